From an optimization exercise on the open Yosys and OpenROAD flow, aimed at a short achievable clock period and few clock cycles; shortcuts taken in it are not production practice.
RTL that was checked went through simulation tests only; none was proved equivalent to the original.
Runs are listed by start time; runs that overlapped did not see each other's results, and the first one shown may already differ from the original design.
Some runs may be left out. An edit can pass the tests and still lose a function that they never use.
No functional check of the RTL was part of runs 2 and 3.
No driver is modelled on the clock port, so clocking that relies on it looks cheaper here than on a real chip.
Power is estimated from default activity; no workload was simulated.

==> run.sh <==
#!/bin/bash
# synth_recipe.tcl (not shown) runs the flow's synth.tcl, then flattens the netlist and writes it again
# the make line also repeats each setting of config.mk as NAME=value (left out here)
make -C /OpenROAD-flow-scripts/flow DESIGN_CONFIG=/design/flow/config.mk WORK_HOME=/design/flow/orfs CLKGATE_MAP_FILE= SYNTH_SCRIPT=/design/flow/synth_recipe.tcl finish
==> config.mk <==
export PLATFORM = sky130hd
export DESIGN_NAME = cpu
export DESIGN_NICKNAME = cpu
export VERILOG_FILES = /design/flow/design.v
export SDC_FILE = /design/flow/constraint.sdc
export NUM_CORES = 4
export LEC_CHECK = 0
export CAP_MARGIN = 20
export CELL_PAD_IN_SITES_DETAIL_PLACEMENT = 1
export CELL_PAD_IN_SITES_GLOBAL_PLACEMENT = 2
export CORE_MARGIN = 2
export CORE_UTILIZATION = 35
export PLACE_DENSITY = 0.5
export SLEW_MARGIN = 20
==> constraint.sdc <==
create_clock -name core_clock -period 10.0 [get_ports {clk}]
set_input_delay 2.0000 -clock core_clock [delete_from_list [all_inputs] [get_ports {clk}]]
set_output_delay 2.0000 -clock core_clock [all_outputs]
set_load 0.01 [all_outputs]
==> design.v <==
package mips_pkg;
    typedef logic [31:0] word_t;
    typedef logic [4:0]  reg_addr_t;
    typedef enum logic [5:0] {
        OP_SPECIAL = 6'h00,
        OP_J       = 6'h02,
        OP_BEQ     = 6'h04,
        OP_BNE     = 6'h05,
        OP_ADDIU   = 6'h09,
        OP_LW      = 6'h23,
        OP_SW      = 6'h2b
    } opcode_e;
    typedef enum logic [5:0] {
        FN_ADDU = 6'h21,
        FN_SUBU = 6'h23,
        FN_AND  = 6'h24,
        FN_OR   = 6'h25,
        FN_SLT  = 6'h2a
    } funct_e;
    typedef enum logic [2:0] {
        ALU_ADD,
        ALU_SUB,
        ALU_AND,
        ALU_OR,
        ALU_SLT
    } alu_op_e;
    localparam reg_addr_t REG_LINK = 5'd28;
    typedef struct packed {
        logic      en;
        reg_addr_t addr;
        word_t     data;
    } rf_write_t;
    typedef struct packed {
        logic  valid;
        word_t pc4;
        word_t instr;
    } if_id_t;
    typedef struct packed {
        logic      valid;
        alu_op_e   alu_op;
        logic      b_is_imm;
        word_t     rs_data;
        word_t     rt_data;
        word_t     imm;
        reg_addr_t dest;
        logic      wr_en;
        logic      mem_rd;
        logic      mem_wr;
    } id_ex_t;
    typedef struct packed {
        word_t     alu_data;
        word_t     store_data;
        reg_addr_t dest;
        logic      wr_en;
        logic      mem_rd;
        logic      mem_wr;
    } ex_mem_t;
endpackage
`timescale 1ns/1ps
module fetch_stage #(
    parameter mips_pkg::word_t RESET_PC = 32'h0040_0000
) (
    input  logic             clk,
    input  logic             arst_n,
    input  logic             ena,
    input  logic             stall,
    input  logic             redirect,
    input  mips_pkg::word_t  target,
    input  mips_pkg::word_t  instr,
    output mips_pkg::word_t  pc,
    output mips_pkg::if_id_t if_id
);
    mips_pkg::word_t pc4;
    assign pc4 = pc + 32'd4;
    always_ff @(posedge clk or negedge arst_n) begin
        if (!arst_n) begin
            pc <= RESET_PC;
        end else if (ena && !stall) begin
            pc <= redirect ? target : pc4;
        end
    end
    always_ff @(posedge clk or negedge arst_n) begin
        if (!arst_n) begin
            if_id <= '0;
        end else if (ena && !stall) begin
            if_id.valid <= !redirect;
            if_id.pc4   <= pc4;
            if_id.instr <= instr;
        end
    end
endmodule
`timescale 1ns/1ps
module reg_file (
    input  logic                clk,
    input  logic                arst_n,
    input  mips_pkg::rf_write_t wb,
    input  mips_pkg::reg_addr_t rs_addr,
    input  mips_pkg::reg_addr_t rt_addr,
    output mips_pkg::word_t     rs_data,
    output mips_pkg::word_t     rt_data,
    output mips_pkg::word_t     reg28
);
    mips_pkg::word_t regs [32];
    always_ff @(posedge clk or negedge arst_n) begin
        if (!arst_n) begin
            for (int i = 0; i < 32; i++) begin
                regs[i] <= '0;
            end
        end else if (wb.en && wb.addr != '0) begin
            regs[wb.addr] <= wb.data;
        end
    end
    assign rs_data = (rs_addr == '0) ? '0 :
                     (wb.en && wb.addr == rs_addr) ? wb.data : regs[rs_addr];
    assign rt_data = (rt_addr == '0) ? '0 :
                     (wb.en && wb.addr == rt_addr) ? wb.data : regs[rt_addr];
    assign reg28 = regs[mips_pkg::REG_LINK];
endmodule
`timescale 1ns/1ps
module decode_stage (
    input  logic                clk,
    input  logic                arst_n,
    input  logic                ena,
    input  mips_pkg::if_id_t    if_id,
    input  mips_pkg::rf_write_t ex_fwd,
    input  mips_pkg::rf_write_t mem_fwd,
    input  mips_pkg::rf_write_t wb,
    output logic                stall,
    output logic                redirect,
    output mips_pkg::word_t     target,
    output mips_pkg::id_ex_t    id_ex,
    output mips_pkg::word_t     reg28
);
    mips_pkg::opcode_e   op;
    mips_pkg::funct_e    fn;
    mips_pkg::reg_addr_t rs_addr;
    mips_pkg::reg_addr_t rt_addr;
    mips_pkg::reg_addr_t rd_addr;
    mips_pkg::reg_addr_t dest;
    mips_pkg::word_t     imm;
    mips_pkg::word_t     rf_rs;
    mips_pkg::word_t     rf_rt;
    mips_pkg::word_t     rs_val;
    mips_pkg::word_t     rt_val;
    mips_pkg::alu_op_e   alu_op;
    logic      b_is_imm;
    logic      wr_req;
    logic      mem_rd;
    logic      mem_wr;
    logic      use_rs;
    logic      use_rt;
    logic      is_beq;
    logic      is_bne;
    logic      is_j;
    logic      load_use;
    logic      taken;
    function automatic mips_pkg::word_t pick_operand(input mips_pkg::reg_addr_t addr, input mips_pkg::word_t rf_val,
                                           input logic ex_en, input mips_pkg::reg_addr_t ex_addr,
                                           input mips_pkg::word_t ex_data,
                                           input logic mem_en, input mips_pkg::reg_addr_t mem_addr,
                                           input mips_pkg::word_t mem_data);
        if (ex_en && ex_addr == addr)
            pick_operand = ex_data;
        else if (mem_en && mem_addr == addr)
            pick_operand = mem_data;
        else
            pick_operand = rf_val;
    endfunction
    reg_file reg_file_i (
        .clk(clk),
        .arst_n(arst_n),
        .wb(wb),
        .rs_addr(rs_addr),
        .rt_addr(rt_addr),
        .rs_data(rf_rs),
        .rt_data(rf_rt),
        .reg28(reg28)
    );
    assign op      = mips_pkg::opcode_e'(if_id.instr[31:26]);
    assign fn      = mips_pkg::funct_e'(if_id.instr[5:0]);
    assign rs_addr = if_id.instr[25:21];
    assign rt_addr = if_id.instr[20:16];
    assign rd_addr = if_id.instr[15:11];
    assign imm     = {{16{if_id.instr[15]}}, if_id.instr[15:0]};
    always_comb begin
        alu_op   = mips_pkg::ALU_ADD;
        b_is_imm = 1'b0;
        dest     = rd_addr;
        wr_req   = 1'b0;
        mem_rd   = 1'b0;
        mem_wr   = 1'b0;
        use_rs   = 1'b0;
        use_rt   = 1'b0;
        is_beq   = 1'b0;
        is_bne   = 1'b0;
        is_j     = 1'b0;
        case (op)
            mips_pkg::OP_SPECIAL: begin
                use_rs = 1'b1;
                use_rt = 1'b1;
                wr_req = 1'b1;
                case (fn)
                    mips_pkg::FN_ADDU: alu_op = mips_pkg::ALU_ADD;
                    mips_pkg::FN_SUBU: alu_op = mips_pkg::ALU_SUB;
                    mips_pkg::FN_AND:  alu_op = mips_pkg::ALU_AND;
                    mips_pkg::FN_OR:   alu_op = mips_pkg::ALU_OR;
                    mips_pkg::FN_SLT:  alu_op = mips_pkg::ALU_SLT;
                    default: begin
                        use_rs = 1'b0;
                        use_rt = 1'b0;
                        wr_req = 1'b0;
                    end
                endcase
            end
            mips_pkg::OP_ADDIU, mips_pkg::OP_LW: begin
                use_rs   = 1'b1;
                b_is_imm = 1'b1;
                dest     = rt_addr;
                wr_req   = 1'b1;
                mem_rd   = (op == mips_pkg::OP_LW);
            end
            mips_pkg::OP_SW: begin
                use_rs   = 1'b1;
                use_rt   = 1'b1;
                b_is_imm = 1'b1;
                mem_wr   = 1'b1;
            end
            mips_pkg::OP_BEQ, mips_pkg::OP_BNE: begin
                use_rs = 1'b1;
                use_rt = 1'b1;
                is_beq = (op == mips_pkg::OP_BEQ);
                is_bne = (op == mips_pkg::OP_BNE);
            end
            mips_pkg::OP_J:    is_j = 1'b1;
            default: ;
        endcase
    end
    assign rs_val = pick_operand(rs_addr, rf_rs, ex_fwd.en, ex_fwd.addr, ex_fwd.data,
                           mem_fwd.en, mem_fwd.addr, mem_fwd.data);
    assign rt_val = pick_operand(rt_addr, rf_rt, ex_fwd.en, ex_fwd.addr, ex_fwd.data,
                           mem_fwd.en, mem_fwd.addr, mem_fwd.data);
    assign load_use = id_ex.valid && id_ex.mem_rd && id_ex.wr_en &&
                      ((use_rs && id_ex.dest == rs_addr) || (use_rt && id_ex.dest == rt_addr));
    assign stall    = if_id.valid && load_use;
    assign taken    = (is_beq && rs_val == rt_val) || (is_bne && rs_val != rt_val) || is_j;
    assign redirect = if_id.valid && !stall && taken;
    assign target   = is_j ? {if_id.pc4[31:28], if_id.instr[25:0], 2'b00}
                           : if_id.pc4 + {imm[29:0], 2'b00};
    always_ff @(posedge clk or negedge arst_n) begin
        if (!arst_n) begin
            id_ex <= '0;
        end else if (ena) begin
            id_ex.valid    <= if_id.valid && !stall;
            id_ex.alu_op   <= alu_op;
            id_ex.b_is_imm <= b_is_imm;
            id_ex.rs_data  <= rs_val;
            id_ex.rt_data  <= rt_val;
            id_ex.imm      <= imm;
            id_ex.dest     <= dest;
            id_ex.wr_en    <= wr_req && (dest != '0);
            id_ex.mem_rd   <= mem_rd;
            id_ex.mem_wr   <= mem_wr;
        end
    end
endmodule
`timescale 1ns/1ps
module execute_stage (
    input  logic                clk,
    input  logic                arst_n,
    input  logic                ena,
    input  mips_pkg::id_ex_t    id_ex,
    output mips_pkg::rf_write_t ex_fwd,
    output mips_pkg::ex_mem_t   ex_mem
);
    mips_pkg::word_t b_operand;
    mips_pkg::word_t alu_res;
    assign b_operand = id_ex.b_is_imm ? id_ex.imm : id_ex.rt_data;
    always_comb begin
        case (id_ex.alu_op)
            mips_pkg::ALU_ADD: alu_res = id_ex.rs_data + b_operand;
            mips_pkg::ALU_SUB: alu_res = id_ex.rs_data - b_operand;
            mips_pkg::ALU_AND: alu_res = id_ex.rs_data & b_operand;
            mips_pkg::ALU_OR:  alu_res = id_ex.rs_data | b_operand;
            mips_pkg::ALU_SLT: alu_res = {31'd0, $signed(id_ex.rs_data) < $signed(b_operand)};
            default: alu_res = '0;
        endcase
    end
    assign ex_fwd.en   = id_ex.valid && id_ex.wr_en && !id_ex.mem_rd;
    assign ex_fwd.addr = id_ex.dest;
    assign ex_fwd.data = alu_res;
    always_ff @(posedge clk or negedge arst_n) begin
        if (!arst_n) begin
            ex_mem <= '0;
        end else if (ena) begin
            ex_mem.alu_data   <= alu_res;
            ex_mem.store_data <= id_ex.rt_data;
            ex_mem.dest       <= id_ex.dest;
            ex_mem.wr_en      <= id_ex.valid && id_ex.wr_en;
            ex_mem.mem_rd     <= id_ex.valid && id_ex.mem_rd;
            ex_mem.mem_wr     <= id_ex.valid && id_ex.mem_wr;
        end
    end
endmodule
`timescale 1ns/1ps
module mem_stage #(
    parameter integer DMEM_WORDS = 64
) (
    input  logic                clk,
    input  logic                arst_n,
    input  logic                ena,
    input  mips_pkg::ex_mem_t   ex_mem,
    output mips_pkg::rf_write_t mem_fwd,
    output mips_pkg::rf_write_t wb
);
    localparam integer ADDR_W = $clog2(DMEM_WORDS);
    mips_pkg::word_t             dmem [DMEM_WORDS];
    logic [ADDR_W-1:0] word_idx;
    mips_pkg::word_t             load_data;
    mips_pkg::rf_write_t         wb_q;
    assign word_idx = ex_mem.alu_data[ADDR_W+1:2];
    always_ff @(posedge clk) begin
        if (ena && ex_mem.mem_wr) begin
            dmem[word_idx] <= ex_mem.store_data;
        end
    end
    assign load_data = dmem[word_idx];
    assign mem_fwd.en   = ex_mem.wr_en;
    assign mem_fwd.addr = ex_mem.dest;
    assign mem_fwd.data = ex_mem.mem_rd ? load_data : ex_mem.alu_data;
    always_ff @(posedge clk or negedge arst_n) begin
        if (!arst_n) begin
            wb_q <= '0;
        end else if (ena) begin
            wb_q <= mem_fwd;
        end
    end
    assign wb.en   = wb_q.en && ena;
    assign wb.addr = wb_q.addr;
    assign wb.data = wb_q.data;
endmodule
`timescale 1ns/1ps
module cpu #(
    parameter mips_pkg::word_t RESET_PC   = 32'h0040_0000,
    parameter integer          DMEM_WORDS = 64
) (
    input  logic                clk,
    input  logic                arst_n,
    input  logic                ena,
    input  mips_pkg::word_t     instr,
    output mips_pkg::word_t     pc,
    output mips_pkg::rf_write_t wb,
    output mips_pkg::word_t     reg28
);
    logic      stall;
    logic      redirect;
    mips_pkg::word_t     target;
    mips_pkg::if_id_t    if_id;
    mips_pkg::id_ex_t    id_ex;
    mips_pkg::ex_mem_t   ex_mem;
    mips_pkg::rf_write_t ex_fwd;
    mips_pkg::rf_write_t mem_fwd;
    fetch_stage #(
        .RESET_PC(RESET_PC)
    ) fetch_i (
        .clk(clk),
        .arst_n(arst_n),
        .ena(ena),
        .stall(stall),
        .redirect(redirect),
        .target(target),
        .instr(instr),
        .pc(pc),
        .if_id(if_id)
    );
    decode_stage decode_i (
        .clk(clk),
        .arst_n(arst_n),
        .ena(ena),
        .if_id(if_id),
        .ex_fwd(ex_fwd),
        .mem_fwd(mem_fwd),
        .wb(wb),
        .stall(stall),
        .redirect(redirect),
        .target(target),
        .id_ex(id_ex),
        .reg28(reg28)
    );
    execute_stage execute_i (
        .clk(clk),
        .arst_n(arst_n),
        .ena(ena),
        .id_ex(id_ex),
        .ex_fwd(ex_fwd),
        .ex_mem(ex_mem)
    );
    mem_stage #(
        .DMEM_WORDS(DMEM_WORDS)
    ) mem_i (
        .clk(clk),
        .arst_n(arst_n),
        .ena(ena),
        .ex_mem(ex_mem),
        .mem_fwd(mem_fwd),
        .wb(wb)
    );
endmodule
==> impl_metrics.tcl, run 1 <==
set metrics [dict create \
    status "no timing/DRC/antenna violations" \
    synth.avg_cell_area_sq_um 13.37 \
    postCtsResizedCells 0 \
    routabilityCongestion 0.9260 \
    end_kind "flop" \
    grt_pass1_vias 113200 \
    crit_buf_inv 4 \
    maxSlewViolCount 0 \
    max-cap-violations 0 \
    boundaryPins 137 \
    postRouteAntennaNets 0 \
    p_comb_share_pct 27.0 \
    drt-total-wl_um 814200 \
    critPathSlowestCell "a211oi_1" \
    ys_seq_elements 3340 \
    max-clock-path-buffers 4 \
    switching_share_pct 36.15 \
    cts_sinks 3340 \
    power.internal_mw 28.28 \
    grt_pass1_wl_um 1082000 \
    ys_async_sr_fraction_pct 38.68 \
    syn-instance-count 11250 \
    dieArea_sq_um 434900 \
    yosysMostFrequentCell "edfxtp_1" \
    chipHeight_um 659.5 \
    post-route-period-util_pct 91.39 \
    core_sq_um 427600 \
    hp-class "reg2reg" \
    vias 112900 \
    ctsHtreeMaxLevel 5 \
    crit_path_cell_trace "buf_4 -> clkinv_1 -> buf_4 -> a21oi_1 -> ha_1 -> a21o_1 -> nand2b_1 -> or3_1 -> a211oi_1 -> o311ai_0 -> o21ai_0 -> a21oi_1 -> o21ai_0 -> o21ai_1 -> xor2_1 -> nor2_1 -> nand4_1 -> nor4_1 -> o2111ai_1 -> xor2_1 -> o21ai_2 -> and2b_2 -> inv_2 -> o32ai_1" \
    drt_iter0_drc 13650 \
    port_buffers 136 \
    cts_tree "built" \
    setup_viol 0 \
    dp_slack_ps 826.6 \
    tightest_slew_ps 1317 \
    synth_common_cells "2048 x edfxtp_1, 1291 x dfrtp_1, 1143 x mux2_2" \
    post_cts_buffers 0 \
    finClkSkew_ps 95.06 \
    crit_cells 24 \
    p_seq_share_pct 39.8 \
    initial_utilization_pct 35.17 \
    worst_ep_arrival_time_ps 10030 \
    cts_buffers 390 \
    slew_headroom_pct 11.99 \
    clock_power_share_pct 33.2 \
    fmax_mhz 109.4 \
    row_count 240 \
    ys.warnings.count 6 \
    insertion_delay_ps 1040 \
    fillers 43320 \
    postLayoutCoreUtil_pct 40.87 \
    drt_drc_violations_left 0 \
    cts-root-buf "clkbuf_16" \
    wl_per_cell_um 46.55 \
    vdd.ir_drop.worst_mv 0.1675 \
    rsz0062_at_grt "false" \
    synth.distinct_cells 98 \
    cp_max_fo 27 \
    critPathTopFamily "compound AO/OA/AOI/OAI gates" \
    final_nets 11620 \
    synth_edf_count 2048 \
    ys_seq_area_share_pct 62.40 \
    areaGrowthSynthToFinish_pct 16.21 \
    reg2reg_depth 24 \
    startpoint "decode_i.id_ex[104]" \
    power.switching_mw 16.01 \
    critPathLaunchType "flop" \
    timing.rr.end "fetch_i.pc[30]" \
    cp-endpoint "fetch_i.pc[30]" \
    holdWs_ps 496.1 \
    drive_above_1_share_pct 23.80 \
    antenna_found_initial 73 \
    die_w_um 659.5 \
    vias_per_cell 6.455 \
    synth-main-ff-cell "edfxtp_1" \
    r2r-start "decode_i.id_ex[104]" \
    cts_hold_buf 0 \
    grt_overflow_total 0 \
    critPathRequiredTime_ps 10890 \
    synth_area_sq_um 150400 \
    grt_max_degree 156 \
    path_class "reg2reg" \
    worst_slack_ps 860.9 \
    grt_usage_pct 36.67 \
    netlist_top_cells_area "edfxtp_1 41%, dfrtp_1 21%, mux2_2 8.6%, a22oi_1 3.5%, mux2i_1 2.2%" \
    powerDensity_nw_per_um2 253.5 \
    first_pass_iters 6 \
    finalHoldViolCount 0 \
    reg2reg_slack_ps 860 \
    yosysTopAreaCell "edfxtp_1" \
    cts.clk_slew.worst_paths_ps 60 \
    crit_path_max_incr_delay_ps 900 \
    dpl.hpwl_um 522400 \
    yosys.area.top_type_share_pct 40.90 \
    layout_min_cycle_time_ps 9139 \
    power.leakage_nw 66.23 \
    setup_tns_ps 0 \
]
-- state kept, by name, indices dropped and copies added (netlist names) --
register                  cells
decode_i.id_ex               93
execute_i.ex_mem             72
fetch_i.if_id                65
fetch_i.pc                   32
mem_i.dmem                 2048
mem_i.wb_q                   38
decode_i.reg_file_i.regs    992
-- worst register-to-register path, stage by stage (launching register included) --
cell       delay, ps
dfrtp_1          330
buf_4            330
clkinv_1         150
buf_4            240
a21oi_1          500
ha_1             480
a21o_1           270
nand2b_1         160
or3_1            370
a211oi_1         900
o311ai_0         450
o21ai_0          320
a21oi_1           70
o21ai_0          900
o21ai_1          340
xor2_1           250
nor2_1           160
nand4_1          160
nor4_1           330
o2111ai_1        440
xor2_1           290
o21ai_2          680
and2b_2          370
inv_2            250
o32ai_1          350
-- cells in the final DEF (no fill, tap or decap), types with 36 or more instances in the layout --
master and instances:
mux2i_1 324, a22o_1 116, o22ai_1 103, dfrtp_1 1243, mux2_2 1143, xor2_1 42, clkinv_1 74, clkbuf_8 46
a221o_1 42, clkbuf_16 397, xnor2_1 86, nor2_1 375, nor3_1 88, clkinv_2 64, nand2_1 624, nor2_4 147
ha_1 143, clkbuf_1 77, a22oi_1 694, dfrtp_2 43, nand3_1 174, and3_1 185, nand2b_1 37, buf_12 42
a211oi_1 54, a21oi_1 462, clkdlybuf4s50_1 134, nor3b_1 36, diode_2 41, o221ai_1 49, mux4_2 110, a31oi_1 78
o21ai_0 423, inv_1 146, edfxtp_1 2048, buf_4 546, nand4_1 149, a221oi_1 353, o211ai_1 53, a2111oi_0 51
-- routing by layer --
metal  share of wire [%]  vias up  global-route usage [%]
li1                    -    44310                       -
met5               0.020        -                       0
met4                 7.5       28                   22.69
met1                  39    61080                   46.21
met3                 7.0     1805                   6.017
met2                  46     5694                   59.06
-- cell type report --
class                   instances  area [sq um]  area share [%]
diodes                         41         102.6         0.05871
flip-flops and latches       3340         93900           53.74
clock inverters               194          2011           1.151
multi-input cells            6821         53700           30.73
inverters                     155         591.8          0.3387
well taps                    5687          7116           4.072
repair buffers                734          6466           3.700
clock buffers                 520         10860           6.213
-- metrics by stage --
stage	cells	area, sq um	total power, mW
5_1_grt	17470	174700	45.41
3_5_place_dp	16730	161700	29.66
4_1_cts	17450	174500	44.34
6_report	17490	174800	44.30
2_1_floorplan	11250	150400	23.00
3_3_place_gp	16730	161500	29.53
-- cells by family (layout without fill, tap and decap cells) --
| family | count (synthesis) | count (layout) | synth area share (%) |
|---|---|---|---|
| compound gates | 2845 | 2845 | 13.40 |
| buf+inv | 1087 | 1603 | 3.034 |
| flops | 3340 | 3340 | 62.40 |
| simple gates | 2125 | 2125 | 6.829 |
| mux | 1577 | 1577 | 12.36 |
| xor+xnor | 128 | 128 | 0.7455 |
| fa+ha+maj | 146 | 146 | 1.230 |
| other cells | 0 | 41 | 0 |
-- worst min-delay path by stage --
stage / startpoint / to / slack (ps) / cells past startpoint
floorplan: fetch_i.if_id[32] / fetch_i.if_id[32] / 450 / 2
global placement: fetch_i.if_id[53] / fetch_i.if_id[53] / 470 / 2
detailed placement: fetch_i.if_id[53] / fetch_i.if_id[53] / 480 / 2
CTS: fetch_i.if_id[53] / fetch_i.if_id[53] / 500 / 2
global route: fetch_i.if_id[53] / fetch_i.if_id[53] / 530 / 2
finish: fetch_i.if_id[58] / fetch_i.if_id[58] / 500 / 2
-- power groups by stage --
| stage | registers [mW] | logic, mW | clock network (mW) |
|---|---|---|---|
| after floorplan | 17.4 | 5.61 | 0 |
| after global placement | 17.8 | 11.7 | 0 |
| after detailed placement | 17.8 | 11.8 | 0 |
| after CTS | 17.6 | 11.9 | 14.9 |
| after global routing | 17.7 | 12.3 | 15.4 |
| final | 17.6 | 12.0 | 14.7 |
Testbench counts, summed over its fixed seeds: cycles 18,051.
==> run 2, diff against run 1 <==
==> design.v (replaced) <==
package mips_pkg;
    typedef logic [31:0] word_t;
    typedef logic [4:0]  reg_addr_t;
    typedef enum logic [5:0] {
        OP_SPECIAL = 6'h00,
        OP_J       = 6'h02,
        OP_BEQ     = 6'h04,
        OP_BNE     = 6'h05,
        OP_ADDIU   = 6'h09,
        OP_LW      = 6'h23,
        OP_SW      = 6'h2b
    } opcode_e;
    typedef enum logic [5:0] {
        FN_ADDU = 6'h21,
        FN_SUBU = 6'h23,
        FN_AND  = 6'h24,
        FN_OR   = 6'h25,
        FN_SLT  = 6'h2a
    } funct_e;
    typedef enum logic [2:0] {
        ALU_ADD,
        ALU_SUB,
        ALU_AND,
        ALU_OR,
        ALU_SLT
    } alu_op_e;
    localparam reg_addr_t REG_LINK = 5'd28;
    typedef struct packed {
        logic      en;
        reg_addr_t addr;
        word_t     data;
    } rf_write_t;
    typedef struct packed {
        logic  valid;
        word_t pc4;
        word_t instr;
    } if_id_t;
    typedef struct packed {
        logic      valid;
        alu_op_e   alu_op;
        logic      b_is_imm;
        word_t     rs_data;
        word_t     rt_data;
        word_t     imm;
        reg_addr_t dest;
        logic      wr_en;
        logic      mem_rd;
        logic      mem_wr;
    } id_ex_t;
    typedef struct packed {
        word_t     alu_data;
        word_t     store_data;
        reg_addr_t dest;
        logic      wr_en;
        logic      mem_rd;
        logic      mem_wr;
    } ex_mem_t;
endpackage
`timescale 1ns/1ps
module cpu #(
    parameter mips_pkg::word_t RESET_PC   = 32'h0040_0000,
    parameter integer          DMEM_WORDS = 64
) (
    input  logic                clk,
    input  logic                arst_n,
    input  logic                ena,
    input  mips_pkg::word_t     instr,
    output mips_pkg::word_t     pc,
    output mips_pkg::rf_write_t wb,
    output mips_pkg::word_t     reg28
);
    localparam integer ADDR_W = $clog2(DMEM_WORDS);
    logic [31:0] pc_q;
    logic        x_valid;
    logic [31:0] x_rs_val;
    logic [31:0] x_rt_val;
    logic        x_fwd_rs;
    logic        x_fwd_rt;
    logic [15:0] x_imm;
    logic [4:0]  x_dest;
    logic        x_wr;
    logic        x_b_imm;
    logic        x_sub;
    logic        x_and;
    logic        x_or;
    logic        x_slt;
    logic        x_ld;
    logic        x_st;
    logic        x_br;
    logic        x_bne;
    logic        x_pred;
    logic [31:0] x_alt;
    logic        w_en;
    logic [4:0]  w_addr;
    logic [31:0] w_data;
    logic [31:0] reg28_q;
    logic [31:0] regs [1:31];
    logic [31:0] dmem [DMEM_WORDS];
    logic [5:0]  f_op;
    logic [5:0]  f_fn;
    logic [4:0]  f_rs;
    logic [4:0]  f_rt;
    logic [4:0]  f_rd;
    logic [31:0] f_pc4;
    logic [31:0] f_br_tgt;
    logic [31:0] f_j_tgt;
    logic        f_is_j;
    logic        f_is_br;
    logic        f_pred;
    logic [31:0] f_next;
    logic [31:0] f_alt;
    logic        f_rtype;
    logic        f_wr;
    logic [4:0]  f_dest;
    logic [31:0] f_rs_val;
    logic [31:0] f_rt_val;
    logic        x_mispredict;
    logic [31:0] x_res;
    logic        x_wen;
    assign f_op = instr[31:26];
    assign f_fn = instr[5:0];
    assign f_rs = instr[25:21];
    assign f_rt = instr[20:16];
    assign f_rd = instr[15:11];
    assign f_pc4 = pc_q + 32'd4;
    logic [16:0] f_lo;
    logic [13:0] f_hi;
    logic [13:0] f_hi_p1;
    logic [13:0] f_hi_m1;
    assign f_hi_p1 = f_pc4[31:18] + 14'd1;
    assign f_hi_m1 = f_pc4[31:18] - 14'd1;
    assign f_lo    = {1'b0, f_pc4[17:2]} + {1'b0, instr[15:0]};
    always_comb begin
        case ({instr[15], f_lo[16]})
            2'b01:   f_hi = f_hi_p1;
            2'b10:   f_hi = f_hi_m1;
            default: f_hi = f_pc4[31:18];
        endcase
    end
    assign f_br_tgt = {f_hi, f_lo[15:0], 2'b00};
    assign f_j_tgt  = {f_pc4[31:28], instr[25:0], 2'b00};
    assign f_is_j  = (f_op == 6'h02);
    assign f_is_br = (f_op == 6'h04) || (f_op == 6'h05);
    assign f_pred  = f_is_j || (f_is_br && (instr[15] || f_op[0]));
    assign f_next = f_pred ? (f_is_j ? f_j_tgt : f_br_tgt) : f_pc4;
    assign f_alt  = f_pred ? f_pc4 : f_br_tgt;
    assign f_rtype = (f_op == 6'h00) &&
                     (f_fn == 6'h21 || f_fn == 6'h23 || f_fn == 6'h24 ||
                      f_fn == 6'h25 || f_fn == 6'h2a);
    assign f_dest  = f_rtype ? f_rd : f_rt;
    assign f_wr    = (f_rtype || f_op == 6'h09 || f_op == 6'h23) && (f_dest != 5'd0);
    assign f_rs_val = (f_rs == 5'd0) ? 32'd0 : regs[f_rs];
    assign f_rt_val = (f_rt == 5'd0) ? 32'd0 : regs[f_rt];
    always_ff @(posedge clk or negedge arst_n) begin
        if (!arst_n) begin
            pc_q <= RESET_PC;
        end else if (ena) begin
            pc_q <= x_mispredict ? x_alt : f_next;
        end
    end
    always_ff @(posedge clk or negedge arst_n) begin
        if (!arst_n) begin
            x_valid  <= 1'b0;
            x_rs_val <= '0;
            x_rt_val <= '0;
            x_fwd_rs <= 1'b0;
            x_fwd_rt <= 1'b0;
            x_imm    <= '0;
            x_dest   <= '0;
            x_wr     <= 1'b0;
            x_b_imm  <= 1'b0;
            x_sub    <= 1'b0;
            x_and    <= 1'b0;
            x_or     <= 1'b0;
            x_slt    <= 1'b0;
            x_ld     <= 1'b0;
            x_st     <= 1'b0;
            x_br     <= 1'b0;
            x_bne    <= 1'b0;
            x_pred   <= 1'b0;
            x_alt    <= '0;
        end else if (ena) begin
            x_valid  <= !x_mispredict;
            x_rs_val <= f_rs_val;
            x_rt_val <= f_rt_val;
            x_fwd_rs <= x_wen && (x_dest == f_rs);
            x_fwd_rt <= x_wen && (x_dest == f_rt);
            x_imm    <= instr[15:0];
            x_dest   <= f_dest;
            x_wr     <= f_wr;
            x_b_imm  <= (f_op != 6'h00);
            x_sub    <= (f_op == 6'h00) && (f_fn == 6'h23 || f_fn == 6'h2a);
            x_and    <= (f_op == 6'h00) && (f_fn == 6'h24);
            x_or     <= (f_op == 6'h00) && (f_fn == 6'h25);
            x_slt    <= (f_op == 6'h00) && (f_fn == 6'h2a);
            x_ld     <= (f_op == 6'h23);
            x_st     <= (f_op == 6'h2b);
            x_br     <= f_is_br;
            x_bne    <= f_op[0];
            x_pred   <= f_pred;
            x_alt    <= f_alt;
        end
    end
    logic [31:0] x_a;
    logic [31:0] x_rt;
    logic [31:0] x_b;
    logic [31:0] x_sum;
    logic        x_lt;
    logic [31:0] x_alu;
    logic [7:0]  x_ea;
    logic [31:0] x_load;
    logic        x_eq;
    logic        x_taken;
    assign x_a  = x_fwd_rs ? w_data : x_rs_val;
    assign x_rt = x_fwd_rt ? w_data : x_rt_val;
    assign x_b  = x_b_imm ? {{16{x_imm[15]}}, x_imm} : x_rt;
    assign x_sum = x_a + (x_sub ? ~x_b : x_b) + {31'd0, x_sub};
    assign x_lt  = (x_a[31] ^ x_b[31]) ? x_a[31] : x_sum[31];
    always_comb begin
        if (x_and)      x_alu = x_a & x_b;
        else if (x_or)  x_alu = x_a | x_b;
        else if (x_slt) x_alu = {31'd0, x_lt};
        else            x_alu = x_sum;
    end
    assign x_ea   = x_a[7:0] + x_imm[7:0];
    assign x_load = dmem[x_ea[ADDR_W+1:2]];
    assign x_res  = x_ld ? x_load : x_alu;
    assign x_wen = x_valid && x_wr;
    assign x_eq         = (x_a == x_rt);
    assign x_taken      = x_bne ? !x_eq : x_eq;
    assign x_mispredict = x_valid && x_br && (x_taken != x_pred);
    always_ff @(posedge clk) begin
        if (ena && x_valid && x_st) begin
            dmem[x_ea[ADDR_W+1:2]] <= x_rt;
        end
    end
    always_ff @(posedge clk or negedge arst_n) begin
        if (!arst_n) begin
            for (int i = 1; i < 32; i++) begin
                regs[i] <= '0;
            end
        end else if (ena && x_wen) begin
            regs[x_dest] <= x_res;
        end
    end
    always_ff @(posedge clk or negedge arst_n) begin
        if (!arst_n) begin
            w_en   <= 1'b0;
            w_addr <= '0;
            w_data <= '0;
        end else if (ena) begin
            w_en   <= x_wen;
            w_addr <= x_dest;
            w_data <= x_res;
        end
    end
    always_ff @(posedge clk or negedge arst_n) begin
        if (!arst_n) begin
            reg28_q <= '0;
        end else if (ena && w_en && w_addr == mips_pkg::REG_LINK) begin
            reg28_q <= w_data;
        end
    end
    assign pc       = pc_q;
    assign wb.en    = w_en && ena;
    assign wb.addr  = w_addr;
    assign wb.data  = w_data;
    assign reg28    = reg28_q;
endmodule
==> impl_metrics.tcl, run 2 <==
set metrics [dict create \
    path_common_cell "o21ai_0" \
    cts-root-buf "clkbuf_16" \
    worst_ep_arrival_time_ps 8670 \
    synth_area_sq_um 144000 \
    hold_end "reg28_q[31]" \
    finalNonFillerCells 18540 \
    crit_buf_inv 3 \
    drt_drc_violations_left 0 \
    boundaryPins 137 \
    placed_cell_area_sq_um 154600 \
    cp_max_fo 34 \
    ys_seq_elements 3273 \
    timing.rr.end "regs[17][5]" \
    fillers 43170 \
    initial_utilization_pct 35.17 \
    port_buffers 136 \
    final_common_cell "nand2_1" \
    ys_seq_area_share_pct 63.98 \
    ctsHtreeMaxLevel 5 \
    chipHeight_um 645.5 \
    clock_power_share_pct 32.0 \
    synth_common_cells "3231 x nand2_1, 2048 x edfxtp_1, 1224 x dfrtp_1" \
    vias_per_cell 6.148 \
    drt_iter0_drc 11930 \
    postCtsResizedCells 0 \
    cts_hold_buf 0 \
    critPathSlowestCell "clkdlybuf4s50_1" \
    ys.warnings.count 2 \
    yosys.area.top_type_share_pct 42.70 \
    slew_headroom_pct 15.02 \
    post_cts_buffers 0 \
    reg2reg_slack_ps 2320 \
    vdd.ir_drop.worst_mv 0.1532 \
    cts.clk_slew.worst_paths_ps 60 \
    powerDensity_nw_per_um2 264.8 \
    p_comb_share_pct 28.6 \
    routabilityCongestion 0.8874 \
    first_pass_iters 8 \
    finalHoldViolCount 0 \
    power.leakage_nw 63.81 \
    r2r-start "x_fwd_rs" \
    power.internal_mw 27.70 \
    synth_edf_count 2048 \
    row_count 235 \
    setup_tns_ps 0 \
    die_w_um 645.5 \
    p_seq_share_pct 39.4 \
    synth.avg_cell_area_sq_um 11.34 \
    post-route-period-util_pct 78.14 \
    reg2reg_depth 16 \
    path_class "in2reg" \
    rsz0062_at_grt "false" \
    max-clock-path-buffers 4 \
    dieArea_sq_um 416700 \
    ys_async_sr_fraction_pct 37.43 \
    end_kind "flop" \
    stdcell_area_sq_um 167100 \
    maxSlewViolCount 0 \
    largest_reg_flops 2048 \
    yosysMostFrequentCell "nand2_1" \
    grt_usage_pct 34.11 \
    core_sq_um 409600 \
    grt_overflow_total 0 \
    syn-instance-count 12710 \
    grt_pass1_wl_um 989900 \
    postRouteAntennaNets 0 \
    power.switching_mw 16.56 \
    antenna_found_initial 42 \
    tightest_slew_ps 1263 \
    dp_cells 17810 \
    startpoint "instr[0]" \
    mostFrequentLayoutCells "3202 x nand2_1, 2048 x edfxtp_1, 1219 x dfrtp_1" \
    min-delay-start "reg28_q[31]" \
    wl_per_cell_um 39.05 \
    final_nets 12850 \
    drive_above_1_share_pct 14.23 \
    dpl.hpwl_um 427300 \
    netlist_top_cells_area "edfxtp_1 43%, dfrtp_1 21%, nand2_1 8.4%, a21oi_1 4.1%, mux2_2 3.8%" \
    cts_tree "built" \
    drt-total-wl_um 723800 \
    switching_share_pct 37.40 \
    finClkSkew_ps 56.84 \
    layout_min_cycle_time_ps 7814 \
    holdWs_ps 489.8 \
    grt_pass1_vias 115500 \
    critPathRequiredTime_ps 10860 \
    min_path_cells 2 \
    max-cap-violations 0 \
    cts_sinks 3273 \
    grt_max_degree 170 \
    vias 114000 \
    critPathLaunchType "input port" \
    setup_viol 0 \
    areaGrowthSynthToFinish_pct 16.04 \
    insertion_delay_ps 1000 \
    fmax_mhz 128.0 \
    status "no timing/DRC/antenna violations" \
    hp-class "reg2reg" \
    synth-main-ff-cell "edfxtp_1" \
    synth.distinct_cells 102 \
    yosysTopAreaCell "edfxtp_1" \
    crit_path_max_incr_delay_ps 630 \
    cts_buffers 384 \
    critPathTopFamily "compound AO/OA/AOI/OAI gates" \
]
[run 2: how the worst max path moves through the flow]
| stage | end | depth (start not counted) |
|---|---|---|
| global placement | x_alt[31] | 28 |
| finish | x_alt[31] | 28 |
| global route | x_alt[31] | 28 |
| CTS | regs[23][23] | 19 |
| floorplan | regs[12][16] | 19 |
| detailed placement | x_alt[31] | 28 |
[run 2: power by group through the flow]
stage / Combinational (mW) / Sequential (mW) / Clock [mW]
3_3_place_gp: 12.4 / 17.6 / 0
4_1_cts: 12.7 / 17.4 / 14.4
5_1_grt: 13.5 / 17.5 / 15.0
2_1_floorplan: 6.67 / 17.1 / 0
6_report: 12.7 / 17.4 / 14.2
3_5_place_dp: 12.6 / 17.6 / 0
[run 2: final cells by class]
cell class | count | area [sq um] | share of cell area, %
diodes | 24 | 60.06 | 0.03593
multi-input cells | 8330 | 49590 | 29.67
well taps | 5451 | 6820 | 4.081
clock inverters | 174 | 1613 | 0.9650
clock buffers | 524 | 10860 | 6.499
flip-flops and latches | 3273 | 92170 | 55.15
repair buffers | 600 | 5430 | 3.249
inverters | 159 | 596.8 | 0.3571
[run 2: cells by family (layout without fill, tap and decap cells)]
kind of cell,Yosys count,after routing,synth area share (%)
DFF,3273,3273,63.98
muxes,589,589,4.514
AOI/OAI and AO/OA,3148,3148,13.99
adders and majority gates,65,65,0.5751
other,0,24,0
and+or+nand+nor,4346,4346,12.63
buffers and inverters,1104,1457,3.192
xor gates and xnor gates,182,182,1.120
[run 2: metrics by stage]
stage                     worst slack, ps  power, mW  util (%)
after global routing                 1692      45.96     40.79
after detailed placement             1310      30.24     37.73
final                                2186      44.26     40.81
after floorplan                      2547      23.79         -
after global placement               1200      30.01     37.69
after CTS                            2312      44.46     40.78
[run 2: routing by layer]
metal	track usage [%]	share of wire (%)	vias to the layer above
met4	16.94	5.9	16
met2	56.21	47	5023
met1	43.33	40	60440
li1	-	-	46740
met3	5.845	6.6	1738
met5	0.08094	0.014	-
[run 2: tightest hold or removal path: stages (launching register included)]
cell and delay [ps]:
dfrtp_1 340, nand2_1 50, o21ai_0 70
==> run 3, diff against run 2 <==
--- a/config.mk
+++ b/config.mk
@@ -7,2 +7,3 @@
 export LEC_CHECK = 0
+export ABC_CLOCK_PERIOD_IN_PS = 4000
 export CAP_MARGIN = 20
@@ -13,2 +14,3 @@
 export PLACE_DENSITY = 0.5
+export SETUP_SLACK_MARGIN = 5
 export SLEW_MARGIN = 20
==> impl_metrics.tcl, run 3 <==
set metrics [dict create \
    synth_common_cells "3231 x nand2_1, 2048 x edfxtp_1, 1224 x dfrtp_1" \
    max-clock-path-buffers 4 \
    mostFrequentLayoutCells "3190 x nand2_1, 2048 x edfxtp_1, 1202 x dfrtp_1" \
    largest_reg_flops 2048 \
    finClkSkew_ps 58.99 \
    post-route-period-util_pct 58.72 \
    cts_tree "built" \
    path_class "in2reg" \
    drt-total-wl_um 784000 \
    row_count 235 \
    final_nets 13290 \
    min_path_cells 2 \
    synth_comb_area_leader "compound AO/OA/AOI/OAI gates" \
    port_buffers 136 \
    slew_headroom_pct 23.88 \
    end_kind "flop" \
    worst_ep_arrival_time_ps 6740 \
    synth-xor-area-share_pct 1.120 \
    grt_overflow_total 0 \
    synthSimpleGateAreaFrac_pct 12.63 \
    synth-main-ff-cell "edfxtp_1" \
    insertion_delay_ps 1010 \
    hp-class "reg2reg" \
    antenna_found_initial 80 \
    synth_compound_area_share_pct 13.99 \
    layout_min_cycle_time_ps 5872 \
    rsz0062_at_grt "true" \
    areaGrowthSynthToFinish_pct 23.75 \
    yosysMostFrequentCell "nand2_1" \
    boundaryPins 137 \
    dp_cells 17850 \
    core_sq_um 409600 \
    ctsHtreeMaxLevel 5 \
    yosysTopAreaCell "edfxtp_1" \
    synth.distinct_cells 102 \
    drive_above_1_share_pct 20.40 \
    cts_buffers 385 \
    netlist_top_cells_area "edfxtp_1 43%, dfrtp_1 21%, nand2_1 8.4%, a21oi_1 4.1%, mux2_2 3.8%" \
    grt_max_degree 150 \
    initial_utilization_pct 35.17 \
    dpl.hpwl_um 435800 \
    ys_seq_elements 3273 \
    synthAdderAreaFrac_pct 0.5751 \
    synth_edf_count 2048 \
    postRouteAntennaNets 0 \
    vias 119100 \
    power.leakage_nw 68.67 \
    finalNonFillerCells 18990 \
    ys_async_sr_fraction_pct 37.43 \
    fillers 42330 \
    final_common_cell "nand2_1" \
    die_w_um 645.5 \
    first_pass_iters 8 \
    synth.avg_cell_area_sq_um 11.34 \
    grt_usage_pct 36.43 \
    cts.clk_slew.worst_paths_ps 60 \
    critPathLaunchType "input port" \
    cts_sinks 3273 \
    powerDensity_nw_per_um2 274.1 \
    grt_pass1_vias 117400 \
    drt_iter0_drc 14710 \
    multi_input_area_sq_um 53130 \
    routabilityCongestion 0.8806 \
    setup_tns_ps 0 \
    grt_pass1_wl_um 1046000 \
    max-cap-violations 0 \
    cp_max_fo 6 \
    setup_viol 0 \
    finalHoldViolCount 0 \
    critPathRequiredTime_ps 10870 \
    chipHeight_um 645.5 \
    syn-instance-count 12710 \
    maxSlewViolCount 0 \
    ys.warnings.count 2 \
    reg2reg_depth 23 \
    vdd.ir_drop.worst_mv 0.1789 \
    yosys.area.top_type_share_pct 42.70 \
    cts-root-buf "clkbuf_16" \
    synth_area_sq_um 144000 \
    vias_per_cell 6.271 \
    dieArea_sq_um 416700 \
    tightest_slew_ps 1142 \
    seq_area_sq_um 92190 \
    ys_seq_area_share_pct 63.98 \
    drt_drc_violations_left 0 \
    wl_per_cell_um 41.28 \
    fmax_mhz 170.3 \
    synthMuxAreaShare_pct 4.514 \
    status "no timing/DRC/antenna violations" \
]
run 3: cells by family after synthesis:
group,count (synthesis)
AO/OA/AOI/OAI,3148
XOR/XNOR,182
adder cells (fa/ha/maj),65
buffers and inverters,1104
flip-flops,3273
multiplexers,589
AND/OR/NAND/NOR,4346
run 3: repair_timing:
| action | CTS | global route |
|---|---|---|
| gates cloned | 68 | 23 |
| setup endpoints to repair | 3090 | 1170 |
| pin swaps | 136 | 202 |
| resized for setup | 712 | 431 |
| hold buffers | 0 | 0 |
| setup buffers | 200 | 113 |
run 3: final timing paths:
kind                            slack, ps     endpoint        start
worst max-delay path                 4130     pc_q[27]     instr[0]
worst min-delay path                  490  reg28_q[29]  reg28_q[29]
worst max register to register       4200     pc_q[27]      pc_q[2]
worst min register to register        490  reg28_q[29]  reg28_q[29]
max in group asynchronous            6790  regs[6][16]       arst_n
min in group asynchronous             890     pc_q[31]       arst_n
run 3: metrics by stage:
step / instance area, sq um / power [mW] / hold slack, ps / setup slack (ps) / util (%)
floorplan: 144600 / 23.81 / 460.0 / 3642 / -
finish: 178200 / 48.86 / 488.3 / 4128 / 43.52
detailed placement: 154900 / 30.35 / 477.3 / 1670 / 37.81
global route: 178200 / 50.37 / 525.4 / 3914 / 43.50
CTS: 175100 / 47.82 / 490.5 / 4008 / 42.75
global placement: 154700 / 30.11 / 467.6 / 1517 / 37.76
run 3: final cells by class:
class	count	share of cell area, %
inverters	159	0.3475
repair buffers	1031	7.075
clock buffers	517	6.050
clock inverters	184	1.118
well taps	5451	3.827
multi-input cells	8339	29.81
diodes	37	0.05195
flip-flops and latches	3273	51.72
run 3: metal layers:
| metal | track usage [%] | share of wire, % | vias up |
|---|---|---|---|
| met5 | 0.05782 | 0.021 | - |
| met4 | 17.57 | 6.0 | 26 |
| met3 | 7.011 | 7.8 | 1887 |
| met2 | 58.10 | 46 | 5922 |
| met1 | 47.63 | 40 | 63510 |
| li1 | - | - | 47740 |
run 3: where the power goes:
group	leakage, nW	internal (mW)	switching (mW)
registers	35.2	16.0	1.45
clock network	6.27	8.50	6.08
logic	27.2	5.80	11.0
total	68.7	30.3	18.5
run 3: critical path, cell delays in order:
cell and delay (ps):
buf_12 110, ha_4 160, inv_2 50, fa_2 210, nor2b_2 50, o21ai_2 150, a21boi_1 100, o21a_1 230
o21ai_2 190, a21oi_2 90, nor3_2 230, o31ai_2 110, a21o_1 200, a21oi_4 190, ha_4 220, buf_12 130
buf_8 110, a221o_1 160, o32ai_2 100, or3_4 370, a221o_1 390, a221oi_4 330, xnor2_2 130, a222oi_1 340
o21ai_1 120, mux2_4 260
==> run 4, diff against run 3 <==
==> design.v (replaced) <==
package mips_pkg;
    typedef logic [31:0] word_t;
    typedef logic [4:0]  reg_addr_t;
    typedef enum logic [5:0] {
        OP_SPECIAL = 6'h00,
        OP_J       = 6'h02,
        OP_BEQ     = 6'h04,
        OP_BNE     = 6'h05,
        OP_ADDIU   = 6'h09,
        OP_LW      = 6'h23,
        OP_SW      = 6'h2b
    } opcode_e;
    typedef enum logic [5:0] {
        FN_ADDU = 6'h21,
        FN_SUBU = 6'h23,
        FN_AND  = 6'h24,
        FN_OR   = 6'h25,
        FN_SLT  = 6'h2a
    } funct_e;
    typedef enum logic [2:0] {
        ALU_ADD,
        ALU_SUB,
        ALU_AND,
        ALU_OR,
        ALU_SLT
    } alu_op_e;
    localparam reg_addr_t REG_LINK = 5'd28;
    typedef struct packed {
        logic      en;
        reg_addr_t addr;
        word_t     data;
    } rf_write_t;
    typedef struct packed {
        logic  valid;
        word_t pc4;
        word_t instr;
    } if_id_t;
    typedef struct packed {
        logic      valid;
        alu_op_e   alu_op;
        logic      b_is_imm;
        word_t     rs_data;
        word_t     rt_data;
        word_t     imm;
        reg_addr_t dest;
        logic      wr_en;
        logic      mem_rd;
        logic      mem_wr;
    } id_ex_t;
    typedef struct packed {
        word_t     alu_data;
        word_t     store_data;
        reg_addr_t dest;
        logic      wr_en;
        logic      mem_rd;
        logic      mem_wr;
    } ex_mem_t;
endpackage
`timescale 1ns/1ps
module ks_add #(
    parameter integer W = 32
) (
    input  logic [W-1:0] a,
    input  logic [W-1:0] b,
    input  logic         cin,
    output logic [W-1:0] sum,
    output logic         cout
);
    localparam integer L = $clog2(W);
    logic [W-1:0] p0;
    logic [W:0]   gl [L+1];
    logic [W:0]   pl [L+1];
    assign p0 = a ^ b;
    assign gl[0] = {a & b, cin};
    assign pl[0] = {p0, 1'b0};
    genvar lv, i;
    generate
        for (lv = 0; lv < L; lv++) begin : g_lvl
            for (i = 0; i <= W; i++) begin : g_bit
                if (i >= (1 << lv)) begin : g_op
                    assign gl[lv+1][i] = gl[lv][i] | (pl[lv][i] & gl[lv][i-(1<<lv)]);
                    assign pl[lv+1][i] = pl[lv][i] & pl[lv][i-(1<<lv)];
                end else begin : g_pass
                    assign gl[lv+1][i] = gl[lv][i];
                    assign pl[lv+1][i] = pl[lv][i];
                end
            end
        end
    endgenerate
    assign sum  = p0 ^ gl[L][W-1:0];
    assign cout = gl[L][W];
endmodule
`timescale 1ns/1ps
module cpu #(
    parameter mips_pkg::word_t RESET_PC   = 32'h0040_0000,
    parameter integer          DMEM_WORDS = 64
) (
    input  logic                clk,
    input  logic                arst_n,
    input  logic                ena,
    input  mips_pkg::word_t     instr,
    output mips_pkg::word_t     pc,
    output mips_pkg::rf_write_t wb,
    output mips_pkg::word_t     reg28
);
    localparam integer ADDR_W = $clog2(DMEM_WORDS);
    logic [31:2] pc_q;
    logic        x_valid;
    logic [31:0] x_rs_val;
    logic [31:0] x_rt_val;
    logic        x_fwd1_rs;
    logic        x_fwd1_rt;
    logic [15:0] x_imm;
    logic [4:0]  x_dest;
    logic        x_wr;
    logic        x_b_imm;
    logic        x_sub;
    logic        x_and;
    logic        x_or;
    logic        x_slt;
    logic        x_ld;
    logic        x_st;
    logic        x_br;
    logic        x_bne;
    logic        x_pred;
    logic [31:2] x_alt;
    logic [5:0]  x_idx;
    logic [ADDR_W-1:0] x_word;
    logic        w_en;
    logic [4:0]  w_addr;
    logic [31:0] w_data;
    logic [63:0] bh_seen;
    logic [63:0] bh_taken;
    logic [31:0] regs [1:31];
    logic [31:0] dmem [DMEM_WORDS];
    logic [5:0]  f_op;
    logic [5:0]  f_fn;
    logic [4:0]  f_rs;
    logic [4:0]  f_rt;
    logic [4:0]  f_rd;
    logic [31:2] f_pc4;
    logic [31:2] f_br_tgt;
    logic [31:2] f_j_tgt;
    logic        f_is_j;
    logic        f_is_br;
    logic        f_static;
    logic        f_seen;
    logic        f_last;
    logic        f_pred;
    logic [31:2] f_next;
    logic [31:2] f_alt;
    logic        f_rtype;
    logic        f_wr;
    logic [4:0]  f_dest;
    logic [31:0] f_rs_rf;
    logic [31:0] f_rt_rf;
    logic [31:0] f_rs_val;
    logic [31:0] f_rt_val;
    logic [7:0]  f_ea;
    logic        f_mem;
    logic        f_agi;
    logic        x_mispredict;
    logic [31:0] x_res;
    logic        x_wen;
    logic        x_taken;
    assign f_op = instr[31:26];
    assign f_fn = instr[5:0];
    assign f_rs = instr[25:21];
    assign f_rt = instr[20:16];
    assign f_rd = instr[15:11];
    ks_add #(.W(30)) pc4_add (.a(pc_q), .b(30'd0), .cin(1'b1), .sum(f_pc4), .cout());
    logic [15:0] f_lo;
    logic        f_lo_c;
    logic [13:0] f_hi;
    logic [13:0] f_hi_p1;
    logic [13:0] f_hi_m1;
    ks_add #(.W(14)) hi_inc (.a(pc_q[31:18]), .b(14'd0), .cin(1'b1), .sum(f_hi_p1), .cout());
    ks_add #(.W(14)) hi_dec (.a(pc_q[31:18]), .b(14'h3fff), .cin(1'b0), .sum(f_hi_m1), .cout());
    ks_add #(.W(16)) lo_add (.a(pc_q[17:2]), .b(instr[15:0]), .cin(1'b1), .sum(f_lo), .cout(f_lo_c));
    always_comb begin
        case ({instr[15], f_lo_c})
            2'b01:   f_hi = f_hi_p1;
            2'b10:   f_hi = f_hi_m1;
            default: f_hi = pc_q[31:18];
        endcase
    end
    assign f_br_tgt = {f_hi, f_lo};
    assign f_j_tgt  = {f_pc4[31:28], instr[25:0]};
    assign f_is_j   = (f_op == 6'h02);
    assign f_is_br  = (f_op == 6'h04) || (f_op == 6'h05);
    assign f_static = instr[15] || f_op[0];
    assign f_seen   = bh_seen[pc_q[7:2]];
    assign f_last   = bh_taken[pc_q[7:2]];
    assign f_pred   = f_is_j || (f_is_br && (f_seen ? f_last : f_static));
    assign f_next = f_pred ? (f_is_j ? f_j_tgt : f_br_tgt) : f_pc4;
    assign f_alt  = f_pred ? f_pc4 : f_br_tgt;
    assign f_rtype = (f_op == 6'h00) &&
                     (f_fn == 6'h21 || f_fn == 6'h23 || f_fn == 6'h24 ||
                      f_fn == 6'h25 || f_fn == 6'h2a);
    assign f_dest  = f_rtype ? f_rd : f_rt;
    assign f_wr    = (f_rtype || f_op == 6'h09 || f_op == 6'h23) && (f_dest != 5'd0);
    always_comb begin
        f_rs_rf = '0;
        f_rt_rf = '0;
        for (int i = 1; i < 32; i++) begin
            f_rs_rf = f_rs_rf | ({32{f_rs == 5'(i)}} & regs[i]);
            f_rt_rf = f_rt_rf | ({32{f_rt == 5'(i)}} & regs[i]);
        end
    end
    assign f_rs_val = (w_en && w_addr == f_rs) ? w_data : f_rs_rf;
    assign f_rt_val = (w_en && w_addr == f_rt) ? w_data : f_rt_rf;
    ks_add #(.W(8)) ea_add (.a(f_rs_val[7:0]), .b(instr[7:0]), .cin(1'b0), .sum(f_ea), .cout());
    assign f_mem = (f_op == 6'h23) || (f_op == 6'h2b);
    assign f_agi = f_mem && x_wen && (x_dest == f_rs);
    always_ff @(posedge clk or negedge arst_n) begin
        if (!arst_n) begin
            pc_q <= RESET_PC[31:2];
        end else if (ena) begin
            if (x_mispredict)
                pc_q <= x_alt;
            else if (!f_agi)
                pc_q <= f_next;
        end
    end
    always_ff @(posedge clk or negedge arst_n) begin
        if (!arst_n) begin
            x_valid   <= 1'b0;
            x_rs_val  <= '0;
            x_rt_val  <= '0;
            x_fwd1_rs <= 1'b0;
            x_fwd1_rt <= 1'b0;
            x_imm     <= '0;
            x_dest    <= '0;
            x_wr      <= 1'b0;
            x_b_imm   <= 1'b0;
            x_sub     <= 1'b0;
            x_and     <= 1'b0;
            x_or      <= 1'b0;
            x_slt     <= 1'b0;
            x_ld      <= 1'b0;
            x_st      <= 1'b0;
            x_br      <= 1'b0;
            x_bne     <= 1'b0;
            x_pred    <= 1'b0;
            x_alt     <= '0;
            x_idx     <= '0;
            x_word    <= '0;
        end else if (ena) begin
            x_valid   <= !x_mispredict && !f_agi;
            x_rs_val  <= f_rs_val;
            x_rt_val  <= f_rt_val;
            x_fwd1_rs <= x_wen && (x_dest == f_rs);
            x_fwd1_rt <= x_wen && (x_dest == f_rt);
            x_imm     <= instr[15:0];
            x_dest    <= f_dest;
            x_wr      <= f_wr;
            x_b_imm   <= (f_op != 6'h00);
            x_sub     <= (f_op == 6'h00) && (f_fn == 6'h23 || f_fn == 6'h2a);
            x_and     <= (f_op == 6'h00) && (f_fn == 6'h24);
            x_or      <= (f_op == 6'h00) && (f_fn == 6'h25);
            x_slt     <= (f_op == 6'h00) && (f_fn == 6'h2a);
            x_ld      <= (f_op == 6'h23);
            x_st      <= (f_op == 6'h2b);
            x_br      <= f_is_br;
            x_bne     <= f_op[0];
            x_pred    <= f_pred;
            x_alt     <= f_alt;
            x_idx     <= pc_q[7:2];
            x_word    <= f_ea[ADDR_W+1:2];
        end
    end
    logic [31:0] x_a;
    logic [31:0] x_rt;
    logic [31:0] x_b;
    logic [31:0] x_sum;
    logic        x_lt;
    logic [31:0] x_alu;
    logic [DMEM_WORDS-1:0] x_sel;
    logic [31:0] x_load;
    logic        x_eq;
    assign x_a  = x_fwd1_rs ? w_data : x_rs_val;
    assign x_rt = x_fwd1_rt ? w_data : x_rt_val;
    assign x_b  = x_b_imm ? {{16{x_imm[15]}}, x_imm} : x_rt;
    ks_add #(.W(32)) alu_add (.a(x_a), .b(x_sub ? ~x_b : x_b), .cin(x_sub), .sum(x_sum), .cout());
    assign x_lt = (x_a[31] ^ x_b[31]) ? x_a[31] : x_sum[31];
    always_comb begin
        if (x_and)      x_alu = x_a & x_b;
        else if (x_or)  x_alu = x_a | x_b;
        else if (x_slt) x_alu = {31'd0, x_lt};
        else            x_alu = x_sum;
    end
    always_comb begin
        x_load = '0;
        for (int k = 0; k < DMEM_WORDS; k++) begin
            x_sel[k] = (x_word == ADDR_W'(k));
            x_load   = x_load | ({32{x_sel[k]}} & dmem[k]);
        end
    end
    assign x_res = x_ld ? x_load : x_alu;
    assign x_wen = x_valid && x_wr;
    assign x_eq         = (x_a == x_rt);
    assign x_taken      = x_bne ? !x_eq : x_eq;
    assign x_mispredict = x_valid && x_br && (x_taken != x_pred);
    always_ff @(posedge clk) begin
        for (int k = 0; k < DMEM_WORDS; k++) begin
            if (ena && x_valid && x_st && x_sel[k]) begin
                dmem[k] <= x_rt;
            end
        end
    end
    always_ff @(posedge clk or negedge arst_n) begin
        if (!arst_n) begin
            bh_seen  <= '0;
            bh_taken <= '0;
        end else if (ena && x_valid && x_br) begin
            bh_seen[x_idx]  <= 1'b1;
            bh_taken[x_idx] <= x_taken;
        end
    end
    always_ff @(posedge clk or negedge arst_n) begin
        if (!arst_n) begin
            w_en    <= 1'b0;
            w_addr  <= '0;
            w_data  <= '0;
        end else if (ena) begin
            w_en    <= x_wen;
            w_addr  <= x_dest;
            w_data  <= x_res;
        end
    end
    always_ff @(posedge clk or negedge arst_n) begin
        if (!arst_n) begin
            for (int i = 1; i < 32; i++) begin
                regs[i] <= '0;
            end
        end else if (ena && w_en) begin
            regs[w_addr] <= w_data;
        end
    end
    assign pc       = {pc_q, 2'b00};
    assign wb.en    = w_en && ena;
    assign wb.addr  = w_addr;
    assign wb.data  = w_data;
    assign reg28    = regs[mips_pkg::REG_LINK];
endmodule
==> impl_metrics.tcl, run 4 <==
set metrics [dict create \
    status "no timing/DRC/antenna violations" \
    postLayoutCoreUtil_pct 41.31 \
    grt_overflow_total 0 \
    p_seq_share_pct 44.7 \
    cts-root-buf "clkbuf_16" \
    drive_above_1_share_pct 23.77 \
    drt-total-wl_um 818300 \
    finClkSkew_ps 105.2 \
    critPathLaunchType "input port" \
    clock_power_share_pct 36.9 \
    grt_pass1_wl_um 1073000 \
    synth_edf_count 2048 \
    cts.clk_slew.worst_paths_ps 60 \
    port_buffers 134 \
    fillers 41340 \
    postRouteAntennaNets 0 \
    rsz0062_at_grt "true" \
    initial_utilization_pct 35.21 \
    hp-class "reg2reg" \
    synth.avg_cell_area_sq_um 13.75 \
    core_sq_um 410500 \
    yosysMostFrequentCell "edfxtp_1" \
    seq_area_sq_um 94800 \
    areaGrowthSynthToFinish_pct 17.33 \
    mostFrequentLayoutCells "2048 x edfxtp_1, 1575 x a22oi_1, 1300 x dfrtp_1" \
    synth_common_cells "2048 x edfxtp_1, 1576 x a22oi_1, 1328 x dfrtp_1" \
    slew_headroom_pct 17.56 \
    vias_per_cell 6.708 \
    setup_viol 0 \
    critPathRequiredTime_ps 10870 \
    insertion_delay_ps 1090 \
    vias 111400 \
    ys_async_sr_fraction_pct 39.35 \
    p_comb_share_pct 18.4 \
    yosysTopAreaCell "edfxtp_1" \
    worst_ep_arrival_time_ps 5970 \
    power.internal_mw 26.69 \
    max-clock-path-buffers 4 \
    first_pass_iters 7 \
    max-cap-violations 0 \
    chipHeight_um 646.6 \
    end_kind "flop" \
    cp_max_fo 15 \
    drt_drc_violations_left 0 \
    grt_usage_pct 38.33 \
    power.leakage_nw 64.54 \
    synth_area_sq_um 144500 \
    drt_iter0_drc 16680 \
    ys_seq_area_share_pct 65.57 \
    switching_share_pct 32.08 \
    power_mw 39.30 \
    synth-main-ff-cell "edfxtp_1" \
    boundaryPins 137 \
    fmax_mhz 196.1 \
    cts_sinks 3377 \
    finalHoldViolCount 0 \
    power.switching_mw 12.60 \
    netlist_top_cells_area "edfxtp_1 43%, dfrtp_1 23%, a22oi_1 8.2%, mux2_2 8.0%, nand2_1 1.8%" \
    dpl.hpwl_um 492800 \
    syn-instance-count 10510 \
    grt_max_degree 143 \
    maxSlewViolCount 0 \
    dieArea_sq_um 418100 \
    powerDensity_nw_per_um2 231.8 \
    finalNonFillerCells 16600 \
    path_class "in2reg" \
    ctsHtreeMaxLevel 5 \
    vdd.ir_drop.worst_mv 0.1505 \
    row_count 235 \
    final_nets 10930 \
    cts_tree "built" \
    multi_input_area_sq_um 48230 \
    routabilityCongestion 0.9134 \
    wl_per_cell_um 49.30 \
    synth.distinct_cells 94 \
    ys_seq_elements 3377 \
    grt_pass1_vias 108900 \
    cts_buffers 391 \
    antenna_found_initial 50 \
    tightest_slew_ps 1234 \
    ys.warnings.count 18 \
    setup_tns_ps 0 \
    post-route-period-util_pct 51.00 \
    die_w_um 646.6 \
    largest_reg_flops 2048 \
    layout_min_cycle_time_ps 5100 \
    yosys.area.top_type_share_pct 42.55 \
    final_common_cell "edfxtp_1" \
    dp_cells 15780 \
]
-- run 4: critical path, cell delays in order --
cell             delay, ps
clkdlybuf4s50_1        470
buf_4                  250
or2_4                  240
buf_4                  140
nor2_4                  60
buf_4                  170
buf_4                  230
buf_4                  320
a221oi_1               370
nand3_1                130
nor4_1                 440
nand2_1                220
o211ai_1               590
o21ai_0                280
-- run 4: cell families (layout without fill, tap and decap cells) --
family          count (synthesis)  in the layout  synth area share [%]
flops                        3377           3377                 65.57
fa+ha+maj                      66             66                0.5697
mux                          1176           1176                 9.361
other cells                     1             19              0.002595
buf+inv                       967           1589                 2.656
compound gates               2733           2733                 14.05
xor+xnor                      173            173                 1.048
simple gates                 2014           2016                 6.742
-- run 4: final timing paths --
| path | startpoint | end | slack, ps | cells after the start |
|---|---|---|---|---|
| min in group asynchronous | arst_n | x_alt[30] | 900 | 1 |
| hold reg to reg | bh_seen[17] | bh_seen[17] | 460 | 1 |
| max in group asynchronous | arst_n | w_data[21] | 6690 | 3 |
| setup reg to reg | x_word[3] | w_data[19] | 4970 | 10 |
| hold / removal | bh_seen[17] | bh_seen[17] | 460 | 1 |
| setup / recovery | instr[22] | x_rs_val[10] | 4900 | 14 |
-- run 4: layout make-up --
class	instances	share of cell area, %
multi-input cells	6166	28.44
clock inverters	181	1.097
repair buffers	751	3.878
flip-flops and latches	3377	55.91
clock buffers	511	6.300
well taps	5451	4.022
inverters	146	0.3254
diodes	17	0.02509
-- run 4: timing repair --
item,in CTS,in global routing
pin swaps,40,19
hold endpoints to repair,0,0
setup buffers,70,35
gates cloned,1,3
endpoints found under the setup margin,150,107
resized for setup,101,69
hold buffers,0,0
-- run 4: routing by layer --
layer | part of all wire, % | up-vias | track usage, % | wire (um)
met4 | 6.2 | 18 | 19.51 | 50620
met2 | 47 | 6775 | 62.49 | 382400
met1 | 39 | 60590 | 48.88 | 319200
met5 | 0.018 | - | 0 | 149
li1 | - | 41990 | - | -
met3 | 8.1 | 1972 | 6.952 | 65890
-- run 4: power groups by stage --
stage,clock [mW],combinational (mW),sequential (mW)
2_1_floorplan,0,3.68,17.0
3_3_place_gp,0,6.81,17.8
3_5_place_dp,0,6.95,17.8
4_1_cts,14.6,7.09,17.5
5_1_grt,15.1,7.54,17.6
6_report,14.5,7.23,17.6
-- run 4: stage by stage --
| step | setup WS, ps | cell area [sq um] | hold WS, ps |
|---|---|---|---|
| after CTS | 4945 | 168900 | 459.9 |
| after detailed placement | 2889 | 155400 | 447.1 |
| after global placement | 2734 | 155200 | 445.2 |
| final | 4900 | 169600 | 459.9 |
| after floorplan | 4499 | 144600 | 423.2 |
| after global routing | 4865 | 169500 | 482.8 |
Testbench counts for the RTL of run 4, summed over its fixed seeds: cycles 16,332.
==> run 5, diff against run 4 <==
--- a/design.v
+++ b/design.v
@@ -112,7 +112,8 @@
     logic        x_fwd1_rt;
-    logic [15:0] x_imm;
     logic [4:0]  x_dest;
     logic        x_wr;
-    logic        x_b_imm;
+    logic [31:0] x_bv;
+    logic        x_fwd1_b;
     logic        x_sub;
+    logic        x_add;
     logic        x_and;
@@ -125,3 +126,4 @@
     logic        x_pred;
-    logic [31:2] x_alt;
+    logic [31:2] x_pc4;
+    logic [31:2] x_tgt;
     logic [5:0]  x_idx;
@@ -149,4 +151,7 @@
     logic        f_pred;
-    logic [31:2] f_next;
-    logic [31:2] f_alt;
+    logic [31:2] f_other;
+    logic        f_take_br;
+    logic        f_b_imm;
+    logic        f_sub;
+    logic [31:0] f_b_val;
     logic        f_rtype;
@@ -194,4 +199,10 @@
     assign f_pred   = f_is_j || (f_is_br && (f_seen ? f_last : f_static));
-    assign f_next = f_pred ? (f_is_j ? f_j_tgt : f_br_tgt) : f_pc4;
-    assign f_alt  = f_pred ? f_pc4 : f_br_tgt;
+    logic [31:2] x_alt;
+    assign f_take_br = !x_mispredict && !f_agi && f_is_br && f_pred;
+    always_comb begin
+        if (x_mispredict) f_other = x_alt;
+        else if (f_agi)   f_other = pc_q;
+        else if (f_is_j)  f_other = f_j_tgt;
+        else              f_other = f_pc4;
+    end
     assign f_rtype = (f_op == 6'h00) &&
@@ -213,2 +224,5 @@
     assign f_mem = (f_op == 6'h23) || (f_op == 6'h2b);
+    assign f_b_imm = (f_op != 6'h00);
+    assign f_sub   = (f_op == 6'h00) && (f_fn == 6'h23 || f_fn == 6'h2a);
+    assign f_b_val = (f_b_imm ? {{16{instr[15]}}, instr[15:0]} : f_rt_val) ^ {32{f_sub}};
     assign f_agi = f_mem && x_wen && (x_dest == f_rs);
@@ -218,6 +232,3 @@
         end else if (ena) begin
-            if (x_mispredict)
-                pc_q <= x_alt;
-            else if (!f_agi)
-                pc_q <= f_next;
+            pc_q <= f_take_br ? f_br_tgt : f_other;
         end
@@ -231,7 +242,8 @@
             x_fwd1_rt <= 1'b0;
-            x_imm     <= '0;
             x_dest    <= '0;
             x_wr      <= 1'b0;
-            x_b_imm   <= 1'b0;
+            x_bv      <= '0;
+            x_fwd1_b  <= 1'b0;
             x_sub     <= 1'b0;
+            x_add     <= 1'b0;
             x_and     <= 1'b0;
@@ -244,3 +256,4 @@
             x_pred    <= 1'b0;
-            x_alt     <= '0;
+            x_pc4     <= '0;
+            x_tgt     <= '0;
             x_idx     <= '0;
@@ -253,7 +266,9 @@
             x_fwd1_rt <= x_wen && (x_dest == f_rt);
-            x_imm     <= instr[15:0];
             x_dest    <= f_dest;
             x_wr      <= f_wr;
-            x_b_imm   <= (f_op != 6'h00);
-            x_sub     <= (f_op == 6'h00) && (f_fn == 6'h23 || f_fn == 6'h2a);
+            x_bv      <= f_b_val;
+            x_fwd1_b  <= x_wen && (x_dest == f_rt) && !f_b_imm;
+            x_sub     <= f_sub;
+            x_add     <= !((f_op == 6'h00) && (f_fn == 6'h24 || f_fn == 6'h25 || f_fn == 6'h2a)) &&
+                         (f_op != 6'h23);
             x_and     <= (f_op == 6'h00) && (f_fn == 6'h24);
@@ -266,3 +281,4 @@
             x_pred    <= f_pred;
-            x_alt     <= f_alt;
+            x_pc4     <= f_pc4;
+            x_tgt     <= f_br_tgt;
             x_idx     <= pc_q[7:2];
@@ -273,3 +289,3 @@
     logic [31:0] x_rt;
-    logic [31:0] x_b;
+    logic [31:0] x_bx;
     logic [31:0] x_sum;
@@ -282,11 +298,10 @@
     assign x_rt = x_fwd1_rt ? w_data : x_rt_val;
-    assign x_b  = x_b_imm ? {{16{x_imm[15]}}, x_imm} : x_rt;
-    ks_add #(.W(32)) alu_add (.a(x_a), .b(x_sub ? ~x_b : x_b), .cin(x_sub), .sum(x_sum), .cout());
-    assign x_lt = (x_a[31] ^ x_b[31]) ? x_a[31] : x_sum[31];
-    always_comb begin
-        if (x_and)      x_alu = x_a & x_b;
-        else if (x_or)  x_alu = x_a | x_b;
-        else if (x_slt) x_alu = {31'd0, x_lt};
-        else            x_alu = x_sum;
-    end
+    assign x_bx = x_fwd1_b ? (w_data ^ {32{x_sub}}) : x_bv;
+    ks_add #(.W(32)) alu_add (.a(x_a), .b(x_bx), .cin(x_sub), .sum(x_sum), .cout());
+    assign x_lt = (x_a[31] ^ x_bx[31] ^ x_sub) ? x_a[31] : x_sum[31];
+    assign x_alu = ({32{x_add}} & x_sum) |
+                   ({32{x_and}} & (x_a & x_bx)) |
+                   ({32{x_or}}  & (x_a | x_bx)) |
+                   {31'd0, x_slt & x_lt};
+    assign x_alt = x_pred ? x_pc4 : x_tgt;
     always_comb begin
@@ -298,3 +313,3 @@
     end
-    assign x_res = x_ld ? x_load : x_alu;
+    assign x_res = x_alu | ({32{x_ld}} & x_load);
     assign x_wen = x_valid && x_wr;
==> flow/run.sh (new file) <==
#!/bin/bash
set -euo pipefail
bash standard.sh SETUP_SLACK_MARGIN=6.5 "BUFFER_PORTS_ARGS=-buffer_cell sky130_fd_sc_hd__buf_4" finish > standard_flow.log 2>&1
==> standard.sh (new file) <==
#!/bin/bash
# synth_recipe.tcl (not shown) runs the flow's synth.tcl, then flattens the netlist and writes it again
# the make line also repeats each setting of config.mk as NAME=value (left out here)
make -C /OpenROAD-flow-scripts/flow DESIGN_CONFIG=/design/flow/config.mk WORK_HOME=/design/flow/orfs CLKGATE_MAP_FILE= SYNTH_SCRIPT=/design/flow/synth_recipe.tcl "${@:-finish}"
--- a/config.mk
+++ b/config.mk
@@ -7,3 +7,3 @@
 export LEC_CHECK = 0
-export ABC_CLOCK_PERIOD_IN_PS = 4000
+export ABC_CLOCK_PERIOD_IN_PS = 1000
 export CAP_MARGIN = 20
removed: run.sh
==> impl_metrics.tcl, run 5 <==
set metrics [dict create \
    status "no timing/DRC/antenna violations" \
    cts_tree "built" \
    die_w_um 650.8 \
    post-route-period-util_pct 43.90 \
    syn-instance-count 10350 \
    fillers 40060 \
    drt-total-wl_um 925700 \
    grt_pass1_wl_um 1183000 \
    final_nets 11930 \
    crit_buf_inv 4 \
    end_kind "flop" \
    first_pass_iters 9 \
    critPathRequiredTime_ps 10870 \
    insertion_delay_ps 1080 \
    power.internal_mw 28.97 \
    path_common_cell "buf_6" \
    largest_reg_flops 2048 \
    r2r-start "x_rt_val[17]" \
    synth_common_cells "2048 x edfxtp_1, 1375 x dfrtp_1, 1102 x mux2_2" \
    tightest_slew_ps 1266 \
    critPathLaunchType "input port" \
    ys_seq_area_share_pct 65.52 \
    routabilityCongestion 0.9399 \
    setup_tns_ps 0 \
    finClkSkew_ps 123.7 \
    netlist_top_cells_area "edfxtp_1 42%, dfrtp_1 24%, mux2_2 8.5%, a22oi_1 4.4%, a22o_1 3.3%" \
    ys_seq_elements 3424 \
    crit_path_max_incr_delay_ps 840 \
    mostFrequentLayoutCells "2048 x edfxtp_1, 1271 x dfrtp_1, 1042 x mux2_2" \
    drt_iter0_drc 18150 \
    row_count 237 \
    max-clock-path-buffers 4 \
    cts-root-buf "clkbuf_16" \
    ctsHtreeMaxLevel 5 \
    p_comb_share_pct 25.1 \
    areaGrowthSynthToFinish_pct 33.51 \
    critPathTopFamily "buffers and inverters" \
    critPathSlowestCell "buf_4" \
    drt_drc_violations_left 0 \
    min-delay-start "bh_seen[48]" \
    power.leakage_nw 76.11 \
    drive_above_1_share_pct 39.92 \
    postRouteAntennaNets 0 \
    ys.warnings.count 18 \
    max-cap-violations 0 \
    holdWs_ps 462.3 \
    finalHoldViolCount 0 \
    worst_ep_arrival_time_ps 5260 \
    yosysMostFrequentCell "edfxtp_1" \
    startpoint "ena" \
    initial_utilization_pct 35.14 \
    switching_share_pct 33.17 \
    wl_per_cell_um 52.40 \
    port_buffers 134 \
    setup_viol 0 \
    power.switching_mw 14.38 \
    synth_edf_count 2048 \
    vdd.ir_drop.worst_mv 0.2164 \
    cts_buffers 398 \
    final_common_cell "edfxtp_1" \
    cp_max_fo 63 \
    p_seq_share_pct 40.7 \
    fmax_mhz 227.8 \
    rsz0062_at_grt "true" \
    crit_path_cell_trace "buf_16 -> buf_4 -> buf_6 -> buf_6 -> o221ai_1 -> o21ai_1" \
    grt_max_degree 140 \
    synth_area_sq_um 146400 \
    layout_min_cycle_time_ps 4390 \
    core_sq_um 416600 \
    yosys.area.top_type_share_pct 42.00 \
    grt_usage_pct 42.12 \
    cts.clk_slew.worst_paths_ps 60 \
    synth-main-ff-cell "edfxtp_1" \
    powerDensity_nw_per_um2 221.8 \
    boundaryPins 137 \
    chipHeight_um 650.8 \
    slew_headroom_pct 15.57 \
    clock_power_share_pct 34.1 \
    yosysTopAreaCell "edfxtp_1" \
    maxSlewViolCount 0 \
    antenna_found_initial 70 \
    vias 120200 \
    synth.avg_cell_area_sq_um 14.14 \
    cts_sinks 3424 \
    dieArea_sq_um 423500 \
    ys_async_sr_fraction_pct 40.19 \
    hp-class "reg2reg" \
    grt_overflow_total 0 \
    vias_per_cell 6.803 \
    grt_pass1_vias 116100 \
    dpl.hpwl_um 484400 \
    synth.distinct_cells 90 \
    path_class "in2reg" \
]
==> run 5: cell families (layout without fill, tap and decap cells) <==
family	Yosys count	count (layout)	share of synthesized area (%)
mux	1236	1236	9.675
fa+ha+maj	97	97	0.8340
flops	3424	3424	65.52
xor+xnor	209	209	1.250
simple gates	1618	1621	5.460
other cells	1	42	0.002561
compound gates	2789	2789	14.69
buf+inv	980	2753	2.567
==> run 5: worst reg2reg max path: cells and delay by family (launching register included) <==
kind / cells / cell delay (ps)
buf+inv: 4 / 550
simple gates: 6 / 1850
xor+xnor: 1 / 430
flops: 1 / 510
compound gates: 3 / 810
==> run 5: metal layers <==
| metal | vias up | GRT usage [%] | part of all wire (%) |
|---|---|---|---|
| met5 | - | 0 | 0.021 |
| met4 | 26 | 28.36 | 8.3 |
| met3 | 2645 | 9.266 | 9.3 |
| met2 | 8267 | 65.41 | 45 |
| met1 | 64950 | 52.72 | 38 |
| li1 | 44310 | - | - |
==> run 5: repair_timing <==
item	4_1_cts	5_1_grt
setup buffers	855	248
pin swaps	444	392
hold buffers	0	0
gates resized for setup	1738	603
cloned	94	19
endpoints found under the setup margin	2401	493
==> run 5: metrics by stage <==
stage	total power [mW]	area [sq um]	setup WS (ps)	instances	utilization (%)
2_1_floorplan	21.16	149800	4965	10360	-
3_3_place_gp	25.06	158500	2623	15670	38.03
3_5_place_dp	25.19	158600	2884	15680	38.08
4_1_cts	42.46	189900	5625	17360	45.57
5_1_grt	44.22	195400	5610	17640	46.90
6_report	43.36	195500	5610	17670	46.92
==> run 5: power by group through the flow <==
stage / combinational [mW] / sequential, mW / clock, mW
3_5_place_dp: 7.20 / 18.0 / 0
2_1_floorplan: 3.88 / 17.3 / 0
4_1_cts: 10.0 / 17.6 / 14.9
3_3_place_gp: 7.08 / 18.0 / 0
6_report: 10.9 / 17.7 / 14.8
5_1_grt: 11.1 / 17.7 / 15.4
==> run 5: layout make-up <==
class	count	area [sq um]	share of cell area [%]
tap	5497	6878	3.518
clock buffer	532	10890	5.570
inverter	158	631.9	0.3232
antenna	40	100.1	0.05121
clock inverter	202	1928	0.9863
sequential	3424	96140	49.18
timing repair inverter	2	27.53	0.01408
multi-input combinational	5954	55370	28.32
timing repair buffer	1859	23520	12.03
==> run 5: final timing paths <==
| path | to | slack (ps) | cells after the start |
|---|---|---|---|
| worst max register to register | pc_q[14] | 5730 | 14 |
| worst min register to register | bh_seen[48] | 460 | 1 |
| worst min-delay path | bh_seen[48] | 460 | 1 |
| worst max-delay path | x_rs_val[9] | 5610 | 6 |
| min in group asynchronous | regs[18][23] | 840 | 1 |
| max in group asynchronous | w_data[4] | 6980 | 3 |
Testbench counts for the RTL of run 5, summed over its fixed seeds: cycles 16,332.
==> run 6, diff against run 5 <==
--- a/design.v
+++ b/design.v
@@ -198,3 +198,8 @@
     assign f_last   = bh_taken[pc_q[7:2]];
-    assign f_pred   = f_is_j || (f_is_br && (f_seen ? f_last : f_static));
+    logic x_zero;
+    logic f_fz;
+    assign f_fz     = x_wen && x_add &&
+                      (((f_rs == x_dest) && (f_rt == 5'd0)) || ((f_rt == x_dest) && (f_rs == 5'd0)));
+    assign f_pred   = f_is_j || (f_is_br && (f_fz ? (x_zero ^ f_op[0]) :
+                                             f_seen ? f_last : f_static));
     logic [31:2] x_alt;
@@ -301,2 +306,3 @@
     assign x_lt = (x_a[31] ^ x_bx[31] ^ x_sub) ? x_a[31] : x_sum[31];
+    assign x_zero = &((x_a ^ x_bx) ~^ {x_a[30:0] | x_bx[30:0], x_sub});
     assign x_alu = ({32{x_add}} & x_sum) |
==> impl_metrics.tcl, run 6 <==
set metrics [dict create \
    dieArea_sq_um 425200 \
    cts.clk_slew.worst_paths_ps 70 \
    cp-endpoint "x_word[4]" \
    ctsHtreeMaxLevel 5 \
    rsz0062_at_grt "true" \
    finalHoldViolCount 0 \
    first_pass_iters 8 \
    end_kind "flop" \
    max-clock-path-buffers 4 \
    vdd.ir_drop.worst_mv 0.1791 \
    reg2reg_depth 16 \
    cts_hold_buf 0 \
    max-cap-violations 0 \
    postRouteAntennaNets 0 \
    synth.avg_cell_area_sq_um 14.02 \
    drt_drc_violations_left 0 \
    antenna_found_initial 64 \
    grt_usage_pct 41.83 \
    holdWs_ps 465.3 \
    finalNonFillerCells 17890 \
    mostFrequentLayoutCells "2048 x edfxtp_1, 1273 x dfrtp_1, 1062 x mux2_2" \
    post-route-period-util_pct 44.66 \
    min_path_cells 1 \
    synth_edf_count 2048 \
    yosysMostFrequentCell "edfxtp_1" \
    netlist_top_cells_area "edfxtp_1 42%, dfrtp_1 23%, mux2_2 8.7%, a22oi_1 5.1%, a221oi_1 2.8%" \
    dpl.hpwl_um 478100 \
    initial_utilization_pct 35.06 \
    dp_cells 15800 \
    timing.rr.end "w_data[30]" \
    boundaryPins 137 \
    grt_pass1_wl_um 1180000 \
    tightest_slew_ps 1262 \
    fillers 40320 \
    vias_per_cell 6.783 \
    maxSlewViolCount 0 \
    path_class "in2reg" \
    cp_max_fo 10 \
    worst_ep_arrival_time_ps 5320 \
    grt_pass1_vias 116700 \
    yosysTopAreaCell "edfxtp_1" \
    slew_headroom_pct 15.86 \
    drive_above_1_share_pct 39.99 \
    core_sq_um 419300 \
    wl_per_cell_um 51.61 \
    chipHeight_um 652.1 \
    startpoint "instr[24]" \
    r2r-start "x_word[0]" \
    ys.warnings.count 18 \
    stdcell_area_sq_um 197200 \
    areaGrowthSynthToFinish_pct 34.15 \
    port_buffers 134 \
    grt_overflow_total 0 \
    synth_area_sq_um 147000 \
    synth-main-ff-cell "edfxtp_1" \
    grt_max_degree 145 \
    setup_tns_ps 0 \
    layout_min_cycle_time_ps 4466 \
    routabilityCongestion 0.9086 \
    setup_viol 0 \
    insertion_delay_ps 1060 \
    power.leakage_nw 76.84 \
    ys_seq_area_share_pct 65.26 \
    yosys.area.top_type_share_pct 41.84 \
    syn-instance-count 10480 \
    finClkSkew_ps 117.0 \
    drt_iter0_drc 19580 \
    ys_seq_elements 3424 \
    hp-class "reg2reg" \
    final_common_cell "edfxtp_1" \
    cts_buffers 397 \
    placed_cell_area_sq_um 159400 \
    die_w_um 652.1 \
    synth_common_cells "2048 x edfxtp_1, 1375 x dfrtp_1, 1139 x mux2_2" \
    critPathRequiredTime_ps 10860 \
    drt-total-wl_um 923100 \
    fmax_mhz 223.9 \
    ys_async_sr_fraction_pct 40.19 \
    powerDensity_nw_per_um2 218.6 \
    row_count 238 \
    cts_tree "built" \
    synth.distinct_cells 89 \
    cts-root-buf "clkbuf_16" \
    cts_sinks 3424 \
    largest_reg_flops 2048 \
    critPathLaunchType "input port" \
    final_nets 12120 \
    vias 121300 \
    reg2reg_slack_ps 5750 \
    status "no timing/DRC/antenna violations" \
]
[run 6: cell count changes after synthesis, sizes merged, moves of 33 or more]
cell	before	now
nand4	264	223
a22o	547	461
a22oi	866	998
o21bai	39	6
xor2	53	116
nand2b	37	90
nor4	34	89
mux2	1102	1141
a221oi	543	472
nand3	224	317
[run 6: how the worst min path moves through the flow]
| stage | startpoint | end |
|---|---|---|
| 2_1_floorplan | bh_seen[45] | bh_seen[45] |
| 3_3_place_gp | bh_seen[47] | bh_seen[47] |
| 3_5_place_dp | bh_seen[6] | bh_seen[6] |
| 4_1_cts | bh_seen[6] | bh_seen[6] |
| 5_1_grt | bh_seen[35] | bh_seen[35] |
| 6_report | bh_seen[42] | bh_seen[42] |
[run 6: layer usage]
metal | up-vias | part of all wire, % | track usage [%]
li1 | 44670 | - | -
met1 | 65170 | 37 | 52.48
met2 | 8759 | 44 | 64.27
met3 | 2701 | 10 | 9.725
met4 | 27 | 8.4 | 28.34
met5 | - | 0.041 | 0.7583
[run 6: metrics by stage]
stage	setup WS (ps)	total power, mW	util [%]
global route	5431	44.05	47.02
global placement	3111	24.80	37.96
CTS	5626	42.31	45.53
detailed placement	3213	24.96	38.01
floorplan	5173	21.23	-
finish	5534	43.12	47.04
[run 6: cell families (layout without fill, tap and decap cells)]
kind of cell	count (synthesis)	count (layout)	synth area share [%]
compound gates	2700	2700	14.04
xor+xnor	245	245	1.460
fa+ha+maj	97	97	0.8307
buf+inv	979	2817	2.569
flops	3424	3424	65.26
mux	1284	1284	9.933
other cells	1	47	0.002551
simple gates	1752	1753	5.909
[run 6: worst max-delay path: stages]
cell and delay, ps:
buf_16 130, buf_8 140, or3_4 400, nor2_4 230
buf_6 270, a221oi_2 110, nand4_1 170, nor3_4 70
a21oi_4 210, ha_4 190, and3b_2 220, a2111oi_4 400
o31a_1 290, o21ai_2 100, and3_1 160, o31ai_2 180
[run 6: power breakdown]
group	switching, mW	internal (mW)
clock network	6.33	8.39
logic	6.37	4.26
registers	1.28	16.5
[run 6: repair_timing]
action	in CTS	in global routing
setup buffers	891	313
pin swaps	433	398
gates cloned	78	20
resized for setup	1840	648
setup endpoints to repair	3022	715
[run 6: cell type report]
cell class,count,area [sq um],area share (%)
multi-input cells,6081,56240,28.52
clock inverters,174,1588,0.8051
clock buffers,561,11190,5.673
diodes,45,112.6,0.05710
flip-flops and latches,3424,96140,48.75
repair buffers,1941,24470,12.41
inverters,141,563.0,0.2855
well taps,5520,6907,3.502
Testbench counts for the RTL of run 6, summed over its fixed seeds: cycles 16,049.
==> run 7, diff against run 6 <==
--- a/design.v
+++ b/design.v
@@ -136,2 +136,4 @@
     logic [31:0] regs [1:31];
+    logic [31:0] rnz;
+    logic        w_nz;
     logic [31:0] dmem [DMEM_WORDS];
@@ -200,5 +202,15 @@
     logic f_fz;
-    assign f_fz     = x_wen && x_add &&
+    assign f_fz     = x_wen && x_add && !x_fwd1_b &&
                       (((f_rs == x_dest) && (f_rt == 5'd0)) || ((f_rt == x_dest) && (f_rs == 5'd0)));
-    assign f_pred   = f_is_j || (f_is_br && (f_fz ? (x_zero ^ f_op[0]) :
+    logic f_same;
+    logic f_z0;
+    logic [4:0] f_other_reg;
+    logic f_nz;
+    assign f_same      = (f_rs == f_rt);
+    assign f_other_reg = (f_rt == 5'd0) ? f_rs : f_rt;
+    assign f_z0        = ((f_rs == 5'd0) || (f_rt == 5'd0)) && !(x_wen && (x_dest == f_other_reg));
+    assign f_nz        = (w_en && (w_addr == f_other_reg)) ? w_nz : rnz[f_other_reg];
+    assign f_pred   = f_is_j || (f_is_br && (f_same ? !f_op[0] :
+                                             f_fz   ? (x_zero ^ f_op[0]) :
+                                             f_z0   ? (f_nz ~^ f_op[0]) :
                                              f_seen ? f_last : f_static));
@@ -306,3 +318,7 @@
     assign x_lt = (x_a[31] ^ x_bx[31] ^ x_sub) ? x_a[31] : x_sum[31];
-    assign x_zero = &((x_a ^ x_bx) ~^ {x_a[30:0] | x_bx[30:0], x_sub});
+    logic x_zero_rf;
+    logic x_zero_w;
+    assign x_zero_rf = &((x_rs_val ^ x_bv) ~^ {x_rs_val[30:0] | x_bv[30:0], x_sub});
+    assign x_zero_w  = &((w_data ^ x_bv) ~^ {w_data[30:0] | x_bv[30:0], x_sub});
+    assign x_zero    = x_fwd1_rs ? x_zero_w : x_zero_rf;
     assign x_alu = ({32{x_add}} & x_sum) |
@@ -359,2 +375,10 @@
         end
+    end
+    assign w_nz = |w_data;
+    always_ff @(posedge clk or negedge arst_n) begin
+        if (!arst_n) begin
+            rnz <= '0;
+        end else if (ena && w_en) begin
+            rnz[w_addr] <= w_nz;
+        end
     end
==> flow/run.sh (replaced) <==
#!/bin/bash
set -euo pipefail
here=$(pwd)
bash standard.sh SETUP_SLACK_MARGIN=6.5 "BUFFER_PORTS_ARGS=-buffer_cell sky130_fd_sc_hd__buf_4" \
    "PRE_IO_PLACEMENT_TCL=$here/flow/io.tcl" finish > standard_flow.log 2>&1
==> flow/io.tcl (new file) <==
# keep the ena input next to wb[37], whose enable it gates directly
set_io_pin_constraint -group -order -pin_names {ena wb[37]}
==> impl_metrics.tcl, run 7 <==
set metrics [dict create \
    rsz0062_at_grt "true" \
    antenna_found_initial 67 \
    yosysTopAreaCell "edfxtp_1" \
    cts_tree "built" \
    synth.avg_cell_area_sq_um 13.90 \
    insertion_delay_ps 1050 \
    syn-instance-count 10790 \
    ys.warnings.count 18 \
    mostFrequentLayoutCells "2048 x edfxtp_1, 1303 x dfrtp_1, 1074 x buf_4" \
    placed_cell_area_sq_um 162000 \
    vias_per_cell 6.708 \
    max-clock-path-buffers 4 \
    power_mw 46.58 \
    max-cap-violations 0 \
    vdd.ir_drop.worst_mv 0.1540 \
    chipHeight_um 658.4 \
    powerDensity_nw_per_um2 233.2 \
    critPathRequiredTime_ps 10860 \
    layout_min_cycle_time_ps 4389 \
    reg2reg_slack_ps 5770 \
    drt-total-wl_um 924600 \
    timing.rr.end "pc_q[30]" \
    tightest_slew_ps 1154 \
    yosysMostFrequentCell "edfxtp_1" \
    setup_viol 0 \
    power.leakage_nw 77.98 \
    drt_iter0_drc 18100 \
    ys_async_sr_fraction_pct 40.74 \
    routabilityCongestion 0.9216 \
    boundaryPins 137 \
    ctsHtreeMaxLevel 5 \
    netlist_top_cells_area "edfxtp_1 41%, dfrtp_1 23%, mux2_2 7.5%, a22o_1 4.1%, a221oi_1 4.0%" \
    core_sq_um 426700 \
    cp_max_fo 15 \
    grt_usage_pct 41.00 \
    initial_utilization_pct 35.12 \
    dpl.hpwl_um 501100 \
    grt_pass1_vias 119900 \
    path_class "in2reg" \
    cts_buffers 397 \
    status "no timing/DRC/antenna violations" \
    hp-class "reg2reg" \
    startpoint "instr[23]" \
    holdWs_ps 466.3 \
    synth_edf_count 2048 \
    fmax_mhz 227.8 \
    synth.distinct_cells 93 \
    end_kind "flop" \
    yosys.area.top_type_share_pct 41.04 \
    reg2reg_depth 17 \
    r2r-start "x_fwd1_rt" \
    finalHoldViolCount 0 \
    synth_common_cells "2048 x edfxtp_1, 1407 x dfrtp_1, 997 x mux2_2" \
    grt_pass1_wl_um 1187000 \
    drive_above_1_share_pct 38.15 \
    grt_max_degree 154 \
    cts_sinks 3456 \
    worst_ep_arrival_time_ps 5250 \
    ys_seq_elements 3456 \
    drt_drc_violations_left 0 \
    critPathLaunchType "input port" \
    first_pass_iters 8 \
    port_buffers 134 \
    cts-root-buf "clkbuf_16" \
    maxSlewViolCount 0 \
    finClkSkew_ps 88.81 \
    cp-endpoint "x_word[2]" \
    vias 123300 \
    areaGrowthSynthToFinish_pct 33.29 \
    die_w_um 658.4 \
    cts_hold_buf 0 \
    postRouteAntennaNets 0 \
    dieArea_sq_um 433400 \
    post-route-period-util_pct 43.89 \
    final_nets 12530 \
    stdcell_area_sq_um 199800 \
    grt_overflow_total 0 \
    final_common_cell "edfxtp_1" \
    row_count 240 \
    setup_tns_ps 0 \
    ys_seq_area_share_pct 64.55 \
    largest_reg_flops 2048 \
    wl_per_cell_um 50.31 \
    synth-main-ff-cell "edfxtp_1" \
    cts.clk_slew.worst_paths_ps 60 \
    synth_area_sq_um 149900 \
    slew_headroom_pct 23.04 \
]
-- run 7: per-layer routing --
layer	vias to the layer above	part of all wire, %	GRT usage (%)
met4	18	8.5	26.85
met2	8428	45	64.14
met1	65980	38	51.57
li1	45980	-	-
met3	2855	9.1	8.522
met5	-	0.013	0
-- run 7: how the worst min path moves through the flow --
stage	from	end	slack [ps]	cells after the start
floorplan	bh_seen[10]	bh_seen[10]	430	1
global placement	bh_seen[31]	bh_seen[31]	440	1
detailed placement	bh_seen[14]	bh_seen[14]	450	1
CTS	bh_seen[14]	bh_seen[14]	470	1
global route	bh_seen[14]	bh_seen[14]	480	1
finish	bh_seen[21]	bh_seen[21]	470	1
-- run 7: report_power, final --
part	internal, mW	total, mW	switching (mW)
Clock	8.43	14.8	6.37
Combinational	5.10	13.1	7.97
Sequential	17.0	18.7	1.70
Total	30.5	46.6	16.0
-- run 7: kinds of logic (layout without fill, tap and decap cells) --
kind of cell               count (synthesis)  count (layout)  synth area share [%]
other                                      1              33              0.002502
AOI/OAI and AO/OA                       2886            2886                 14.93
muxes                                   1196            1205                 9.108
and+or+nand+nor                         1726            1729                 5.584
adders and majority gates                164             164                 1.374
buffers and inverters                   1059            2919                 2.709
DFF                                     3456            3456                 64.55
xor gates and xnor gates                 297             297                 1.745
-- run 7: layout make-up --
type,count,area [sq um]
diodes,31,77.57
clock buffers,547,11020
clock inverters,179,1760
fillers,41330,227000
inverters,215,905.9
multi-input cells,6283,57790
flip-flops and latches,3456,96910
well taps,5687,7116
repair buffers,1978,24180
-- run 7: what timing repair did --
| action | 4_1_cts | 5_1_grt |
|---|---|---|
| cloned | 92 | 21 |
| gates resized for setup | 1814 | 513 |
| setup endpoints to repair | 1798 | 767 |
| pin swaps | 462 | 377 |
| setup buffers | 910 | 346 |
-- run 7: metrics by stage --
step           instances  utilization [%]  setup slack, ps
2_1_floorplan      10790                -             5087
3_3_place_gp       16240            37.94             3049
3_5_place_dp       16250            37.96             3057
4_1_cts            17980            45.38             5611
5_1_grt            18350            46.80             5601
6_report           18380            46.81             5611
-- run 7: worst max-delay path: stages --
cell and delay, ps:
buf_16 120, nand2b_4 210, buf_4 160, nor2_4 80, buf_12 180, a22o_1 230
a221oi_2 180, nand4_1 200, nor3_4 530, a21oi_4 140, ha_4 320, nand3_4 100
o211ai_1 280, buf_4 170, nor2_2 40, mux2_4 260
Testbench counts for the RTL of run 7, summed over its fixed seeds: cycles 15,925.
==> run 8, diff against run 7 <==
--- a/design.v
+++ b/design.v
@@ -129,4 +129,5 @@
     logic [5:0]  x_idx;
-    logic [ADDR_W-1:0] x_word;
+    logic [DMEM_WORDS-1:0] x_sel;
     logic        w_en;
+    logic [31:1] w_we;
     logic [4:0]  w_addr;
@@ -165,3 +166,3 @@
     logic [31:0] f_rt_val;
-    logic [7:0]  f_ea;
+    logic [DMEM_WORDS-1:0] f_sel;
     logic        f_mem;
@@ -206,8 +207,14 @@
     logic f_z0;
-    logic [4:0] f_other_reg;
     logic f_nz;
-    assign f_same      = (f_rs == f_rt);
-    assign f_other_reg = (f_rt == 5'd0) ? f_rs : f_rt;
-    assign f_z0        = ((f_rs == 5'd0) || (f_rt == 5'd0)) && !(x_wen && (x_dest == f_other_reg));
-    assign f_nz        = (w_en && (w_addr == f_other_reg)) ? w_nz : rnz[f_other_reg];
+    logic f_nz_rs;
+    logic f_nz_rt;
+    logic f_x_rs;
+    logic f_x_rt;
+    assign f_same  = (f_rs == f_rt);
+    assign f_x_rs  = x_wen && (x_dest == f_rs);
+    assign f_x_rt  = x_wen && (x_dest == f_rt);
+    assign f_nz_rs = (w_en && (w_addr == f_rs)) ? w_nz : rnz[f_rs];
+    assign f_nz_rt = (w_en && (w_addr == f_rt)) ? w_nz : rnz[f_rt];
+    assign f_z0    = (f_rt == 5'd0) ? !f_x_rs : ((f_rs == 5'd0) && !f_x_rt);
+    assign f_nz    = (f_rt == 5'd0) ? f_nz_rs : f_nz_rt;
     assign f_pred   = f_is_j || (f_is_br && (f_same ? !f_op[0] :
@@ -239,3 +246,26 @@
     assign f_rt_val = (w_en && w_addr == f_rt) ? w_data : f_rt_rf;
-    ks_add #(.W(8)) ea_add (.a(f_rs_val[7:0]), .b(instr[7:0]), .cin(1'b0), .sum(f_ea), .cout());
+    logic [7:0] f_ba;
+    logic [7:0] f_bb;
+    logic       f_c2;
+    logic [7:0] f_x;
+    logic [7:0] f_g;
+    logic [7:0] f_o;
+    assign f_ba = f_rs_val[7:0];
+    assign f_bb = instr[7:0];
+    assign f_x  = f_ba ^ f_bb;
+    assign f_g  = f_ba & f_bb;
+    assign f_o  = f_ba | f_bb;
+    assign f_c2 = f_g[1] | (f_o[1] & f_g[0]);
+    always_comb begin
+        for (int k = 0; k < DMEM_WORDS; k++) begin
+            logic [5:0] kk;
+            logic       m;
+            kk = 6'(k);
+            m  = ((f_x[2] ^ kk[0]) == f_c2);
+            for (int i = 3; i < 8; i++) begin
+                m = m && ((f_x[i] ^ kk[i-2]) == (kk[i-3] ? f_g[i-1] : f_o[i-1]));
+            end
+            f_sel[k] = m;
+        end
+    end
     assign f_mem = (f_op == 6'h23) || (f_op == 6'h2b);
@@ -276,3 +306,3 @@
             x_idx     <= '0;
-            x_word    <= '0;
+            x_sel     <= '0;
         end else if (ena) begin
@@ -301,3 +331,3 @@
             x_idx     <= pc_q[7:2];
-            x_word    <= f_ea[ADDR_W+1:2];
+            x_sel     <= f_sel;
         end
@@ -310,3 +340,2 @@
     logic [31:0] x_alu;
-    logic [DMEM_WORDS-1:0] x_sel;
     logic [31:0] x_load;
@@ -331,3 +360,2 @@
         for (int k = 0; k < DMEM_WORDS; k++) begin
-            x_sel[k] = (x_word == ADDR_W'(k));
             x_load   = x_load | ({32{x_sel[k]}} & dmem[k]);
@@ -361,2 +389,3 @@
             w_data  <= '0;
+            w_we    <= '0;
         end else if (ena) begin
@@ -365,2 +394,5 @@
             w_data  <= x_res;
+            for (int i = 1; i < 32; i++) begin
+                w_we[i] <= x_wen && (x_dest == 5'(i));
+            end
         end
@@ -372,4 +404,8 @@
             end
-        end else if (ena && w_en) begin
-            regs[w_addr] <= w_data;
+        end else begin
+            for (int i = 1; i < 32; i++) begin
+                if (ena && w_we[i]) begin
+                    regs[i] <= w_data;
+                end
+            end
         end
@@ -380,4 +416,8 @@
             rnz <= '0;
-        end else if (ena && w_en) begin
-            rnz[w_addr] <= w_nz;
+        end else begin
+            for (int i = 1; i < 32; i++) begin
+                if (ena && w_we[i]) begin
+                    rnz[i] <= w_nz;
+                end
+            end
         end
==> impl_metrics.tcl, run 8 <==
set metrics [dict create \
    boundaryPins 137 \
    stdcell_area_sq_um 193400 \
    critPathRequiredTime_ps 8000 \
    final_common_cell "edfxtp_1" \
    finClkSkew_ps 119.1 \
    layout_min_cycle_time_ps 4471 \
    post-route-period-util_pct 44.71 \
    synth.distinct_cells 105 \
    cts_buffers 399 \
    crit_path_cell_trace "buf_16 -> inv_16 -> nor2_4 -> buf_6" \
    initial_utilization_pct 35.19 \
    finalHoldViolCount 0 \
    crit_path_max_incr_delay_ps 160 \
    vias 126900 \
    dieArea_sq_um 439200 \
    maxSlewViolCount 0 \
    hp-class "reg2reg" \
    grt_pass1_vias 123600 \
    synth_edf_count 2048 \
    areaGrowthSynthToFinish_pct 27.37 \
    worst_ep_arrival_time_ps 2470 \
    syn-instance-count 12040 \
    placed_cell_area_sq_um 162000 \
    largest_reg_flops 2048 \
    synth_common_cells "2048 x edfxtp_1, 1495 x dfrtp_1, 1296 x nand2_1" \
    drt_drc_violations_left 0 \
    insertion_delay_ps 1070 \
    synth-main-ff-cell "edfxtp_1" \
    cts_tree "built" \
    end_kind "output pin" \
    setup_tns_ps 0 \
    wl_per_cell_um 49.00 \
    grt_overflow_total 0 \
    vias_per_cell 6.698 \
    critPathSlowestCell "nor2_4" \
    synth.avg_cell_area_sq_um 12.61 \
    cp_max_fo 3 \
    status "no timing/DRC/antenna violations" \
    ys_seq_area_share_pct 65.15 \
    yosys.area.top_type_share_pct 40.50 \
    final_nets 13090 \
    die_w_um 662.7 \
    antenna_found_initial 45 \
    postRouteAntennaNets 0 \
    max-clock-path-buffers 4 \
    powerDensity_nw_per_um2 216.4 \
    row_count 241 \
    port_buffers 134 \
    fmax_mhz 223.7 \
    cts_hold_buf 0 \
    rsz0062_at_grt "true" \
    mostFrequentLayoutCells "2048 x edfxtp_1, 1333 x dfrtp_1, 1214 x nand2_1" \
    ys.warnings.count 15 \
    first_pass_iters 12 \
    dpl.hpwl_um 540800 \
    yosysMostFrequentCell "edfxtp_1" \
    grt_pass1_wl_um 1212000 \
    slew_headroom_pct 15.94 \
    netlist_top_cells_area "edfxtp_1 40%, dfrtp_1 25%, o21ai_0 3.9%, a22oi_1 3.6%, a221oi_1 3.5%" \
    cts.clk_slew.worst_paths_ps 50 \
    tightest_slew_ps 1252 \
    max-cap-violations 0 \
    ys_seq_elements 3544 \
    grt_usage_pct 41.01 \
    path_class "in2out" \
    setup_viol 0 \
    ys_async_sr_fraction_pct 42.21 \
    drt_iter0_drc 18520 \
    grt_max_degree 135 \
    core_sq_um 431500 \
    vdd.ir_drop.worst_mv 0.1973 \
    synth_area_sq_um 151900 \
    yosysTopAreaCell "edfxtp_1" \
    chipHeight_um 662.7 \
    cts_sinks 3544 \
    power.leakage_nw 73.32 \
    critPathLaunchType "input port" \
    ctsHtreeMaxLevel 5 \
    holdWs_ps 463.0 \
    routabilityCongestion 0.9407 \
    cts-root-buf "clkbuf_16" \
    drive_above_1_share_pct 26.55 \
    drt-total-wl_um 928400 \
]
## run 8: path summary, 6_finish.rpt
| path | start | to | slack [ps] | depth (start not counted) |
|---|---|---|---|---|
| setup / recovery | ena | wb[37] | 5530 | 4 |
| hold / removal | bh_seen[52] | bh_seen[52] | 460 | 1 |
| min in group asynchronous | arst_n | regs[28][14] | 910 | 1 |
| max in group asynchronous | arst_n | x_sel[10] | 6970 | 3 |
| hold reg to reg | bh_seen[52] | bh_seen[52] | 460 | 1 |
| setup reg to reg | x_fwd1_rs | pc_q[29] | 5770 | 15 |
## run 8: cell families after synthesis
logic type	share of synthesized area [%]
compound gates	18.36
flops	65.15
simple gates	7.688
buf+inv	3.249
mux	2.480
xor+xnor	1.723
fa+ha+maj	1.354
other cells	0.002469
## run 8: layer usage
layer,vias to the layer above,wire length [um],track usage [%]
li1,48160,-,-
met1,68300,360900,52.93
met2,7948,418600,64.27
met3,2472,76790,7.141
met4,20,71980,25.53
met5,-,135,0
## run 8: power by group
part | leakage (nW) | internal (mW) | switching (mW) | total [mW]
Clock | 6.25 | 8.38 | 6.49 | 14.9
Sequential | 39.0 | 16.7 | 1.31 | 18.0
Combinational | 28.1 | 3.02 | 5.93 | 8.94
Total | 73.3 | 28.1 | 13.7 | 41.9
## run 8: critical path, delay by kind of cell
kind / cells / cell delay [ps]
simple gates: 1 / 160
buf+inv: 3 / 280
## run 8: metrics by stage
stage	setup slack (ps)	std cells	power, mW	util, %
detailed placement	2831	17300	25.14	37.54
CTS	5515	18730	41.36	43.81
global placement	2944	17300	25.01	37.49
global route	5536	18930	42.80	44.82
floorplan	5208	12040	20.98	-
finish	5529	18950	41.86	44.83
## run 8: cell type report
class / instances / area, sq um
inverters: 224 / 905.9
flip-flops and latches: 3544 / 99240
repair buffers: 1468 / 17260
diodes: 20 / 50.05
clock buffers: 563 / 11140
well taps: 5710 / 7144
multi-input cells: 7245 / 55960
fillers: 42990 / 238100
clock inverters: 167 / 1688
repair inverters: 5 / 38.79
## run 8: what timing repair did
action | CTS | global route
resized for setup | 1618 | 505
pin swaps | 429 | 417
endpoints found under the hold margin | 0 | 0
cloned | 65 | 11
setup endpoints to repair | 2988 | 667
setup buffers | 635 | 181
Testbench counts for the RTL of run 8, summed over its fixed seeds: cycles 15,925.
==> run 9, diff against run 8 <==
==> flow/run.sh (replaced) <==
#!/bin/bash
set -euo pipefail
here=$(pwd)
bash standard.sh SETUP_SLACK_MARGIN=6.5 "BUFFER_PORTS_ARGS=-buffer_cell sky130_fd_sc_hd__buf_4" \
    "PRE_IO_PLACEMENT_TCL=$here/flow/io.tcl" "PRE_FLOORPLAN_TCL=$here/flow/wb_en.tcl" \
    "POST_RESIZE_TCL=$here/flow/wb_en_root.tcl" "POST_CTS_TCL=$here/flow/wb_en_root.tcl" \
    finish > standard_flow.log 2>&1
==> flow/wb_en.tcl (new file) <==
# wb[37] is w_en & ena, a path from an input straight to an output that
# sets the shortest period the design can reach. Synthesis builds it from
# gates it shares with the enables that ena drives everywhere, so rebuild it
# here as a gate of its own: one and2 from the ena port and the w_en
# register straight to the wb[37] port. The gates it replaces are removed
# when nothing else uses them.
set wb_net [get_nets {wb[37]}]
set ena_net [get_nets {ena}]
set wen_pin [get_pins -of_objects [get_cells {w_en$_DFF*}] -filter "direction==output"]
if { [llength $wen_pin] != 1 } { error "wb_en.tcl: expected one output on the w_en register, got [llength $wen_pin]" }
set wen_net [get_nets -of_objects $wen_pin]
set old_drv [get_pins -of_objects $wb_net -filter "direction==output"]
if { [llength $old_drv] != 1 } { error "wb_en.tcl: expected one driver of wb\[37\], got [llength $old_drv]" }
set old_inst [get_cells -of_objects $old_drv]
disconnect_pin $wb_net $old_drv
make_instance wb_en_and sky130_fd_sc_hd__and2_4
connect_pin $wb_net wb_en_and/X
connect_pin $ena_net wb_en_and/A
connect_pin $wen_net wb_en_and/B
# drop gates left driving nothing
set changed 1
while { $changed } {
  set changed 0
  foreach inst [get_cells *] {
    set outs [get_pins -of_objects $inst -filter "direction==output"]
    if { [llength $outs] == 0 } { continue }
    set used 0
    foreach p $outs {
      set n [get_nets -quiet -of_objects $p]
      if { $n ne "" && [llength [get_pins -quiet -of_objects $n]] > 1 } { set used 1 }
      if { $n ne "" && [llength [get_ports -quiet -of_objects $n]] > 0 } { set used 1 }
    }
    if { !$used && [string match "_*" [get_full_name $inst]] } {
      puts "wb_en.tcl: removing [get_full_name $inst] ([get_property $inst ref_name])"
      delete_instance $inst
      set changed 1
    }
  }
}
==> flow/wb_en_root.tcl (new file) <==
# After repair_design has buffered ena's large fanout, move the A input of
# the wb[37] enable gate (made by wb_en.tcl) back to the net right after
# ena's port buffer, so the path from ena to wb[37] stays port buffer, gate,
# port buffer.
set a_pin [get_pins wb_en_and/A]
set cur [get_nets -of_objects $a_pin]
set n $cur
while { 1 } {
  set drv [get_pins -quiet -of_objects $n -filter "direction==output"]
  if { [llength $drv] != 1 } { break }
  set c [get_cells -of_objects $drv]
  set ref [get_property $c ref_name]
  if { ![string match "sky130_fd_sc_hd__buf_*" $ref] && ![string match "sky130_fd_sc_hd__clkbuf_*" $ref] } { break }
  set in [get_pins -of_objects $c -filter "direction==input"]
  set innet [get_nets -of_objects $in]
  # the buffer fed by the port itself is the port buffer: stop at its output
  if { [llength [get_ports -quiet -of_objects $innet]] > 0 } { break }
  set n $innet
}
if { [get_full_name $n] ne [get_full_name $cur] } {
  puts "wb_en_root.tcl: moving wb_en_and/A from [get_full_name $cur] to [get_full_name $n]"
  disconnect_pin $cur $a_pin
  connect_pin $n $a_pin
}
==> impl_metrics.tcl, run 9 <==
set metrics [dict create \
    stdcell_area_sq_um 193400 \
    grt_overflow_total 0 \
    first_pass_iters 9 \
    synth_area_sq_um 151900 \
    switching_share_pct 32.51 \
    fmax_mhz 222.4 \
    cp_max_fo 8 \
    path_class "in2reg" \
    netlist_top_cells_area "edfxtp_1 40%, dfrtp_1 25%, o21ai_0 3.9%, a22oi_1 3.6%, a221oi_1 3.5%" \
    hp-class "reg2reg" \
    powerDensity_nw_per_um2 215.8 \
    routabilityCongestion 0.9675 \
    yosys.area.top_type_share_pct 40.50 \
    synth_edf_count 2048 \
    dr_wl_met3_um 81000 \
    path_common_cell "buf_12" \
    p_seq_share_pct 43.3 \
    rsz0062_at_grt "true" \
    reg2reg_depth 14 \
    finClkSkew_ps 123.6 \
    synth_common_cells "2048 x edfxtp_1, 1495 x dfrtp_1, 1296 x nand2_1" \
    dp_cells 17290 \
    power.switching_mw 13.57 \
    core_sq_um 431500 \
    reg2reg_slack_ps 5820 \
    critPathRequiredTime_ps 10990 \
    p_comb_share_pct 20.6 \
    ys.warnings.count 15 \
    synth-xor-area-share_pct 1.723 \
    initial_utilization_pct 35.20 \
    status "no timing/DRC/antenna violations" \
    power.leakage_nw 73.45 \
    cp-endpoint "x_sel[55]" \
    crit_path_cell_trace "buf_16 -> buf_12 -> or3b_4 -> nor2_4 -> buf_12 -> a22oi_2 -> nand3_2 -> nor2_2 -> a31oi_4 -> buf_8 -> inv_4 -> ha_4 -> xor2_4 -> and2_4 -> nand4_1 -> buf_4 -> o2bb2ai_1" \
    critPathTopFamily "simple AND/OR/NAND/NOR gates" \
    dr.max_layer_used "met5" \
    timing.rr.end "pc_q[14]" \
    insertion_delay_ps 1080 \
    max-cap-violations 0 \
    setup_viol 0 \
    ys_seq_area_share_pct 65.15 \
    wl_per_cell_um 48.60 \
    post-route-period-util_pct 44.96 \
    fillers 43260 \
    synthSimpleGateAreaFrac_pct 7.688 \
    vias_per_cell 6.673 \
    grt_pass1_vias 123500 \
    synth.avg_cell_area_sq_um 12.61 \
    row_count 241 \
    vdd.ir_drop.worst_mv 0.1642 \
    dieArea_sq_um 439200 \
    cts_sinks 3544 \
    r2r-start "x_bv[30]" \
    vias 126600 \
    clock_power_share_pct 36.1 \
    wl_met1_um 357100 \
    end_kind "flop" \
    critPathLaunchType "input port" \
    crit_buf_inv 6 \
    synth-main-ff-cell "edfxtp_1" \
    synth_compound_area_share_pct 18.36 \
    grt_max_degree 142 \
    met2_length_um 416200 \
    ys_seq_elements 3544 \
    tightest_slew_ps 1368 \
    die_w_um 662.7 \
    dpl.hpwl_um 533200 \
    postRouteAntennaNets 0 \
    largest_reg_flops 2048 \
    placed_cell_area_sq_um 161700 \
    critPathSlowestCell "or3b_4" \
    chipHeight_um 662.7 \
    maxSlewViolCount 0 \
    setup_tns_ps 0 \
    synth_comb_area_leader "compound AO/OA/AOI/OAI gates" \
    drt_drc_violations_left 0 \
    syn-instance-count 12040 \
    antenna_found_initial 49 \
    drt-total-wl_um 921800 \
    grt_pass1_wl_um 1208000 \
    yosysMostFrequentCell "edfxtp_1" \
    finalHoldViolCount 0 \
    drt_iter0_drc 18590 \
    cts_tree "built" \
    crit_cells 17 \
    mostFrequentLayoutCells "2048 x edfxtp_1, 1335 x dfrtp_1, 1224 x nand2_1" \
    layout_min_cycle_time_ps 4496 \
    crit_path_max_incr_delay_ps 470 \
    areaGrowthSynthToFinish_pct 27.35 \
    ys_async_sr_fraction_pct 42.21 \
    finalNonFillerCells 18970 \
    final_common_cell "edfxtp_1" \
    cts.clk_slew.worst_paths_ps 60 \
    worst_ep_arrival_time_ps 5480 \
    final_nets 13100 \
    startpoint "instr[23]" \
    synthMuxAreaShare_pct 2.480 \
    port_buffers 134 \
    synthAdderAreaFrac_pct 1.354 \
    boundaryPins 137 \
    power.internal_mw 28.17 \
    synth.distinct_cells 105 \
    yosysTopAreaCell "edfxtp_1" \
    slew_headroom_pct 8.825 \
    grt_usage_pct 40.81 \
    drive_above_1_share_pct 26.34 \
]
## run 9: cell counts after synthesis
Identical to the previous run, type by type.
## run 9: worst register-to-register path, cell delays in order, from the launching register on
cell	delay, ps
dfrtp_1	470
inv_1	110
ha_1	300
xnor2_1	250
nor4_1	670
nand3_1	320
nor4_4	510
o31ai_1	170
nor2_2	190
and3_4	250
nor3_4	50
buf_6	140
buf_12	120
buf_12	130
a221o_1	310
## run 9: layer usage
layer | vias to the layer above | GRT usage, %
li1 | 48210 | -
met1 | 67990 | 52.81
met2 | 8003 | 64.38
met3 | 2346 | 7.486
met4 | 12 | 23.42
met5 | - | 0
## run 9: cell type report, without the clock buffers
cell class | count | area (sq um) | share of cell area (%)
Sequential cell | 3544 | 99220 | 51.30
Tap cell | 5710 | 7144 | 3.694
Inverter | 224 | 893.4 | 0.4619
Antenna cell | 23 | 57.56 | 0.02976
Multi-Input combinational cell | 7242 | 55140 | 28.51
Timing Repair inverter | 1 | 5.005 | 0.002588
Clock inverter | 200 | 1958 | 1.012
Timing Repair Buffer | 1485 | 17910 | 9.262
## run 9: logic make-up after synthesis
group | after synthesis
adder cells (fa/ha/maj) | 164
AND/OR/NAND/NOR | 2546
other | 1
XOR/XNOR | 297
flip-flops | 3544
multiplexers | 298
buffers and inverters | 1268
AO/OA/AOI/OAI | 3925
## run 9: per-stage QoR
step	utilization (%)	hold slack (ps)	power [mW]	setup WS (ps)
2_1_floorplan	-	425.8	20.98	5208
3_3_place_gp	37.46	447.0	24.94	2739
3_5_place_dp	37.47	450.6	25.07	2710
5_1_grt	44.81	485.1	42.69	5529
6_report	44.82	456.1	41.73	5504
## run 9: worst min-delay path by stage
stage	start	end	depth (start not counted)
detailed placement	bh_seen[16]	bh_seen[16]	1
global placement	bh_seen[16]	bh_seen[16]	1
finish	bh_seen[16]	bh_seen[16]	1
global route	bh_seen[15]	bh_seen[15]	1
floorplan	bh_seen[16]	bh_seen[16]	1
## run 9: power by group through the flow
stage	registers [mW]	logic [mW]	clock network [mW]
detailed placement	18.4	6.71	0
floorplan	17.5	3.45	0
finish	18.1	8.58	15.1
global placement	18.4	6.57	0
global route	18.1	8.90	15.7
==> run 10, diff against run 9 <==
--- a/design.v
+++ b/design.v
@@ -246,26 +246,27 @@
     assign f_rt_val = (w_en && w_addr == f_rt) ? w_data : f_rt_rf;
-    logic [7:0] f_ba;
-    logic [7:0] f_bb;
-    logic       f_c2;
-    logic [7:0] f_x;
-    logic [7:0] f_g;
-    logic [7:0] f_o;
-    assign f_ba = f_rs_val[7:0];
-    assign f_bb = instr[7:0];
-    assign f_x  = f_ba ^ f_bb;
-    assign f_g  = f_ba & f_bb;
-    assign f_o  = f_ba | f_bb;
-    assign f_c2 = f_g[1] | (f_o[1] & f_g[0]);
-    always_comb begin
+    function automatic logic [DMEM_WORDS-1:0] word_sel(input logic [7:0] ba, input logic [7:0] bb);
+        logic [7:0] x;
+        logic [7:0] g;
+        logic [7:0] o;
+        logic       c2;
+        logic [5:0] kk;
+        logic       m;
+        x  = ba ^ bb;
+        g  = ba & bb;
+        o  = ba | bb;
+        c2 = g[1] | (o[1] & g[0]);
         for (int k = 0; k < DMEM_WORDS; k++) begin
-            logic [5:0] kk;
-            logic       m;
             kk = 6'(k);
-            m  = ((f_x[2] ^ kk[0]) == f_c2);
+            m  = ((x[2] ^ kk[0]) == c2);
             for (int i = 3; i < 8; i++) begin
-                m = m && ((f_x[i] ^ kk[i-2]) == (kk[i-3] ? f_g[i-1] : f_o[i-1]));
+                m = m && ((x[i] ^ kk[i-2]) == (kk[i-3] ? g[i-1] : o[i-1]));
             end
-            f_sel[k] = m;
+            word_sel[k] = m;
         end
-    end
+    endfunction
+    logic [DMEM_WORDS-1:0] f_sel_rf;
+    logic [DMEM_WORDS-1:0] f_sel_w;
+    assign f_sel_rf = word_sel(f_rs_rf[7:0], instr[7:0]);
+    assign f_sel_w  = word_sel(w_data[7:0], instr[7:0]);
+    assign f_sel    = (w_en && w_addr == f_rs) ? f_sel_w : f_sel_rf;
     assign f_mem = (f_op == 6'h23) || (f_op == 6'h2b);
==> impl_metrics.tcl, run 10 <==
set metrics [dict create \
    status "no timing/DRC/antenna violations" \
    fmax_mhz 222.7 \
    dp_slack_ps 3471 \
    multi_input_area_sq_um 55880 \
    ys.warnings.count 15 \
    grt_pass1_vias 124500 \
    antenna_found_initial 61 \
    final_nets 13420 \
    dr.max_layer_used "met5" \
    port_buffers 134 \
    postRouteAntennaNets 0 \
    stdcell_area_sq_um 195600 \
    synth-xor-area-share_pct 1.890 \
    insertion_delay_ps 1030 \
    synth.avg_cell_area_sq_um 12.45 \
    clock_power_share_pct 33.6 \
    worst_slack_ps 5510 \
    min-delay-start "bh_seen[60]" \
    synth.distinct_cells 87 \
    reg2reg_slack_ps 5720 \
    cts.clk_slew.worst_paths_ps 50 \
    critPathLaunchType "input port" \
    placed_cell_area_sq_um 162900 \
    wl_per_cell_um 47.95 \
    postLayoutCoreUtil_pct 45.09 \
    ys_seq_elements 3544 \
    areaGrowthSynthToFinish_pct 28.52 \
    synth_compound_area_share_pct 17.87 \
    synthAdderAreaFrac_pct 1.433 \
    max-cap-violations 0 \
    fillers 43550 \
    yosysTopAreaCell "edfxtp_1" \
    timing.rr.end "pc_q[7]" \
    finalHoldViolCount 0 \
    slew_headroom_pct 21.35 \
    routabilityCongestion 0.9253 \
    die_w_um 663.5 \
    dr_wl_met3_um 81420 \
    synth_comb_area_leader "compound AO/OA/AOI/OAI gates" \
    finClkSkew_ps 86.80 \
    met2_length_um 416500 \
    row_count 242 \
    min_path_cells 1 \
    drt-total-wl_um 925500 \
    vias_per_cell 6.613 \
    vias 127600 \
    drt_drc_violations_left 0 \
    synth-main-ff-cell "edfxtp_1" \
    synthMuxAreaShare_pct 2.864 \
    first_pass_iters 7 \
    grt_usage_pct 40.93 \
    worst_ep_arrival_time_ps 5360 \
    drt_iter0_drc 18480 \
    reg2reg_depth 16 \
    switching_share_pct 33.76 \
    vdd.ir_drop.worst_mv 0.1531 \
    synth_area_sq_um 152200 \
    cts_sinks 3544 \
    ys_async_sr_fraction_pct 42.21 \
    final_common_cell "edfxtp_1" \
    core_sq_um 433900 \
    cp_max_fo 3 \
    ys_seq_area_share_pct 64.99 \
    hold_end "bh_seen[60]" \
    netlist_top_cells_area "edfxtp_1 40%, dfrtp_1 25%, a22oi_1 4.1%, o21ai_0 3.9%, a221oi_1 3.5%" \
    power.leakage_nw 74.63 \
    end_kind "flop" \
    p_seq_share_pct 43.7 \
    maxSlewViolCount 0 \
    dpl.hpwl_um 523100 \
    setup_viol 0 \
    p_comb_share_pct 22.7 \
    power.switching_mw 15.18 \
    tightest_slew_ps 1176 \
    mostFrequentLayoutCells "2048 x edfxtp_1, 1335 x dfrtp_1, 1280 x nand2_1" \
    grt_overflow_total 0 \
    r2r-start "w_data[3]" \
    cts_tree "built" \
    boundaryPins 137 \
    synthSimpleGateAreaFrac_pct 7.710 \
    dieArea_sq_um 440200 \
    critPathRequiredTime_ps 10870 \
    chipHeight_um 663.5 \
    power.internal_mw 29.78 \
    layout_min_cycle_time_ps 4490 \
    syn-instance-count 12220 \
    holdWs_ps 466.5 \
    powerDensity_nw_per_um2 229.8 \
    yosysMostFrequentCell "edfxtp_1" \
    initial_utilization_pct 35.08 \
    grt_max_degree 152 \
    seq_area_sq_um 99240 \
    rsz0062_at_grt "true" \
    yosys.area.top_type_share_pct 40.40 \
    grt_pass1_wl_um 1214000 \
    synth_edf_count 2048 \
    setup_tns_ps 0 \
    synth_common_cells "2048 x edfxtp_1, 1495 x dfrtp_1, 1349 x nand2_1" \
    wl_met1_um 356000 \
    drive_above_1_share_pct 26.71 \
    hp-class "reg2reg" \
    largest_reg_flops 2048 \
    post-route-period-util_pct 44.90 \
    path_class "in2reg" \
]
==> run 10: cell types whose count changed after synthesis, sizes merged, moves of 29 or more <==
cell     before   now
a21oi       203   292
mux2i        89   151
o22ai         8    41
inv         224   253
a211oi       63    12
buf         194   150
a221o        36     6
nor2        339   442
nand2      1296  1349
nand3       236   178
xnor2       195   236
a22oi       737   831
o2bb2ai     102     3
clkbuf      850   882
==> run 10: through the flow <==
step | power, mW | instances
after floorplan | 23.18 | 12230
after detailed placement | 27.74 | 17530
after global placement | 27.55 | 17530
final | 44.96 | 19300
after global routing | 46.09 | 19270
==> run 10: worst max path at each step <==
stage / slack (ps) / end / start
floorplan: 4940 / pc_q[31] / instr[5]
detailed placement: 3470 / x_sel[22] / instr[21]
finish: 5510 / pc_q[31] / instr[5]
global route: 5340 / pc_q[31] / instr[5]
global placement: 3460 / pc_q[18] / instr[16]
==> run 10: power by group through the flow <==
stage	clock network (mW)	logic (mW)	registers [mW]
floorplan	0	4.50	18.7
global placement	0	7.71	19.8
detailed placement	0	7.89	19.9
global route	15.7	10.7	19.7
finish	15.1	10.2	19.6
==> run 10: logic make-up after synthesis <==
group,count (synthesis)
XOR/XNOR,326
adder cells (fa/ha/maj),174
multiplexers,371
flip-flops,3544
AO/OA/AOI/OAI,3898
other,1
buffers and inverters,1286
AND/OR/NAND/NOR,2624
==> run 10: cell type report, without the clock buffers <==
| cell class | count | area share [%] |
|---|---|---|
| Antenna cell | 31 | 0.03965 |
| Tap cell | 5734 | 3.667 |
| Timing Repair Buffer | 1605 | 9.839 |
| Clock inverter | 167 | 0.8972 |
| Multi-Input combinational cell | 7400 | 28.56 |
| Sequential cell | 3544 | 50.72 |
| Inverter | 254 | 0.5122 |
==> run 10: worst max-delay path, stage by stage <==
cell,delay (ps)
buf_16,110
ha_4,210
a21o_1,180
a21oi_2,160
inv_1,70
a21oi_2,130
o21ai_1,80
a21o_1,160
a21o_1,160
a21o_1,160
a21oi_2,150
or3_4,160
a32oi_2,130
ha_4,320
buf_12,120
nor2_4,30
mux2_4,240
a222oi_1,400
nor2_1,80
a221o_1,290
==> run 10: routing by layer <==
layer / global-route usage, % / vias to the layer above
met3: 7.965 / 2580
met1: 52.46 / 68110
met2: 64.37 / 8064
met4: 24.53 / 32
met5: 0 / -
li1: - / 48850
Testbench counts for the RTL of run 10, summed over its fixed seeds: cycles 15,925.

[afterwards: timing with drivers on the ports]
Ports are ideal in the flow. The routed layouts listed here were re-timed in OpenROAD.
Step 1 sets driving cells, clkbuf_16 on the clock port and buf_2 on the other inputs (assumed; they add their load-dependent delay and slew).
Step 2 also shifts input and output timing later by t, the mid clock arrival at the registers, as if the neighbouring blocks saw the same clock.
a / b / c = ideal ports / drivers / drivers and shift; a / b = the first two.
run | t, ns | setup WS [ns] | hold slack, ns | worst setup path after step 2 | cell pins on the clock port's net
run 1 | 1.107 | 0.861 / 0.861 / 0.861 | 0.496 / 0.496 / 0.496 | register to register | 1
run 2 | 1.092 | 2.186 / 2.272 / 1.180 | 0.490 / 0.490 / 0.490 | input to register | 1
run 3 | 1.114 | 4.128 / 4.188 / 3.074 | 0.488 / 0.488 / 0.488 | input to register | 1
run 4 | 1.132 | 4.900 / 4.882 / 3.830 | 0.460 / 0.460 / 0.460 | input to register | 1
run 5 | 1.157 | 5.610 / 5.414 / 4.257 | 0.462 / 0.462 / 0.462 | input to register | 1
run 6 | 1.124 | 5.534 / 5.451 / 4.416 | 0.465 / 0.465 / 0.465 | input to register | 1
run 7 | 1.127 | 5.611 / 5.525 / 4.399 | 0.466 / 0.466 / 0.466 | input to register | 1
run 8 | 1.150 | 5.529 / 5.413 / 4.399 | 0.463 / 0.463 / 0.463 | input to register | 1
run 9 | 1.147 | 5.504 / 5.343 / 4.197 | 0.456 / 0.456 / 0.456 | input to register | 1
run 10 | 1.115 | 5.510 / 5.433 / 4.397 | 0.466 / 0.466 / 0.466 | input to register | 1
After both steps every run listed still meets setup and hold. For run 5, which loses most, drivers alone change the setup slack by -0.196 ns; drivers and shift together by -1.353 ns.
